What follows belongs to an exercise in optimizing a design on an open flow for a short achievable clock period and few clock cycles per item; a production flow would make more cautious choices. Only simulation tests tie the RTL to the original design; equivalence was not proved. Runs are listed by start time; runs that overlapped did not see each other's results, and the first one shown may already differ from the original design. Not every run is shown, and edits may drop behaviour that the tests do not exercise. No driver is modelled on the clock port, so clock power and skew are understated where the tree is cut down; a real chip needs a root buffer or a tree.

[flow/design.v]
package mips_pkg;
	typedef enum logic [5:0] {
		SPECIAL = 6'h00,	 
		ADDIU   = 6'h09,
		LW      = 6'h23,
		SW      = 6'h2b
	} opcode_e;
	typedef enum logic [5:0] {
		SLL  = 6'h00,	 
		ADDU = 6'h21,
		SUBU = 6'h23
	} funct_e;
	typedef enum logic [1:0] {
		ADD_RT  = 2'd0,	 
		SUB_RT  = 2'd1,	 
		ADD_IMM = 2'd2	 
	} alu_op_e;
	typedef struct packed {
		alu_op_e    alu_op;
		logic       mem_rd;	 
		logic       mem_wr;	 
		logic       wb_en;	 
		logic [4:0] dest;	 
	} ctrl_t;
endpackage
`timescale 1ns/1ps
module regfile (
	input  logic                  clk,
	input  logic                  reset,
	input  logic [4:0]            rd0_sel,
	input  logic [4:0]            rd1_sel,
	input  logic                  wr_en,
	input  logic [4:0]            wr_sel,
	input  logic [32-1:0] wr_data,
	output logic [32-1:0] rd0_data,
	output logic [32-1:0] rd1_data
);
	logic [32-1:0] regs [32];
	logic                  wr_live;	 
	assign wr_live = wr_en && (wr_sel != 5'd0);	 
	always_ff @(posedge clk) begin
		if (reset) begin
			for (int i = 0; i < 32; i++)
				regs[i] <= (i == 29) ? 32'h8012_0000 : '0;	 
		end else if (wr_live) begin
			regs[wr_sel] <= wr_data;
		end
	end
	assign rd0_data = (wr_live && wr_sel == rd0_sel) ? wr_data : regs[rd0_sel];
	assign rd1_data = (wr_live && wr_sel == rd1_sel) ? wr_data : regs[rd1_sel];
endmodule
`timescale 1ns/1ps
module fetch_decode (
	input  logic                  clk,
	input  logic                  reset,
	input  logic [32-1:0] instr_in,
	output logic [32-1:0] instr_addr,
	output logic [4:0]            rs_sel,	 
	output logic [4:0]            rt_sel,
	input  logic [32-1:0] rs_data,
	input  logic [32-1:0] rt_data,
	output logic                  id_valid,
	output mips_pkg::ctrl_t       id_ctrl,
	output logic [4:0]            id_rs_sel,
	output logic [4:0]            id_rt_sel,
	output logic [32-1:0] id_rs_val,
	output logic [32-1:0] id_rt_val,
	output logic [15:0]           id_imm
);
	logic [32-1:0] pc;
	logic [32-1:0] if_instr;	 
	logic                  if_valid;
	mips_pkg::opcode_e     opcode;
	mips_pkg::funct_e      funct;
	mips_pkg::ctrl_t       dec_ctrl;
	logic                  uses_rt;	 
	logic                  stall;	 
	assign instr_addr = pc;
	always_ff @(posedge clk) begin
		if (reset) begin
			pc       <= 32'h8002_0000;
			if_valid <= 1'b0;
		end else if (!stall) begin
			pc       <= pc + 32'(4);
			if_valid <= 1'b1;
		end
	end
	always_ff @(posedge clk)
		if (!stall)
			if_instr <= instr_in;	 
	assign opcode = mips_pkg::opcode_e'(if_instr[31:26]);
	assign funct  = mips_pkg::funct_e'(if_instr[5:0]);
	assign rs_sel = if_instr[25:21];
	assign rt_sel = if_instr[20:16];
	always_comb begin
		dec_ctrl.alu_op = mips_pkg::ADD_RT;
		dec_ctrl.mem_rd = 1'b0;
		dec_ctrl.mem_wr = 1'b0;
		dec_ctrl.wb_en  = 1'b0;
		dec_ctrl.dest   = 5'd0;
		uses_rt         = 1'b0;
		case (opcode)
			mips_pkg::SPECIAL: begin
				case (funct)
					mips_pkg::ADDU, mips_pkg::SUBU: begin
						dec_ctrl.alu_op = (funct == mips_pkg::SUBU) ? mips_pkg::SUB_RT
						                                              : mips_pkg::ADD_RT;
						dec_ctrl.wb_en  = 1'b1;
						dec_ctrl.dest   = if_instr[15:11];	 
						uses_rt         = 1'b1;
					end
					default: ;	 
				endcase
			end
			mips_pkg::ADDIU: begin
				dec_ctrl.alu_op = mips_pkg::ADD_IMM;
				dec_ctrl.wb_en  = 1'b1;
				dec_ctrl.dest   = if_instr[20:16];	 
			end
			mips_pkg::LW: begin
				dec_ctrl.alu_op = mips_pkg::ADD_IMM;	 
				dec_ctrl.mem_rd = 1'b1;
				dec_ctrl.wb_en  = 1'b1;
				dec_ctrl.dest   = if_instr[20:16];
			end
			mips_pkg::SW: begin
				dec_ctrl.alu_op = mips_pkg::ADD_IMM;
				dec_ctrl.mem_wr = 1'b1;
				uses_rt         = 1'b1;	 
			end
			default: ;
		endcase
	end
	assign stall = if_valid && id_valid && id_ctrl.mem_rd && (id_ctrl.dest != 5'd0) &&
	               ((id_ctrl.dest == rs_sel) || (uses_rt && id_ctrl.dest == rt_sel));
	always_ff @(posedge clk) begin
		if (reset) begin
			id_valid <= 1'b0;
			id_ctrl  <= '0;
		end else begin
			id_valid <= if_valid && !stall;	 
			id_ctrl  <= dec_ctrl;
		end
	end
	always_ff @(posedge clk) begin
		id_rs_sel <= rs_sel;
		id_rt_sel <= rt_sel;
		id_rs_val <= rs_data;
		id_rt_val <= rt_data;
		id_imm    <= if_instr[15:0];
	end
endmodule
`timescale 1ns/1ps
module execute (
	input  logic                  clk,
	input  logic                  reset,
	input  logic                  id_valid,
	input  mips_pkg::ctrl_t       id_ctrl,
	input  logic [4:0]            id_rs_sel,
	input  logic [4:0]            id_rt_sel,
	input  logic [32-1:0] id_rs_val,
	input  logic [32-1:0] id_rt_val,
	input  logic [15:0]           id_imm,
	input  logic                  wb_en,	 
	input  logic [4:0]            wb_sel,
	input  logic [32-1:0] wb_data,
	output logic                  ex_me_valid,
	output mips_pkg::ctrl_t       ex_me_ctrl,
	output logic [32-1:0] ex_me_result,	 
	output logic [32-1:0] ex_me_store_data	 
);
	logic                  me_fwd;	 
	logic [32-1:0] op_a;	 
	logic [32-1:0] op_b;	 
	logic [32-1:0] imm_ext;
	logic [32-1:0] alu_out;
	function automatic logic [32-1:0] pick_operand(
		input logic [4:0]            sel,
		input logic [32-1:0] id_val,
		input logic                  me_ok,
		input logic [4:0]            me_dest,
		input logic [32-1:0] me_val,
		input logic                  wb_ok,
		input logic [4:0]            wb_dest,
		input logic [32-1:0] wb_val
	);
		if (me_ok && me_dest == sel)
			pick_operand = me_val;
		else if (wb_ok && wb_dest == sel)
			pick_operand = wb_val;
		else
			pick_operand = id_val;
	endfunction
	assign me_fwd = ex_me_valid && ex_me_ctrl.wb_en && !ex_me_ctrl.mem_rd &&
	                (ex_me_ctrl.dest != 5'd0);
	assign op_a = pick_operand(id_rs_sel, id_rs_val, me_fwd, ex_me_ctrl.dest, ex_me_result,
	                           wb_en, wb_sel, wb_data);
	assign op_b = pick_operand(id_rt_sel, id_rt_val, me_fwd, ex_me_ctrl.dest, ex_me_result,
	                           wb_en, wb_sel, wb_data);
	assign imm_ext = {{(32-16){id_imm[15]}}, id_imm};	 
	always_comb begin
		case (id_ctrl.alu_op)
			mips_pkg::SUB_RT:  alu_out = op_a - op_b;
			mips_pkg::ADD_IMM: alu_out = op_a + imm_ext;	 
			default:           alu_out = op_a + op_b;	 
		endcase
	end
	always_ff @(posedge clk) begin
		if (reset) begin
			ex_me_valid <= 1'b0;
			ex_me_ctrl  <= '0;
		end else begin
			ex_me_valid <= id_valid;
			ex_me_ctrl  <= id_ctrl;
		end
	end
	always_ff @(posedge clk) begin
		ex_me_result     <= alu_out;
		ex_me_store_data <= op_b;	 
	end
endmodule
`timescale 1ns/1ps
module mem_writeback (
	input  logic                  clk,
	input  logic                  reset,
	input  logic [32-1:0] data_in,
	input  logic                  ex_me_valid,	 
	input  mips_pkg::ctrl_t       ex_me_ctrl,
	input  logic [32-1:0] ex_me_result,
	input  logic [32-1:0] ex_me_store_data,
	output logic [32-1:0] data_addr,
	output logic [32-1:0] data_out,
	output logic                  data_rd_wr,	 
	output logic                  wb_en,
	output logic [4:0]            wb_sel,
	output logic [32-1:0] wb_data
);
	logic                  wb_valid;	 
	logic [4:0]            wb_dest;
	logic [32-1:0] wb_value;
	assign data_addr  = ex_me_result;
	assign data_out   = ex_me_store_data;
	assign data_rd_wr = !(ex_me_valid && ex_me_ctrl.mem_wr);	 
	always_ff @(posedge clk) begin
		if (reset)
			wb_valid <= 1'b0;
		else
			wb_valid <= ex_me_valid && ex_me_ctrl.wb_en && (ex_me_ctrl.dest != 5'd0);
	end
	always_ff @(posedge clk) begin
		wb_dest  <= ex_me_ctrl.dest;
		wb_value <= ex_me_ctrl.mem_rd ? data_in : ex_me_result;	 
	end
	assign wb_en   = wb_valid;
	assign wb_sel  = wb_dest;
	assign wb_data = wb_value;
endmodule
`timescale 1ns/1ps
module mips_core (
	input  logic                  clk,
	input  logic                  reset,
	input  logic [32-1:0] instr_in,
	input  logic [32-1:0] data_in,
	output logic [32-1:0] instr_addr,
	output logic [32-1:0] data_addr,
	output logic [32-1:0] data_out,
	output logic                  data_rd_wr
);
	logic [4:0]            rs_sel, rt_sel;	 
	logic [32-1:0] rs_data, rt_data;
	logic                  id_valid;	 
	mips_pkg::ctrl_t       id_ctrl;
	logic [4:0]            id_rs_sel, id_rt_sel;
	logic [32-1:0] id_rs_val, id_rt_val;
	logic [15:0]           id_imm;
	logic                  wb_en;	 
	logic [4:0]            wb_sel;
	logic [32-1:0] wb_data;
	logic                  ex_me_valid;	 
	mips_pkg::ctrl_t       ex_me_ctrl;
	logic [32-1:0] ex_me_result;
	logic [32-1:0] ex_me_store_data;
	regfile regfile_inst (
		.clk(clk), .reset(reset),
		.rd0_sel(rs_sel), .rd1_sel(rt_sel),
		.wr_en(wb_en), .wr_sel(wb_sel), .wr_data(wb_data),
		.rd0_data(rs_data), .rd1_data(rt_data)
	);
	fetch_decode fetch_decode_inst (
		.clk(clk), .reset(reset), .instr_in(instr_in), .instr_addr(instr_addr),
		.rs_sel(rs_sel), .rt_sel(rt_sel), .rs_data(rs_data), .rt_data(rt_data),
		.id_valid(id_valid), .id_ctrl(id_ctrl), .id_rs_sel(id_rs_sel), .id_rt_sel(id_rt_sel),
		.id_rs_val(id_rs_val), .id_rt_val(id_rt_val), .id_imm(id_imm)
	);
	execute execute_inst (
		.clk(clk), .reset(reset),
		.id_valid(id_valid), .id_ctrl(id_ctrl), .id_rs_sel(id_rs_sel), .id_rt_sel(id_rt_sel),
		.id_rs_val(id_rs_val), .id_rt_val(id_rt_val), .id_imm(id_imm),
		.wb_en(wb_en), .wb_sel(wb_sel), .wb_data(wb_data),
		.ex_me_valid(ex_me_valid), .ex_me_ctrl(ex_me_ctrl), .ex_me_result(ex_me_result),
		.ex_me_store_data(ex_me_store_data)
	);
	mem_writeback mem_writeback_inst (
		.clk(clk), .reset(reset), .data_in(data_in), .ex_me_valid(ex_me_valid), .ex_me_ctrl(ex_me_ctrl),
		.ex_me_result(ex_me_result), .ex_me_store_data(ex_me_store_data),
		.data_addr(data_addr), .data_out(data_out), .data_rd_wr(data_rd_wr),
		.wb_en(wb_en), .wb_sel(wb_sel), .wb_data(wb_data)
	);
endmodule
[flow/run.sh]
#!/bin/bash
# synth_recipe.tcl (not shown) runs the flow's synth.tcl, then flattens the netlist and writes it again
# the make line also repeats each setting of config.mk as NAME=value (left out here)
make -C /OpenROAD-flow-scripts/flow DESIGN_CONFIG=/design/flow/config.mk WORK_HOME=/design/flow/orfs CLKGATE_MAP_FILE= SYNTH_SCRIPT=/design/flow/synth_recipe.tcl finish
[flow/config.mk]
export PLATFORM = sky130hd
export DESIGN_NAME = mips_core
export DESIGN_NICKNAME = mips_core
export VERILOG_FILES = /design/flow/design.v
export SDC_FILE = /design/flow/constraint.sdc
export NUM_CORES = 4
export LEC_CHECK = 0
export CAP_MARGIN = 20
export CORE_MARGIN = 2
export CORE_UTILIZATION = 40
export SLEW_MARGIN = 20
[flow/constraint.sdc]
create_clock -name core_clock -period 5.0 [get_ports {clk}]
set_input_delay 1.0000 -clock core_clock [delete_from_list [all_inputs] [get_ports {clk}]]
set_output_delay 1.0000 -clock core_clock [all_outputs]
set_load 0.01 [all_outputs]
==> reports/summary.md, run 1 <==
Compared with the post-synthesis result, the final layout area differs by 16.0%. The number of hold-slack violations in the final timing report is 0. The remaining antenna violation count after routing is 0, and the detailed router's first-iteration violation count is 5,523. In this run the critical register-to-register path is captured at execute_inst.ex_me_result[27]. The number of synthesized register bits was 1,309. The number of nets in the layout is 4,896.

After legalization and detailed placement, the total HPWL measured 134 mm. The least setup slack across all paths after layout was 126 ps. The nature of the critical path endpoint was a flip-flop.

Of all cell types, the one taking the most synthesized area is sky130_fd_sc_hd__edfxtp_1. Buffers inserted to repair hold after CTS numbered 0. The leading cell type by number of instances after synthesis was sky130_fd_sc_hd__edfxtp_1.

The worst relative slew slack is 23.0%. The flow ran to the end and the layout has no timing, DRC or antenna violations. The tree built by TritonCTS fans out to 1,309 sinks.

The endpoint of the worst hold path was fetch_decode_inst.id_imm[10]. The number of pins with negative max-slew slack in the final report came out at 0. After clock tree synthesis, the clock-pin slew on the worst setup and hold paths is 60 ps. The H-tree was split into 4 levels. The share of cells above drive strength 1 is 26.7%. The placed instances occupy a cell area of 72,800 um2.

Counting stages on the worst path, the most repeated cell is sky130_fd_sc_hd__or4_4. The commonest cells after synthesis are sky130_fd_sc_hd__edfxtp_1, sky130_fd_sc_hd__and2_1, sky130_fd_sc_hd__mux4_2, sky130_fd_sc_hd__clkbuf_1, sky130_fd_sc_hd__dfxtp_1. Critical-path cell with the highest stage delay: sky130_fd_sc_hd__or4_4.

For this run, the leading register cell type out of synthesis is sky130_fd_sc_hd__edfxtp_1. The final critical-path required period is 4870 ps. The synthesized netlist occupies a cell area of 67,000 um2.

For the number of inserted filler cells in the final layout, the log shows 14,266. For this design the top-level I/O count stands at 163. The critical path goes through or4_4 > o211ai_2 > or4_4 > nand3_4 > o21ai_4 > ha_4 > nand2_2 > or4_4 > mux2_4 > a222oi_1 > inv_1 > ha_4 > a21o_1 > a21oi_2 > nor2b_1 > o21ai_1 > o21ai_2 > o41ai_2 > buf_4 > a21bo_4 > a31o_4 > o21a_1 > xnor2_1.

Tracing the worst setup path back leads to its startpoint at execute_inst.ex_me_ctrl[1]. The total iterations of the first detailed-routing run was 6; the count of cells along the worst hold path was 0. The clock insertion delay at the later pin of the skew report came out at 780 ps. In this run the horizontal extent of the chip is 413 um. The logs give -75.3 ps for the worst slack at placement and 5710 ps for the data required time of the worst path. In this run the most critical hold path is launched from fetch_decode_inst.if_instr[10].

Class of the worst hold path: flip-flop to flip-flop. The final critical path takes up 97.5% of the cycle. The transition time at the pin with the least slew margin was 1160 ps; the number of enable flip-flop cells after synthesis was 1,056. The logs give 42,844 for the via count of the first global-routing pass and 0.904 for the weighted congestion at the end of routability-driven global placement. The kind of cell with the highest combined delay on the critical path was compound AO/OA/AOI/OAI gates.

The tools report the maximum number of pins on one net before global-route repair as 70. The tree is rooted in a sky130_fd_sc_hd__clkbuf_16. The run gives 145 as the clock buffer count from CTS.

For this run, asynchronously set or reset flops after synthesis account for 0%. Setup repair after global routing could not meet its margin everywhere. A synthesized cell averages 14.4 um2.

Synthesis produced a netlist whose cell count is 4,648. Data arrives at the worst endpoint at 5590 ps. Sequential elements use 54.9% of the synthesized area. TritonCTS built the clock tree. On the worst path, the slowest cell contributes a delay of 550 ps. Ranked by total cell area, the synthesized netlist is headed by sky130_fd_sc_hd__edfxtp_1, sky130_fd_sc_hd__mux4_2, sky130_fd_sc_hd__and2_1. Yosys printed 4 warnings. The logs give 0 for the leftover overflow at the end of global routing and 167,000 um2 for the core box area. The worst register-to-register path begins at execute_inst.ex_me_ctrl[1]. The largest fanout on the critical path came out at 4. The die covers 171,000 um2. After detailed routing, the number of remaining DRC violations is 0.

Together, buffers and inverters on the worst path number 2. The average via count per standard cell was 5.95; the routed via count was 42,354. The initialized floorplan defines 150 standard-cell rows. After detailed routing, the total wire length is 215 mm. The clock passes through at most 3 buffers. The tools report the setup slack of the worst register-to-register path as 130 ps. STA classifies the critical path startpoint as a flip-flop. The die boundary height came out at 413 um. The worst setup path is of the flip-flop to flip-flop kind. The area fraction of the dominant cell type after synthesis is 47.3%. Port buffering added 160 buffers. The post-layout instance area came out at 77,800 um2.

Count of cells along the worst register-to-register path: 23. The total global routing track utilization is 25.1%. In this run, distinct cell masters in the synthesized netlist total 79. Wire length per cell: 30.2 um. The number of antenna violations at the first check in global routing was 12. Setup violations remaining at the end of the flow were counted as 0. The first global-routing pass estimated 307 mm of wire.

The peak clock frequency supported by timing is 205 MHz. The tools report the max-capacitance violation count as 0. The clock tree skew after final layout came out at 31.4 ps. For this configuration, the core starts out at a cell density of 40.2%.
registers in the layout, summed over array words and instances (netlist names), 8 cells and up, named ones only:
name and count:
fetch_decode_inst.id_imm 16, execute_inst.ex_me_store_data 32, fetch_decode_inst.if_instr 32, execute_inst.ex_me_result 32, fetch_decode_inst.id_rs_val 32, fetch_decode_inst.pc 30
mem_writeback_inst.wb_value 32, fetch_decode_inst.id_rt_val 32, execute_inst.ex_me_ctrl 8, regfile_inst.regs 1024, fetch_decode_inst.id_ctrl 10
what timing repair did:
item,in CTS,in global routing
setup buffers,0,9
gates cloned,0,1
resized for setup,1,56
pin swaps,2,19
setup endpoints to repair,4,17
how the worst max path moves through the flow:
stage                                          endpoint  depth (start not counted)
final                     execute_inst.ex_me_result[27]                         23
after detailed placement  execute_inst.ex_me_result[27]                         23
after floorplan           execute_inst.ex_me_result[27]                         28
after CTS                 execute_inst.ex_me_result[27]                         23
after global routing      execute_inst.ex_me_result[27]                         23
after global placement    execute_inst.ex_me_result[27]                         23
per-layer routing:
metal | global-route usage [%] | part of all wire, % | vias to the layer above
met1 | 34.1 | 39 | 21937
met4 | 9.78 | 4.1 | 0
li1 | - | - | 17861
met5 | 0 | 0 | -
met3 | 3.90 | 8.4 | 361
met2 | 40.5 | 48 | 2195
cells by family (layout without fill, tap and decap cells):
family          Yosys count  count (layout)  synth area share [%]
simple gates           1547            1547                  13.0
flops                  1309            1309                  54.9
mux                     798             798                  24.0
buf+inv                 503             730                  2.92
compound gates          362             362                  3.34
xor+xnor                 92              92                  1.21
fa+ha+maj                36              36                 0.683
other cells               1              37               0.00559
metrics by stage:
stage          cells  TNS (ps)  utilization (%)  hold slack, ps
2_1_floorplan   4681     -13.6                -             323
3_3_place_gp    6840      -100             43.6             328
3_5_place_dp    6841      -151             43.6             328
4_1_cts         7102         0             46.4             322
5_1_grt         7112      -331             46.6             345
6_report        7115         0             46.6             321
cells in the final DEF (no fill, tap or decap), types with 10 or more instances in the layout:
cell type,count
sky130_fd_sc_hd__and3_1,17
sky130_fd_sc_hd__clkdlybuf4s50_1,159
sky130_fd_sc_hd__conb_1,34
sky130_fd_sc_hd__a31oi_2,11
sky130_fd_sc_hd__nor2b_1,18
sky130_fd_sc_hd__ha_1,33
sky130_fd_sc_hd__mux2_2,48
sky130_fd_sc_hd__a222oi_1,12
sky130_fd_sc_hd__buf_12,39
sky130_fd_sc_hd__nor2_1,170
sky130_fd_sc_hd__nand2_1,167
sky130_fd_sc_hd__clkbuf_1,35
sky130_fd_sc_hd__or3_1,13
sky130_fd_sc_hd__nand4_1,15
sky130_fd_sc_hd__mux4_2,640
sky130_fd_sc_hd__nor2_4,30
sky130_fd_sc_hd__nor3_1,54
sky130_fd_sc_hd__clkinv_1,19
sky130_fd_sc_hd__clkbuf_16,153
sky130_fd_sc_hd__inv_1,43
sky130_fd_sc_hd__xor2_1,40
sky130_fd_sc_hd__dfxtp_1,239
sky130_fd_sc_hd__xnor2_1,48
sky130_fd_sc_hd__clkbuf_8,12
sky130_fd_sc_hd__a21oi_1,89
sky130_fd_sc_hd__clkinv_2,22
sky130_fd_sc_hd__o21ai_4,33
sky130_fd_sc_hd__buf_4,219
sky130_fd_sc_hd__nand3_1,37
sky130_fd_sc_hd__and2_1,964
sky130_fd_sc_hd__a21o_1,23
sky130_fd_sc_hd__mux2i_1,106
sky130_fd_sc_hd__dfxtp_4,10
sky130_fd_sc_hd__o21ai_0,99
sky130_fd_sc_hd__a31oi_1,17
sky130_fd_sc_hd__edfxtp_1,1056
final cells by class:
| type | instances | area (um2) | share of cell area [%] |
|---|---|---|---|
| inverters | 45 | 170 | 0.219 |
| multi-input cells | 2869 | 29300 | 37.7 |
| flip-flops and latches | 1309 | 36800 | 47.3 |
| clock inverters | 61 | 513 | 0.660 |
| well taps | 2204 | 2760 | 3.55 |
| clock buffers | 200 | 4110 | 5.28 |
| diodes | 3 | 7.51 | 0.00965 |
| repair buffers | 424 | 4110 | 5.29 |
Testbench counts, summed over its fixed seeds: cycles 16,908, instrs 16,248.
Power of run 1 is not shown: the default activity estimate is doubtful for this run.
==> run 2, diff against run 1 <==
==> flow/design.v (replaced) <==
package mips_pkg;
	typedef enum logic [5:0] {
		SPECIAL = 6'h00,	 
		ADDIU   = 6'h09,
		LW      = 6'h23,
		SW      = 6'h2b
	} opcode_e;
	typedef enum logic [5:0] {
		SLL  = 6'h00,	 
		ADDU = 6'h21,
		SUBU = 6'h23
	} funct_e;
	typedef enum logic [1:0] {
		ADD_RT  = 2'd0,	 
		SUB_RT  = 2'd1,	 
		ADD_IMM = 2'd2	 
	} alu_op_e;
	typedef struct packed {
		alu_op_e    alu_op;
		logic       mem_rd;	 
		logic       mem_wr;	 
		logic       wb_en;	 
		logic [4:0] dest;	 
	} ctrl_t;
endpackage
`timescale 1ns/1ps
module mips_pgn (input logic g1, p1, g0, p0, output logic gn, pn);
	assign gn = ~(g1 | (p1 & g0));
	assign pn = ~(p1 & p0);
endmodule
module mips_pgp (input logic gn1, pn1, gn0, pn0, output logic g, p);
	assign g = ~(gn1 & (pn1 | gn0));
	assign p = ~(pn1 | pn0);
endmodule
module mips_inv (input logic a, output logic y);
	assign y = ~a;
endmodule
module mips_ks16c (
	input  logic [15:0] p,
	input  logic [15:0] g,
	output logic [15:0] c
);
	logic [15:0] g1n, p1n, g2, p2, g3n, p3n, g4, p4;
	genvar i;
	for (i = 0; i < 16; i++) begin : l1
		if (i >= 1) begin : c
			mips_pgn u (.g1(g[i]), .p1(p[i]), .g0(g[i-1]), .p0(p[i-1]), .gn(g1n[i]), .pn(p1n[i]));
		end else begin : w
			mips_inv ug (.a(g[i]), .y(g1n[i]));
			mips_inv up (.a(p[i]), .y(p1n[i]));
		end
	end
	for (i = 0; i < 16; i++) begin : l2
		if (i >= 2) begin : c
			mips_pgp u (.gn1(g1n[i]), .pn1(p1n[i]), .gn0(g1n[i-2]), .pn0(p1n[i-2]), .g(g2[i]), .p(p2[i]));
		end else begin : w
			mips_inv ug (.a(g1n[i]), .y(g2[i]));
			mips_inv up (.a(p1n[i]), .y(p2[i]));
		end
	end
	for (i = 0; i < 16; i++) begin : l3
		if (i >= 4) begin : c
			mips_pgn u (.g1(g2[i]), .p1(p2[i]), .g0(g2[i-4]), .p0(p2[i-4]), .gn(g3n[i]), .pn(p3n[i]));
		end else begin : w
			mips_inv ug (.a(g2[i]), .y(g3n[i]));
			mips_inv up (.a(p2[i]), .y(p3n[i]));
		end
	end
	for (i = 0; i < 16; i++) begin : l4
		if (i >= 8) begin : c
			mips_pgp u (.gn1(g3n[i]), .pn1(p3n[i]), .gn0(g3n[i-8]), .pn0(p3n[i-8]), .g(g4[i]), .p(p4[i]));
		end else begin : w
			mips_inv ug (.a(g3n[i]), .y(g4[i]));
			mips_inv up (.a(p3n[i]), .y(p4[i]));
		end
	end
	assign c = g4;
endmodule
module mips_ks16 (
	input  logic [15:0] p,
	input  logic [15:0] g,
	input  logic        cin,
	output logic [16:0] s
);
	logic [15:0] c;
	mips_ks16c ks (.p(p), .g(g), .c(c));
	assign s = {c[15], p ^ {c[14:0], cin}};
endmodule
module mips_incdec16 (
	input  logic [15:0] x,
	output logic [15:0] inc,
	output logic [15:0] dec
);
	logic [15:0] q1, q0;
	always_comb begin
		q1 = x;
		q0 = ~x;
		for (int d = 1; d < 16; d = d * 2)
			for (int i = 15; i >= d; i--) begin
				q1[i] = q1[i] & q1[i-d];
				q0[i] = q0[i] & q0[i-d];
			end
	end
	assign inc = x ^ {q1[14:0], 1'b1};
	assign dec = x ^ {q0[14:0], 1'b1};
endmodule
module mips_agu (
	input  logic [31:0] base,
	input  logic [15:0] imm,
	output logic [31:0] addr
);
	logic [16:0] lo;
	logic [15:0] inc, dec, hi_c0, hi_c1;
	mips_ks16 ks (.p(base[15:0] ^ imm), .g(base[15:0] & imm), .cin(1'b0), .s(lo));
	mips_incdec16 incdec (.x(base[31:16]), .inc(inc), .dec(dec));
	assign hi_c0 = imm[15] ? dec : base[31:16];	 
	assign hi_c1 = imm[15] ? base[31:16] : inc;	 
	assign addr  = {lo[16] ? hi_c1 : hi_c0, lo[15:0]};
endmodule
module mips_ao21 (input logic a, b, c, output logic y);
	assign y = (a & b) | c;
endmodule
module mips_aoi21 (input logic a, b, c, output logic y);
	assign y = ~((a & b) | c);
endmodule
`timescale 1ns/1ps
module mips_core (
	input  logic                  clk,
	input  logic                  reset,
	input  logic [32-1:0] instr_in,
	input  logic [32-1:0] data_in,
	output logic [32-1:0] instr_addr,
	output logic [32-1:0] data_addr,
	output logic [32-1:0] data_out,
	output logic                  data_rd_wr
);
	function automatic logic [31:1] onehot5(input logic [4:0] r);
		for (int i = 1; i < 32; i++)
			onehot5[i] = (r == 5'(i));
	endfunction
	logic stall;
	logic [31:0] pc;	 
	logic [31:0] pc_nx;	 
	logic [31:0] ir;	 
	logic [31:1] ir_rs_oh, ir_rt_oh;	 
	assign instr_addr = pc;
	always_ff @(posedge clk) begin
		if (reset) begin
			pc       <= 32'h8002_0000;
			pc_nx    <= 32'h8002_0000 + 32'd4;
			ir       <= 32'd0;
			ir_rs_oh <= '0;
			ir_rt_oh <= '0;
		end else if (!stall) begin
			pc       <= pc_nx;
			pc_nx    <= pc_nx + 32'd4;
			ir       <= instr_in;
			ir_rs_oh <= onehot5(instr_in[25:21]);
			ir_rt_oh <= onehot5(instr_in[20:16]);
		end
	end
	logic [5:0]  op, fn;
	logic [4:0]  rs, rt, rd;
	logic [15:0] imm;
	logic        d_addiu, d_lw, d_sw, d_r, d_sub, d_mem, d_wen;
	logic [4:0]  d_dest;
	assign op  = ir[31:26];
	assign fn  = ir[5:0];
	assign rs  = ir[25:21];
	assign rt  = ir[20:16];
	assign rd  = ir[15:11];
	assign imm = ir[15:0];
	assign d_addiu = (op == 6'h09);
	assign d_lw    = (op == 6'h23);
	assign d_sw    = (op == 6'h2b);
	assign d_r     = (op == 6'h00) && ((fn == 6'h21) || (fn == 6'h23));
	assign d_sub   = (op == 6'h00) && (fn == 6'h23);
	assign d_mem   = d_lw || d_sw;
	assign d_dest  = d_r ? rd : rt;
	assign d_wen   = (d_addiu || d_lw || d_r) && (d_dest != 5'd0);
	logic        x1_wen, x1_load, x1_store;	 
	logic [4:0]  x1_dest;
	logic        x2_wen, x2_load;	 
	logic [4:0]  x2_dest;
	logic [15:0] x2_lo, x2_lo_n;	 
	logic [31:0] hi_res;	 
	logic        w_wen;	 
	logic [31:1] w_oh;	 
	logic [15:0] w_hi, w_hi_n;	 
	logic [31:0] w_val;	 
	logic [31:0] rf [1:31];
	always_ff @(posedge clk) begin
		if (reset) begin
			for (int i = 1; i < 32; i++)
				rf[i] <= (i == 29) ? 32'h8012_0000 : 32'd0;
		end else if (w_wen) begin
			for (int i = 1; i < 32; i++)
				if (w_oh[i])
					rf[i] <= w_val;
		end
	end
	logic [31:0] rf_rs, rf_rt;
	always_comb begin
		rf_rs = '0;
		rf_rt = '0;
		for (int i = 1; i < 32; i++) begin
			rf_rs = rf_rs | ({32{ir_rs_oh[i]}} & rf[i]);
			rf_rt = rf_rt | ({32{ir_rt_oh[i]}} & rf[i]);
		end
	end
	logic h1_rs, h1_rt, h2_rs, h2_rt, h3_rs, h3_rt;
	assign h1_rs = x1_wen && (x1_dest == rs);
	assign h1_rt = x1_wen && (x1_dest == rt);
	assign h2_rs = x2_wen && (x2_dest == rs);
	assign h2_rt = x2_wen && (x2_dest == rt);
	assign h3_rs = w_wen && |(w_oh & ir_rs_oh);
	assign h3_rt = w_wen && |(w_oh & ir_rt_oh);
	logic        rs_x2a, rs_x2l, rs_w, rs_rf, rt_x2a, rt_x2l, rt_w, rt_rf;
	logic [31:0] rs_val, rt_val;
	assign rs_x2a = h2_rs && !x2_load;
	assign rs_x2l = h2_rs && x2_load;
	assign rs_w   = !h2_rs && h3_rs;
	assign rs_rf  = !h2_rs && !h3_rs;
	assign rt_x2a = h2_rt && !x2_load;
	assign rt_x2l = h2_rt && x2_load;
	assign rt_w   = !h2_rt && h3_rt;
	assign rt_rf  = !h2_rt && !h3_rt;
	logic [31:0] rs_early, rt_early;
	assign rs_early = ({32{rs_x2l}} & data_in) | ({32{rs_w}} & w_val) | ({32{rs_rf}} & rf_rs);
	assign rt_early = ({32{rt_x2l}} & data_in) | ({32{rt_w}} & w_val) | ({32{rt_rf}} & rf_rt);
	for (genvar i = 0; i < 32; i++) begin : join_rs
		mips_ao21 u_rs (.a(hi_res[i]), .b(rs_x2a), .c(rs_early[i]), .y(rs_val[i]));
		mips_ao21 u_rt (.a(hi_res[i]), .b(rt_x2a), .c(rt_early[i]), .y(rt_val[i]));
	end
	assign stall = (d_mem && h1_rs) || (d_r && h1_rs && h1_rt && x1_load);
	logic [31:0] b_val, b_val_n, b_early;
	logic        b_x2a;
	assign b_x2a   = d_r && rt_x2a;
	assign b_early = ({32{d_r && rt_x2l}} & data_in) |
	                 ({32{d_r && rt_w}} & w_val) | ({32{d_r && rt_rf}} & rf_rt) |
	                 ({32{!d_r}} & {{16{imm[15]}}, imm});
	for (genvar i = 0; i < 32; i++) begin : join_b
		mips_ao21 u_p (.a(hi_res[i]), .b(b_x2a), .c(b_early[i]), .y(b_val[i]));
		mips_aoi21 u_n (.a(hi_res[i]), .b(b_x2a), .c(b_early[i]), .y(b_val_n[i]));
	end
	logic [31:0] x1_a, x1_b, x1_bn, x1_s;	 
	logic        x1_cin;
	logic        x1_sa_x2, x1_sa_e;	 
	logic        x1_sb_x2, x1_sb_x2n, x1_sb_e, x1_sb_en;	 
	logic        x1_nrm, x1_dp, x1_dn, x1_so_a, x1_so_b, x1_so_bn;	 
	logic        x1_hb_ep, x1_hb_en;	 
	logic        x1_la, x1_lb, x1_lbn;	 
	logic        x1_ha_1, x1_hb_1, x1_hb_1n;	 
	logic        x1_ss_x2, x1_ss_din, x1_ss_e;	 
	logic        d_bp, d_bn;	 
	logic        din_a, din_b;	 
	assign d_bp  = d_r && !d_sub;
	assign d_bn  = d_sub;
	assign din_a = h1_rs && x1_load;
	assign din_b = d_r && h1_rt && x1_load;
	always_ff @(posedge clk) begin
		if (reset || stall) begin
			x1_wen   <= 1'b0;
			x1_load  <= 1'b0;
			x1_store <= 1'b0;
		end else begin
			x1_wen   <= d_wen;
			x1_load  <= d_lw;
			x1_store <= d_sw;
		end
	end
	always_ff @(posedge clk) begin
		x1_dest   <= d_dest;
		x1_a      <= rs_val;
		x1_b      <= b_val;
		x1_bn     <= b_val_n;
		x1_s      <= rt_val;
		x1_cin    <= d_sub;
		x1_sa_x2  <= h1_rs && !x1_load;
		x1_sa_e   <= !h1_rs;
		x1_sb_x2  <= d_bp && h1_rt && !x1_load;
		x1_sb_x2n <= d_bn && h1_rt && !x1_load;
		x1_sb_e   <= !(d_r && h1_rt) && !d_sub;
		x1_sb_en  <= !(d_r && h1_rt) && d_sub;
		x1_nrm    <= !din_a && !din_b;
		x1_dp     <= din_a || (din_b && !d_sub);
		x1_dn     <= din_b && d_sub;
		x1_so_a   <= !din_a;
		x1_so_b   <= din_a && !d_sub;
		x1_so_bn  <= din_a && d_sub;
		x1_la     <= din_a;
		x1_lb     <= din_b && !d_sub;
		x1_lbn    <= din_b && d_sub;
		x1_hb_ep  <= !din_b && !d_sub;
		x1_hb_en  <= !din_b && d_sub;
		x1_ha_1   <= h1_rs && !x1_load;
		x1_hb_1   <= d_bp && h1_rt && !x1_load;
		x1_hb_1n  <= d_bn && h1_rt && !x1_load;
		x1_ss_x2  <= h1_rt && !x1_load;
		x1_ss_din <= h1_rt && x1_load;
		x1_ss_e   <= !h1_rt;
	end
	logic        x2_c;	 
	logic [15:0] a_lo, b_lo, g_lo, o_lo, din_lo;
	logic [16:0] lo_sum, nrm_sum, dp_sum, dn_sum;
	assign a_lo = ({16{x1_sa_x2}} & x2_lo) | ({16{x1_sa_e}} & x1_a[15:0]);
	assign b_lo = ({16{x1_sb_x2}} & x2_lo) | ({16{x1_sb_x2n}} & x2_lo_n) |
	              ({16{x1_sb_e}} & x1_b[15:0]) | ({16{x1_sb_en}} & x1_bn[15:0]);
	assign g_lo = ({16{x1_sa_x2}} & x2_lo & b_lo) | ({16{x1_sa_e}} & x1_a[15:0] & b_lo);
	logic [15:0] p_lo, gc_lo;
	assign p_lo  = a_lo ^ b_lo;
	assign gc_lo = {g_lo[15:1], g_lo[0] | (p_lo[0] & x1_cin)};
	mips_ks16 ks_lo (.p(p_lo), .g(gc_lo), .cin(x1_cin), .s(nrm_sum));
	assign o_lo   = ({16{x1_so_a}} & x1_a[15:0]) | ({16{x1_so_b}} & x1_b[15:0]) |
	                ({16{x1_so_bn}} & x1_bn[15:0]);
	assign din_lo = data_in[15:0];
	logic [15:0] gc_dp, gc_dn;
	logic        o_or_c, o_and_c;
	assign o_or_c  = o_lo[0] | x1_cin;
	assign o_and_c = o_lo[0] & x1_cin;
	assign gc_dp = {din_lo[15:1] & o_lo[15:1], din_lo[0] ? o_or_c : o_and_c};
	assign gc_dn = {~din_lo[15:1] & o_lo[15:1], din_lo[0] ? o_and_c : o_or_c};
	mips_ks16 ks_dp (.p(din_lo ^ o_lo), .g(gc_dp), .cin(x1_cin), .s(dp_sum));
	mips_ks16 ks_dn (.p(~din_lo ^ o_lo), .g(gc_dn), .cin(x1_cin), .s(dn_sum));
	assign lo_sum = ({17{x1_nrm}} & nrm_sum) | ({17{x1_dp}} & dp_sum) | ({17{x1_dn}} & dn_sum);
	logic [15:0] a_hi_x1, b_hi_x1;
	assign a_hi_x1 = x1_la ? data_in[31:16] : x1_a[31:16];
	assign b_hi_x1 = ({16{x1_lb}} & data_in[31:16]) | ({16{x1_lbn}} & ~data_in[31:16]) |
	                 ({16{x1_hb_ep}} & x1_b[31:16]) | ({16{x1_hb_en}} & x1_bn[31:16]);
	logic [31:0] addr;
	mips_agu agu (.base(x1_a), .imm(x1_b[15:0]), .addr(addr));
	logic [31:0] sd;
	logic [31:0] sd_early;
	assign sd_early = ({32{x1_ss_din}} & data_in) | ({32{x1_ss_e}} & x1_s);
	for (genvar i = 0; i < 32; i++) begin : join_sd
		mips_ao21 u_sd (.a(hi_res[i]), .b(x1_ss_x2), .c(sd_early[i]), .y(sd[i]));
	end
	logic [15:0] x2_a_hi, x2_b_hi;
	logic        x2_ha_1, x2_ha_e, x2_hb_1, x2_hb_1n, x2_hb_e;
	logic [31:0] x2_addr, x2_sd;
	logic        x2_st_n;
	always_ff @(posedge clk) begin
		if (reset) begin
			x2_wen  <= 1'b0;
			x2_load <= 1'b0;
			x2_st_n <= 1'b1;
		end else begin
			x2_wen  <= x1_wen;
			x2_load <= x1_load;
			x2_st_n <= !x1_store;
		end
	end
	always_ff @(posedge clk) begin
		x2_dest  <= x1_dest;
		x2_lo    <= lo_sum[15:0];
		x2_lo_n  <= ~lo_sum[15:0];
		x2_c     <= lo_sum[16];
		x2_a_hi  <= a_hi_x1;
		x2_b_hi  <= b_hi_x1;
		x2_ha_1  <= x1_ha_1;
		x2_ha_e  <= !x1_ha_1;
		x2_hb_1  <= x1_hb_1;
		x2_hb_1n <= x1_hb_1n;
		x2_hb_e  <= !x1_hb_1 && !x1_hb_1n;
		x2_addr  <= addr;
		x2_sd    <= sd;
	end
	assign data_addr  = x2_addr;
	assign data_out   = x2_sd;
	assign data_rd_wr = x2_st_n;
	logic [15:0] a_hi, b_hi, g_hi;
	logic [16:0] hi_sum;
	assign a_hi = ({16{x2_ha_1}} & w_hi) | ({16{x2_ha_e}} & x2_a_hi);
	assign b_hi = ({16{x2_hb_1}} & w_hi) | ({16{x2_hb_1n}} & w_hi_n) | ({16{x2_hb_e}} & x2_b_hi);
	assign g_hi = ({16{x2_ha_1}} & w_hi & b_hi) | ({16{x2_ha_e}} & x2_a_hi & b_hi);
	logic [15:0] p_hi, gc_hi;
	assign p_hi  = a_hi ^ b_hi;
	assign gc_hi = {g_hi[15:1], g_hi[0] | (p_hi[0] & x2_c)};
	mips_ks16 ks_hi (.p(p_hi), .g(gc_hi), .cin(x2_c), .s(hi_sum));
	assign hi_res = {hi_sum[15:0], x2_lo};
	logic [31:0] w_alu, w_ld;
	logic        w_isld;
	assign w_val = w_isld ? w_ld : w_alu;
	always_ff @(posedge clk) begin
		if (reset)
			w_wen <= 1'b0;
		else
			w_wen <= x2_wen;
	end
	always_ff @(posedge clk) begin
		w_oh   <= onehot5(x2_dest);
		w_alu  <= hi_res;
		w_ld   <= data_in;
		w_isld <= x2_load;
		w_hi   <= hi_sum[15:0];
		w_hi_n <= ~hi_sum[15:0];
	end
endmodule
--- a/flow/config.mk
+++ b/flow/config.mk
@@ -6,6 +6,13 @@
 export NUM_CORES = 4
 export LEC_CHECK = 0
+export ABC_CLOCK_PERIOD_IN_PS = 100
 export CAP_MARGIN = 20
+export CELL_PAD_IN_SITES_DETAIL_PLACEMENT = 1
+export CELL_PAD_IN_SITES_GLOBAL_PLACEMENT = 1
 export CORE_MARGIN = 2
 export CORE_UTILIZATION = 40
+export SETUP_SLACK_MARGIN = 2.6
 export SLEW_MARGIN = 20
+export SYNTH_HIERARCHICAL = 1
+export SYNTH_MINIMUM_KEEP_SIZE = 0
+export TNS_END_PERCENT = 100
==> reports/summary.md, run 2 <==
The die boundary height is 423 um (+2.3%). The run gives 0 (unchanged) as the final routed DRC violation total. The flow ran to the end, but the layout failed its checks. The library cell used most frequently in the layout, excluding fill and tap cells, is sky130_fd_sc_hd__dfxtp_1.

The top cell types in the final layout, fill and taps aside, are sky130_fd_sc_hd__dfxtp_1, sky130_fd_sc_hd__nor2_1, sky130_fd_sc_hd__a211oi_1. The average via count per standard cell came out at 7.23 (+21%). The setup slack of the worst register-to-register path was 1950 ps (+1830 ps); the area of the mapped netlist was 70,200 um2 (+4.7%).

The maximum root-to-sink buffer count was 3 (unchanged). The flip-flop count of the largest register after layout is 992 (-3.1%). The path class of the tightest hold or removal check is flip-flop to flip-flop. The worst register-to-register path begins at w_oh[28].

STA classifies the critical path startpoint as a flip-flop. The clock buffer count from CTS is 174 (+20%), and the wire length per cell is 42.2 um (+40%). Number of sinks driven by the clock tree: 1,557 (+19%). The tools report the routed wire length as 446 mm (+110%). The weighted congestion at the end of routability-driven global placement is 0.934 (+3.2%), and the worst relative slew slack is -1.48% (-24 points). Die outline area: 179,000 um2 (+4.6%).

The via count of the first global-routing pass came out at 71,129 (+66%). The tree is rooted in a sky130_fd_sc_hd__clkbuf_16. The total iterations of the first detailed-routing run came out at 8 (+2).

The routed via count was 76,455 (+81%). The number of inserted filler cells in the final layout is 18,954 (+33%), and the number of antenna violations at the first check in global routing is 40 (+28). The clock insertion delay at the later pin of the skew report was 870 ps (+90 ps); the overall die width was 423 um (+2.3%).

The number of hold-slack violations in the final timing report is 0 (unchanged), and the final critical-path required period is 3050 ps (-1830 ps). The slowest stage of the critical path is the sky130_fd_sc_hd__or4_4 cell. The leftover overflow at the end of global routing was 0 (unchanged); the layout overhead on the synthesized area was 27.7%. The critical path goes through a22oi_2 > nand4_1 > o41a_4 > buf_12 > buf_16 > or4_4 > nand3_2 > o21ai_1 > a21o_1. The logs give 40.3% (+0.14 points) for the starting density of the core and 40,100 um2 (+37%) for the area of combinational cells with multiple inputs. The remaining antenna violation count after routing was 0 (unchanged); the count of buffering cells on the critical path with inverters included was 2 (unchanged). The endpoint of the worst hold path is x2_dest[4]. Delay of the slowest critical-path stage: 610 ps (+60 ps). The run gives 9 (+5) as the warning count from the yosys run.

The count of cells along the worst register-to-register path is 9 (-61%), and the data required time of the worst path is 5750 ps (+40 ps). The clock slew seen by the registers of the worst setup and hold paths was 60 ps (about the same); the largest fanout on the critical path was 10 (+6). The hold-fix buffer count after cts came out at 0 (unchanged).

The clock tree skew after final layout is 34.7 ps (+3.35 ps). Setup repair after global routing could not meet its margin everywhere. The count of buffers inserted at the top-level ports works out to 160 (unchanged). The run gives 232 mm (+73%) as the placed wire-length estimate.

The peak clock frequency supported by timing is 328 MHz (+60%), and the transition time at the pin with the least slew margin is 1520 ps (+367 ps). The run gives 174,000 um2 (+4.3%) as the core box area. The critical path arrival was 3800 ps (-1790 ps). The worst setup path is captured at a flip-flop. The kind of cell with the highest combined delay on the critical path is compound AO/OA/AOI/OAI gates. The startpoint of the worst hold path was x1_dest[4]. Number of nets in the layout: 8,188 (+67%). The ratio of final minimum period to clock period was 61.0% (-37 points); the area taken by flip-flops and latches was 31,500 um2 (-14%). The checks that failed: max-capacitance violations, max-slew violations. The logs give 0 (unchanged) for the total of endpoints with negative setup slack in the final report and 7,935 (+71%) for the gate count after technology mapping. TritonCTS built the clock tree. The share of cells above drive strength 1 was 27.0% (+0.28 points); the detailed router's first-iteration violation count was 13,045 (+140%). Number of rows created at floorplan: 153 (+2.0%). The run gives 0 ps (unchanged) as the total negative slack for setup checks. The worst setup path is of the flip-flop to flip-flop kind. The count of cells along the worst hold path is 0 (unchanged). Register with the most flip-flops: rf. For the number of pins with negative max-slew slack in the final report, the log shows 23 (+23). The tools report the first-pass GRT wire length as 561 mm (+83%). The total global routing track utilization is 43.7% (+19 points). Count of H-tree levels built during CTS: 4 (unchanged).

The tools report the max-capacitance violation count as 1 (+1). The tools report the maximum number of pins on one net before global-route repair as 231 (+230%). Reg-to-reg critical path endpoint: x1_a[20]. The synthesized area per cell works out to 8.84 um2 (-39%). Hold slack: 427 ps (+106 ps). For the count of boundary I/O pins, the log shows 163 (unchanged).
-- run 2: changes by cell type in the layout (fill, tap and decap cells not counted), moves of 134 or more --
cell,change
sky130_fd_sc_hd__dfxtp_1,+1173
sky130_fd_sc_hd__edfxtp_1,-1056
sky130_fd_sc_hd__a211oi_1,+989
sky130_fd_sc_hd__and2_1,-957
sky130_fd_sc_hd__nor2_1,+930
sky130_fd_sc_hd__mux4_2,-640
sky130_fd_sc_hd__a22oi_1,+575
sky130_fd_sc_hd__a22o_1,+240
sky130_fd_sc_hd__a21oi_2,+226
sky130_fd_sc_hd__nand4_1,+206
sky130_fd_sc_hd__a221oi_1,+150
sky130_fd_sc_hd__nand2_1,+134
-- run 2: layer usage --
| layer | vias up | wire length, um | global-route usage, % |
|---|---|---|---|
| li1 | 30083 | - | - |
| met1 | 37845 | 166000 | 56.4 |
| met2 | 6427 | 182000 | 64.1 |
| met3 | 2076 | 60800 | 12.8 |
| met4 | 24 | 36900 | 26.7 |
| met5 | - | 195 | 0.161 |
-- run 2: worst max-delay path by stage --
stage                            from         to  slack, ps  depth (start not counted)
final                        w_oh[28]   x1_a[20]       1950                          9
after global routing         w_oh[12]   x1_a[20]       2030                          9
after CTS                     x1_so_a  x2_lo[15]       2230                         12
after detailed placement  data_in[10]  x2_lo[15]       1460                         11
after global placement    ir_rt_oh[7]   x1_b[17]       1390                          8
after floorplan            x2_dest[3]    x1_b[0]       2460                          8
-- run 2: worst reg2reg max path, cell delays in order (launching register included) --
cell	delay [ps]
sky130_fd_sc_hd__dfxtp_1	490
sky130_fd_sc_hd__a22oi_2	230
sky130_fd_sc_hd__nand4_1	200
sky130_fd_sc_hd__o41a_4	590
sky130_fd_sc_hd__buf_12	190
sky130_fd_sc_hd__buf_16	190
sky130_fd_sc_hd__or4_4	630
sky130_fd_sc_hd__nand3_2	150
sky130_fd_sc_hd__o21ai_1	90
sky130_fd_sc_hd__a21o_1	190
-- run 2: layout make-up --
class	instances	share of cell area (%)
inverter	177	0.826
tap	2325	3.25
clock inverter	59	0.849
antenna	33	0.0922
multi-input combinational	5403	44.7
sequential	1557	35.2
clock buffer	258	5.67
timing repair buffer	759	9.37
-- run 2: timing repair --
item | 4_1_cts | 5_1_grt
setup buffers | 251 | 113
hold endpoints to repair | 0 | 0
gates resized for setup | 1032 | 643
cloned | 33 | 53
setup endpoints to repair | 839 | 583
pin swaps | 258 | 390
-- run 2: through the flow --
stage	cells	cell area (um2)	setup WS (ps)	util, %
2_1_floorplan	7936	70600	2460	-
3_3_place_gp	9766	74000	1390	42.5
3_5_place_dp	9768	74000	1460	42.5
4_1_cts	10369	85000	2230	48.8
5_1_grt	10544	89500	2030	51.4
6_report	10571	89600	1950	51.5
Testbench counts for the RTL of run 2, summed over its fixed seeds: cycles 16,435, instrs 16,248.
Power of run 2 is not shown: the default activity estimate is doubtful for this run.
==> run 3, diff against run 2 <==
--- a/flow/design.v
+++ b/flow/design.v
@@ -160,4 +160,28 @@
 		end
 	end
+	logic [31:0] rf [1:31];	 
+	logic [31:0] rf_rs, rf_rt;
+	always_comb begin
+		rf_rs = '0;
+		rf_rt = '0;
+		for (int i = 1; i < 32; i++) begin
+			rf_rs = rf_rs | ({32{ir_rs_oh[i]}} & rf[i]);
+			rf_rt = rf_rt | ({32{ir_rt_oh[i]}} & rf[i]);
+		end
+	end
+	logic [31:0] d_ir;	 
+	logic [31:0] d_rs_rf, d_rt_rf;	 
+	always_ff @(posedge clk) begin
+		if (reset)
+			d_ir <= 32'd0;
+		else if (!stall)
+			d_ir <= ir;
+	end
+	always_ff @(posedge clk) begin
+		if (!stall) begin
+			d_rs_rf <= rf_rs;
+			d_rt_rf <= rf_rt;
+		end
+	end
 	logic [5:0]  op, fn;
 	logic [4:0]  rs, rt, rd;
@@ -165,10 +189,10 @@
 	logic        d_addiu, d_lw, d_sw, d_r, d_sub, d_mem, d_wen;
 	logic [4:0]  d_dest;
-	assign op  = ir[31:26];
-	assign fn  = ir[5:0];
-	assign rs  = ir[25:21];
-	assign rt  = ir[20:16];
-	assign rd  = ir[15:11];
-	assign imm = ir[15:0];
+	assign op  = d_ir[31:26];
+	assign fn  = d_ir[5:0];
+	assign rs  = d_ir[25:21];
+	assign rt  = d_ir[20:16];
+	assign rd  = d_ir[15:11];
+	assign imm = d_ir[15:0];
 	assign d_addiu = (op == 6'h09);
 	assign d_lw    = (op == 6'h23);
@@ -187,7 +211,10 @@
 	logic        w_wen;	 
 	logic [31:1] w_oh;	 
+	logic [4:0]  w_dest;
+	logic        w2_wen, w3_wen;	 
+	logic [4:0]  w2_dest, w3_dest;
+	logic [31:0] w2_val, w3_val;
 	logic [15:0] w_hi, w_hi_n;	 
 	logic [31:0] w_val;	 
-	logic [31:0] rf [1:31];
 	always_ff @(posedge clk) begin
 		if (reset) begin
@@ -200,33 +227,35 @@
 		end
 	end
-	logic [31:0] rf_rs, rf_rt;
-	always_comb begin
-		rf_rs = '0;
-		rf_rt = '0;
-		for (int i = 1; i < 32; i++) begin
-			rf_rs = rf_rs | ({32{ir_rs_oh[i]}} & rf[i]);
-			rf_rt = rf_rt | ({32{ir_rt_oh[i]}} & rf[i]);
-		end
-	end
-	logic h1_rs, h1_rt, h2_rs, h2_rt, h3_rs, h3_rt;
+	logic h1_rs, h1_rt, h2_rs, h2_rt, h3_rs, h3_rt, h4_rs, h4_rt, h5_rs, h5_rt;
 	assign h1_rs = x1_wen && (x1_dest == rs);
 	assign h1_rt = x1_wen && (x1_dest == rt);
 	assign h2_rs = x2_wen && (x2_dest == rs);
 	assign h2_rt = x2_wen && (x2_dest == rt);
-	assign h3_rs = w_wen && |(w_oh & ir_rs_oh);
-	assign h3_rt = w_wen && |(w_oh & ir_rt_oh);
-	logic        rs_x2a, rs_x2l, rs_w, rs_rf, rt_x2a, rt_x2l, rt_w, rt_rf;
-	logic [31:0] rs_val, rt_val;
+	assign h3_rs = w_wen && (w_dest == rs);
+	assign h3_rt = w_wen && (w_dest == rt);
+	assign h4_rs = w2_wen && (w2_dest == rs);
+	assign h4_rt = w2_wen && (w2_dest == rt);
+	assign h5_rs = w3_wen && (w3_dest == rs);
+	assign h5_rt = w3_wen && (w3_dest == rt);
+	logic        rs_x2a, rs_x2l, rs_w, rs_w2, rs_w3, rs_rf;
+	logic        rt_x2a, rt_x2l, rt_w, rt_w2, rt_w3, rt_rf;
+	logic [31:0] rs_val, rt_val, rs_old, rt_old;
 	assign rs_x2a = h2_rs && !x2_load;
 	assign rs_x2l = h2_rs && x2_load;
 	assign rs_w   = !h2_rs && h3_rs;
-	assign rs_rf  = !h2_rs && !h3_rs;
+	assign rs_w2  = !h2_rs && !h3_rs && h4_rs;
+	assign rs_w3  = !h2_rs && !h3_rs && !h4_rs && h5_rs;
+	assign rs_rf  = !h2_rs && !h3_rs && !h4_rs && !h5_rs;
 	assign rt_x2a = h2_rt && !x2_load;
 	assign rt_x2l = h2_rt && x2_load;
 	assign rt_w   = !h2_rt && h3_rt;
-	assign rt_rf  = !h2_rt && !h3_rt;
+	assign rt_w2  = !h2_rt && !h3_rt && h4_rt;
+	assign rt_w3  = !h2_rt && !h3_rt && !h4_rt && h5_rt;
+	assign rt_rf  = !h2_rt && !h3_rt && !h4_rt && !h5_rt;
+	assign rs_old = ({32{rs_w2}} & w2_val) | ({32{rs_w3}} & w3_val) | ({32{rs_rf}} & d_rs_rf);
+	assign rt_old = ({32{rt_w2}} & w2_val) | ({32{rt_w3}} & w3_val) | ({32{rt_rf}} & d_rt_rf);
 	logic [31:0] rs_early, rt_early;
-	assign rs_early = ({32{rs_x2l}} & data_in) | ({32{rs_w}} & w_val) | ({32{rs_rf}} & rf_rs);
-	assign rt_early = ({32{rt_x2l}} & data_in) | ({32{rt_w}} & w_val) | ({32{rt_rf}} & rf_rt);
+	assign rs_early = ({32{rs_x2l}} & data_in) | ({32{rs_w}} & w_val) | rs_old;
+	assign rt_early = ({32{rt_x2l}} & data_in) | ({32{rt_w}} & w_val) | rt_old;
 	for (genvar i = 0; i < 32; i++) begin : join_rs
 		mips_ao21 u_rs (.a(hi_res[i]), .b(rs_x2a), .c(rs_early[i]), .y(rs_val[i]));
@@ -237,7 +266,5 @@
 	logic        b_x2a;
 	assign b_x2a   = d_r && rt_x2a;
-	assign b_early = ({32{d_r && rt_x2l}} & data_in) |
-	                 ({32{d_r && rt_w}} & w_val) | ({32{d_r && rt_rf}} & rf_rt) |
-	                 ({32{!d_r}} & {{16{imm[15]}}, imm});
+	assign b_early = ({32{d_r}} & rt_early) | ({32{!d_r}} & {{16{imm[15]}}, imm});
 	for (genvar i = 0; i < 32; i++) begin : join_b
 		mips_ao21 u_p (.a(hi_res[i]), .b(b_x2a), .c(b_early[i]), .y(b_val[i]));
@@ -383,8 +410,20 @@
 	assign w_val = w_isld ? w_ld : w_alu;
 	always_ff @(posedge clk) begin
-		if (reset)
-			w_wen <= 1'b0;
-		else
-			w_wen <= x2_wen;
+		if (reset) begin
+			w_wen  <= 1'b0;
+			w2_wen <= 1'b0;
+			w3_wen <= 1'b0;
+		end else begin
+			w_wen  <= x2_wen;
+			w2_wen <= w_wen;
+			w3_wen <= w2_wen;
+		end
+	end
+	always_ff @(posedge clk) begin
+		w_dest  <= x2_dest;
+		w2_dest <= w_dest;
+		w3_dest <= w2_dest;
+		w2_val  <= w_val;
+		w3_val  <= w2_val;
 	end
 	always_ff @(posedge clk) begin
==> flow/flow/run.sh (new file) <==
#!/bin/bash
# Standard layout with these changes:
#  - ports get buf_8 buffers (not the smallest buffer, a delay cell);
#  - the resizer may swap a cell for any cell of the same function (not only
#    one of the same footprint);
#  - a222oi, which the library has in one weak size only, is not used, so
#    that the resizer can size every gate of the mapped netlist;
#  - timing repair does not clone gates (a clone can be left driving a net
#    too heavy for it, a slew violation);
#  - sink clusters of at most 24 registers, no dummy loads for balancing;
set -euo pipefail
here=$(pwd)
export POST_CTS_TCL=$here/flow/post_cts.tcl
# the platform's own don't-use list, plus a222oi; given on make's command
# line, as ORFS passes only those on to its per-step makes
base_du=$(make -s -C "$FLOW_HOME" DESIGN_CONFIG=$here/config.mk WORK_HOME=$here/orfs \
  print-DONT_USE_CELLS 2> $here/print_dont_use.log | sed -n 's/^DONT_USE_CELLS: //p')
[[ -n "$base_du" ]] || { echo "no DONT_USE_CELLS from the platform" >&2; exit 1; }
du="$base_du sky130_fd_sc_hd__a222oi_1"
export CTS_ARGS="-sink_clustering_enable -repair_clock_nets -sink_clustering_size 24 -sink_clustering_max_diameter 80 -dont_use_dummy_load"
bash standard.sh MATCH_CELL_FOOTPRINT=0 SKIP_GATE_CLONING=1 "BUFFER_PORTS_ARGS=-buffer_cell sky130_fd_sc_hd__buf_8" \
  "DONT_USE_CELLS=$du" finish > $here/standard_flow.log 2>&1
==> flow/flow/post_cts.tcl (new file) <==
set block [ord::get_db_block]

proc out_net_of {inst} {
  foreach it [$inst getITerms] {
    if {[$it isOutputSignal]} { return [$it getNet] }
  }
  return ""
}

proc loads_of {net drv} {
  set l {}
  foreach it [$net getITerms] {
    if {[$it getInst] != $drv} { lappend l $it }
  }
  return $l
}

proc move_loads {from_net to_net drv} {
  foreach it [loads_of $from_net $drv] {
    $it disconnect
    $it connect $to_net
  }
}

proc drop_inst {inst} {
  set net [out_net_of $inst]
  foreach it [$inst getITerms] { $it disconnect }
  odb::dbInst_destroy $inst
  if {$net ne "" && [llength [$net getITerms]] == 0 && [llength [$net getBTerms]] == 0} {
    odb::dbNet_destroy $net
  }
}

set port_net [$block findNet clk]
set port_loads [$port_net getITerms]
puts "post_cts: clock port drives [llength $port_loads] pin(s)"
if {[llength $port_loads] == 1} {
  set root [[lindex $port_loads 0] getInst]
  set rnet [out_net_of $root]
  set l1 {}
  foreach it [loads_of $rnet $root] { lappend l1 [$it getInst] }
  set n [llength $l1]
  set all_bufs 1
  foreach i $l1 {
    if {![string match "sky130_fd_sc_hd__clkbuf_*" [[$i getMaster] getName]]} { set all_bufs 0 }
  }
  puts "post_cts: root [$root getName] drives $n cell(s), all clock buffers: $all_bufs"
  if {$all_bufs && $n > 4 && $n <= 8} {
    set left $l1
    while {[llength $left] > 1} {
      set a [lindex $left 0]
      set left [lrange $left 1 end]
      lassign [$a getLocation] ax ay
      set best -1
      set bestd 1e18
      for {set k 0} {$k < [llength $left]} {incr k} {
        lassign [[lindex $left $k] getLocation] bx by
        set d [expr {abs($bx - $ax) + abs($by - $ay)}]
        if {$d < $bestd} { set bestd $d; set best $k }
      }
      set b [lindex $left $best]
      set left [lreplace $left $best $best]
      lassign [$b getLocation] bx by
      puts "post_cts: merge [$b getName] into [$a getName] ($bestd dbu apart)"
      move_loads [out_net_of $b] [out_net_of $a] $b
      drop_inst $b
      $a setLocation [expr {($ax + $bx) / 2}] [expr {($ay + $by) / 2}]
      $a setPlacementStatus PLACED
    }
    set l1 {}
    foreach it [loads_of $rnet $root] { lappend l1 [$it getInst] }
    set n [llength $l1]
  }
  if {$all_bufs && $n <= 4} {
    move_loads $rnet $port_net $root
    drop_inst $root
    puts "post_cts: root buffer removed, the port drives $n buffer(s)"
    detailed_placement
    check_placement -verbose
    estimate_parasitics -placement
    report_clock_latency
  }
}
==> flow/standard.sh (new file) <==
#!/bin/bash
# synth_recipe.tcl (not shown) runs the flow's synth.tcl, then flattens the netlist and writes it again
# the make line also repeats each setting of config.mk as NAME=value (left out here)
make -C /OpenROAD-flow-scripts/flow DESIGN_CONFIG=/design/flow/config.mk WORK_HOME=/design/flow/orfs CLKGATE_MAP_FILE= SYNTH_SCRIPT=/design/flow/synth_recipe.tcl "${@:-finish}"
--- a/flow/config.mk
+++ b/flow/config.mk
@@ -12,5 +12,5 @@
 export CORE_MARGIN = 2
 export CORE_UTILIZATION = 40
-export SETUP_SLACK_MARGIN = 2.6
+export SETUP_SLACK_MARGIN = 2.75
 export SLEW_MARGIN = 20
 export SYNTH_HIERARCHICAL = 1
removed: flow/run.sh
==> reports/summary.md, run 3 <==
Ratio of final minimum period to clock period: 59.6% (-1.4 points). In this run the worst setup path begins at d_ir[23]. The worst setup path is captured at a flip-flop. By startpoint and endpoint, the worst setup path is classified as flip-flop to flip-flop.

The number of sinks driven by the clock tree came out at 1,734 (+11%). The synthesized area per cell is 8.93 um2 (+0.96%), and the flip-flop count of the largest register after layout is 992 (unchanged). The count of boundary I/O pins is 163 (unchanged). The tightest min-delay check is of the flip-flop to flip-flop type. Overall die width: 441 um (+4.2%). For the number of rows created at floorplan, the log shows 160 (+4.6%).

The routed wire length came out at 486 mm (+9.0%). The worst relative slew slack is 24.4% (+26 points), and the post-layout instance area is 98,700 um2 (+10%). Compared with the post-synthesis result, the final layout area differs by 29.5%. The logs give 35,800 um2 (+14%) for the area taken by flip-flops and latches and 2020 ps (+69.2 ps) for the least setup slack across all paths after layout.

The total negative slack for setup checks is 0 ps (unchanged). The tools report the first-pass GRT wire length as 610 mm (+8.7%). The total iterations of the first detailed-routing run was 7 (-1). The library cells used most frequently in the layout, excluding fill and tap cells, are sky130_fd_sc_hd__dfxtp_1, sky130_fd_sc_hd__nor2_1, sky130_fd_sc_hd__a211oi_1. The max-capacitance violation count came out at 0 (-1).

The average via count per standard cell is 7.15 (-1.2%), and the starting density of the core is 40.2% (-0.15 points). Transition time at the pin with the least slew margin: 1110 ps (-413 ps). The count of buffering cells on the critical path with inverters included works out to 2 (unchanged).

The warning count from the yosys run is 9 (unchanged). The logs give 102 ps (+66.9 ps) for the clock tree skew after final layout and 194,000 um2 (+8.6%) for the die outline area. The critical path arrival is 3530 ps (-270 ps), and the delay of the slowest critical-path stage is 470 ps (-140 ps). The final routed DRC violation total is 0 (unchanged).

The via count of the first global-routing pass is 74,677 (+5.0%), and the clock slew seen by the registers of the worst setup and hold paths is 90 ps (+30 ps). The count of buffers inserted at the top-level ports is 160 (unchanged). The tools report the area of combinational cells with multiple inputs as 42,800 um2 (+6.9%). STA classifies the critical path startpoint as a flip-flop. The die boundary height came out at 441 um (+4.2%).

The tools report the startpoint of the worst hold path as w2_val[19]. Wire length per cell: 42.9 um (+1.7%). The run gives 233 mm (+0.47%) as the placed wire-length estimate. The tools report the total global routing track utilization as 44.5% (+0.76 points). The gate count after technology mapping is 8,539 (+7.6%). The weighted congestion at the end of routability-driven global placement was 0.892 (-4.5%); the peak clock frequency supported by timing was 336 MHz (+2.3%). Kind of cell with the highest combined delay on the critical path: compound AO/OA/AOI/OAI gates. The number of antenna violations at the first check in global routing is 40 (unchanged), and the number of hold-slack violations in the final timing report is 0 (unchanged). Traced cell by cell, the critical path runs through buf_4 > xnor2_1 > nand4_1 > o211ai_1 > bufbuf_16 > o22ai_1 > a22o_1 > a221o_1 > a21o_1.

The remaining antenna violation count after routing was 0 (unchanged). The run gives 76,200 um2 (+8.6%) as the area of the mapped netlist. The flow ran to the end and the layout has no timing, DRC or antenna violations. The largest fanout on the critical path was 32 (+22); the final critical-path required period was 2980 ps (-69.2 ps). The tools report the data required time of the worst path as 5550 ps (-200 ps). Critical register-to-register path startpoint: d_ir[23]. The tools report the detailed router's first-iteration violation count as 12,154 (-6.8%). Setup repair after global routing could not meet its margin everywhere. The number of inserted filler cells in the final layout is 20,429 (+7.8%), and the clock insertion delay at the later pin of the skew report is 720 ps (-150 ps).

The run gives 81,200 um2 (+9.7%) as the placement-stage cell area. Number of nets in the layout: 8,902 (+8.7%). The core box area is 190,000 um2 (+9.1%). The maximum number of pins on one net before global-route repair is 158 (-32%). The logs give 1600 ps (+132 ps) for the worst slack at placement and 80,948 (+5.9%) for the routed via count.

Ranked by flip-flop count, first place goes to rf. Leaving out fill and tap cells, the most frequent cell in the layout is sky130_fd_sc_hd__dfxtp_1. The leftover overflow at the end of global routing was 0 (unchanged); the number of pins with negative max-slew slack in the final report was 0 (-100%). The total of endpoints with negative setup slack in the final report was 0 (unchanged); the share of cells above drive strength 1 was 28.9% (+1.9 points). The critical-path cell with the highest stage delay was sky130_fd_sc_hd__o211ai_1.
==> run 3: path summary, 6_finish.rpt <==
kind | cells after the start | slack (ps) | to
setup / recovery | 9 | 2020 | x1_a[11]
hold / removal | 0 | 370 | w3_val[19]
setup reg to reg | 9 | 2020 | x1_a[11]
hold reg to reg | 0 | 370 | w3_val[19]
==> run 3: final cells by class <==
cell class | count | area share [%]
clock buffer | 112 | 2.84
tap | 2511 | 3.18
sequential | 1734 | 36.3
inverter | 221 | 0.923
timing repair buffer | 974 | 13.3
multi-input combinational | 5743 | 43.4
antenna | 28 | 0.0710
==> run 3: layer usage <==
layer / vias up / GRT usage, % / routed length, um
met4: 28 / 30.6 / 48700
met5: - / 0 / 203
met1: 40331 / 54.8 / 174000
met2: 6468 / 66.8 / 203000
met3: 2322 / 13.0 / 60400
li1: 31799 / - / -
==> run 3: per-stage QoR <==
stage	cells	hold WS, ps	util [%]
floorplan	8540	329	-
global placement	10559	359	42.7
detailed placement	10561	362	42.8
global route	11298	384	52.0
finish	11323	372	52.0
==> run 3: worst reg2reg max path, cell delays in order, from the launching register on <==
cell                        delay, ps
sky130_fd_sc_hd__dfxtp_4          400
sky130_fd_sc_hd__buf_4            150
sky130_fd_sc_hd__xnor2_1          240
sky130_fd_sc_hd__nand4_1          250
sky130_fd_sc_hd__o211ai_1         470
sky130_fd_sc_hd__bufbuf_16        450
sky130_fd_sc_hd__o22ai_1          190
sky130_fd_sc_hd__a22o_1           250
sky130_fd_sc_hd__a221o_1          280
sky130_fd_sc_hd__a21o_1           190
Testbench counts for the RTL of run 3, summed over its fixed seeds: cycles 16,443, instrs 16,248.
Power of run 3 is not shown: the default activity estimate is doubtful for this run.
==> run 4, diff against run 3 <==
--- a/flow/design.v
+++ b/flow/design.v
@@ -217,13 +217,11 @@
 	logic [15:0] w_hi, w_hi_n;	 
 	logic [31:0] w_val;	 
-	always_ff @(posedge clk) begin
-		if (reset) begin
-			for (int i = 1; i < 32; i++)
-				rf[i] <= (i == 29) ? 32'h8012_0000 : 32'd0;
-		end else if (w_wen) begin
-			for (int i = 1; i < 32; i++)
-				if (w_oh[i])
-					rf[i] <= w_val;
-		end
+	logic rf_rst;
+	always_ff @(posedge clk)
+		rf_rst <= reset;
+	always_ff @(posedge clk) begin
+		for (int i = 1; i < 32; i++)
+			if (w_oh[i])
+				rf[i] <= rf_rst ? ((i == 29) ? 32'h8012_0000 : 32'd0) : w_val;
 	end
 	logic h1_rs, h1_rt, h2_rs, h2_rt, h3_rs, h3_rt, h4_rs, h4_rt, h5_rs, h5_rt;
@@ -410,4 +408,10 @@
 	assign w_val = w_isld ? w_ld : w_alu;
 	always_ff @(posedge clk) begin
+		if (reset)
+			w_oh <= '1;
+		else
+			w_oh <= x2_wen ? onehot5(x2_dest) : '0;
+	end
+	always_ff @(posedge clk) begin
 		if (reset) begin
 			w_wen  <= 1'b0;
@@ -428,5 +432,4 @@
 	end
 	always_ff @(posedge clk) begin
-		w_oh   <= onehot5(x2_dest);
 		w_alu  <= hi_res;
 		w_ld   <= data_in;
--- a/flow/flow/run.sh
+++ b/flow/flow/run.sh
@@ -6,6 +6,4 @@
 #  - a222oi, which the library has in one weak size only, is not used, so
 #    that the resizer can size every gate of the mapped netlist;
-#  - timing repair does not clone gates (a clone can be left driving a net
-#    too heavy for it, a slew violation);
 #  - sink clusters of at most 24 registers, no dummy loads for balancing;
 set -euo pipefail
@@ -19,4 +17,4 @@
 du="$base_du sky130_fd_sc_hd__a222oi_1"
 export CTS_ARGS="-sink_clustering_enable -repair_clock_nets -sink_clustering_size 24 -sink_clustering_max_diameter 80 -dont_use_dummy_load"
-bash standard.sh MATCH_CELL_FOOTPRINT=0 SKIP_GATE_CLONING=1 "BUFFER_PORTS_ARGS=-buffer_cell sky130_fd_sc_hd__buf_8" \
+bash standard.sh MATCH_CELL_FOOTPRINT=0 "BUFFER_PORTS_ARGS=-buffer_cell sky130_fd_sc_hd__buf_8" \
   "DONT_USE_CELLS=$du" finish > $here/standard_flow.log 2>&1
==> reports/summary.md, run 4 <==
For the number of sinks driven by the clock tree, the log shows 1,735 (+0.058%). The die outline area is 189,000 um2 (-2.8%), and the clock tree skew after final layout is 97.1 ps (-4.44 ps). The total of endpoints with negative setup slack in the final report is 0 (unchanged), and the peak clock frequency supported by timing is 400 MHz (+19%).

The area of the mapped netlist was 74,100 um2 (-2.8%). The remaining antenna violation count after routing is 0 (unchanged). The worst setup path is launched from a flip-flop. The number of inserted filler cells in the final layout is 18,229 (-11%). The routed wire length is 383 mm (-21%). The area taken by flip-flops and latches is 45,800 um2 (+28%), and the largest fanout on the critical path is 8 (-75%). The tools report the core box area as 183,000 um2 (-3.3%). The via count of the first global-routing pass is 60,631 (-19%), and the total iterations of the first detailed-routing run is 8 (+1).

The data required time of the worst path is 5500 ps (-50 ps), and the wire length per cell is 42.1 um (-1.9%). The count of buffers inserted at the top-level ports was 160 (unchanged); the overall die width was 434 um (-1.4%). The total negative slack for setup checks is 0 ps (unchanged), and the weighted congestion at the end of routability-driven global placement is 0.904 (+1.3%). The placed wire-length estimate is 200 mm (-14%), and the final critical-path required period is 2500 ps (-475 ps). The clock slew seen by the registers of the worst setup and hold paths works out to 100 ps (about the same).

The flow ran to the end and the layout has no timing, DRC or antenna violations. The tools report the critical path arrival as 3000 ps (-530 ps). By startpoint and endpoint, the worst setup path is classified as flip-flop to flip-flop.

The detailed router's first-iteration violation count is 9,740 (-20%). More flip-flops sit in one register than any other, and that register is rf. The transition time at the pin with the least slew margin is 1250 ps (+143 ps).

The number of rows created at floorplan came out at 157 (-1.9%). Warning count from the yosys run: 9 (unchanged). The die boundary height is 434 um (-1.4%). The worst setup path is captured at a flip-flop.

The worst relative slew slack was 16.5% (-8.0 points); the synthesized area per cell was 12.0 um2 (+34%). The ratio of final minimum period to clock period was 50.1% (-9.5 points); the total global routing track utilization was 38.2% (-6.3 points). Leaving out fill and tap cells, the most frequent cell in the layout is sky130_fd_sc_hd__edfxtp_1. Setup repair after global routing could not meet its margin everywhere. For the number of nets in the layout, the log shows 6,737 (-24%). The max-capacitance violation count was 0 (unchanged); the gate count after technology mapping was 6,178 (-28%).

The area of combinational cells with multiple inputs was 31,600 um2 (-26%); the share of cells above drive strength 1 was 33.5% (+4.6 points). The first-pass GRT wire length is 500 mm (-18%). The clock insertion delay at the later pin of the skew report was 680 ps (-40 ps). The worst slack at placement was 1480 ps (-115 ps); the least setup slack across all paths after layout was 2500 ps (+475 ps). The number of hold-slack violations in the final timing report was 0 (unchanged); the number of pins with negative max-slew slack in the final report was 0 (unchanged). Leaving out fill and tap cells, the most frequent cells in the layout are sky130_fd_sc_hd__edfxtp_1, sky130_fd_sc_hd__a22oi_1, sky130_fd_sc_hd__dfxtp_1. The count of boundary I/O pins is 163 (unchanged).

Layout overhead on the synthesized area: 26.6%. The class of the worst hold path is flip-flop to flip-flop. Leftover overflow at the end of global routing: 0 (unchanged). The final routed DRC violation total came out at 0 (unchanged). The number of antenna violations at the first check in global routing is 24 (-40%), and the flip-flop count of the largest register after layout is 992 (unchanged). The tools report the maximum number of pins on one net before global-route repair as 139 (-12%). Average via count per standard cell: 6.96 (-2.6%). The starting density of the core came out at 40.4% (+0.20 points).

The run gives 63,322 (-22%) as the routed via count.
==> run 4: cell count changes in the layout (fill, tap and decap cells not counted), sizes merged, moves of 32 or more <==
cell / before / now
a211oi: 1000 / 1
nand2: 662 / 604
or3: 78 / 10
a22o: 210 / 176
buf: 965 / 703
dfxtp: 1670 / 679
a221o: 32 / 0
nor2: 1158 / 173
nor2b: 15 / 65
nand3: 185 / 252
o21ai: 128 / 165
inv: 220 / 176
edfxtp: 64 / 1056
mux2i: 99 / 137
==> run 4: stage by stage <==
step | util [%] | hold WS, ps | area (um2) | std cells
global placement | 43.3 | 353 | 79500 | 8512
floorplan | - | 326 | 74700 | 6179
global route | 51.1 | 353 | 93700 | 9083
detailed placement | 43.3 | 360 | 79500 | 8512
finish | 51.1 | 348 | 93700 | 9096
==> run 4: final timing paths <==
| check | start | endpoint | slack, ps | cells after the start |
|---|---|---|---|---|
| max | x1_hb_1n | x2_lo_n[5] | 2500 | 13 |
| min | w2_val[26] | w3_val[26] | 350 | 0 |
| max reg2reg | x1_hb_1n | x2_lo_n[5] | 2500 | 13 |
| min reg2reg | w2_val[26] | w3_val[26] | 350 | 0 |
==> run 4: per-layer routing <==
metal  vias to the layer above  track usage (%)  share of wire, %
met3                      1541             10.5                13
met1                     32098             48.6                36
met2                      5125             58.4                43
li1                      24538                -                 -
met4                        20             21.9               7.7
met5                         -                0             0.051
==> run 4: area by class of cell <==
type / instances / area share (%)
timing repair buffer: 743 / 10.1
tap: 2464 / 3.29
timing repair inverter: 23 / 0.488
multi-input combinational: 3850 / 33.7
sequential: 1735 / 48.8
antenna: 13 / 0.0347
inverter: 163 / 0.727
clock buffer: 105 / 2.80
==> run 4: critical path, cell delays in order (launching register included) <==
cell and delay, ps:
sky130_fd_sc_hd__dfxtp_4 410, sky130_fd_sc_hd__buf_12 160, sky130_fd_sc_hd__a22o_1 210, sky130_fd_sc_hd__a221oi_2 260
sky130_fd_sc_hd__xor2_1 120, sky130_fd_sc_hd__buf_4 190, sky130_fd_sc_hd__a21oi_4 180, sky130_fd_sc_hd__o21ai_2 100
sky130_fd_sc_hd__a21oi_2 180, sky130_fd_sc_hd__inv_2 70, sky130_fd_sc_hd__xor2_2 200, sky130_fd_sc_hd__nand2_1 110
sky130_fd_sc_hd__nand3_4 180, sky130_fd_sc_hd__inv_2 30
Testbench counts for the RTL of run 4, summed over its fixed seeds: cycles 16,443, instrs 16,248.
Power of run 4 is not shown: the default activity estimate is doubtful for this run.
==> run 5, diff against run 4 <==
--- a/flow/config.mk
+++ b/flow/config.mk
@@ -12,5 +12,5 @@
 export CORE_MARGIN = 2
 export CORE_UTILIZATION = 40
-export SETUP_SLACK_MARGIN = 2.75
+export SETUP_SLACK_MARGIN = 2.6
 export SLEW_MARGIN = 20
 export SYNTH_HIERARCHICAL = 1
==> reports/summary.md, run 5 <==
The placement-stage cell area is 79,100 um2 (-0.44%). The category of the critical setup timing path is flip-flop to flip-flop. The starting density of the core was 40.4% (unchanged); the remaining antenna violation count after routing was 0 (unchanged).

The area of the mapped netlist was 74,100 um2 (unchanged). Weighted congestion at the end of routability-driven global placement: 0.894 (-1.1%). For the placed wire-length estimate, the log shows 196 mm (-1.9%). STA classifies the critical path startpoint as a flip-flop. The clock tree skew after final layout is 88.0 ps (-9.15 ps), and the number of pins with negative max-slew slack in the final report is 0 (unchanged). The largest fanout on the critical path came out at 8 (unchanged).

The clock insertion delay at the later pin of the skew report was 670 ps (about the same). The logs give 465 mm (-7.1%) for the first-pass GRT wire length and 183,000 um2 (unchanged) for the core box area. The routed wire length was 343 mm (-11%). The run finished with no timing, DRC or antenna violations. The data required time of the worst path was 5490 ps (about the same); the count of buffers inserted at the top-level ports was 160 (unchanged). The wire length per cell is 38.8 um (-7.9%).

The die outline area was 189,000 um2 (unchanged); the total of endpoints with negative setup slack in the final report was 0 (unchanged). Leaving out fill and tap cells, the most frequent cell in the layout is sky130_fd_sc_hd__edfxtp_1. The run gives 13.9% (-2.6 points) as the worst relative slew slack. The ratio of final minimum period to clock period works out to 50.2% (+0.17 points). The final critical-path required period is 2510 ps (+8.61 ps). Share of cells above drive strength 1: 23.7% (-9.8 points). The flip-flop count of the largest register after layout is 992 (unchanged). Warning count from the yosys run: 9 (unchanged).

Nature of the critical path endpoint: a flip-flop. The critical path arrival is 3000 ps (about the same), and the average via count per standard cell is 6.76 (-2.9%). The leftover overflow at the end of global routing was 0 (unchanged). Post-layout instance area: 87,100 um2 (-7.0%).

In the layout the commonest cells are sky130_fd_sc_hd__edfxtp_1, sky130_fd_sc_hd__a22oi_1, sky130_fd_sc_hd__dfxtp_1. The total iterations of the first detailed-routing run was 8 (unchanged); the layout overhead on the synthesized area was 17.7%. The number of nets in the layout is 6,481 (-3.8%), and the peak clock frequency supported by timing is 398 MHz (-0.34%). Clock slew seen by the registers of the worst setup and hold paths: 90 ps (about the same). Setup repair after global routing could not meet its margin everywhere.

Gate count after technology mapping: 6,178 (unchanged). The max-capacitance violation count is 0 (unchanged). The die boundary height works out to 434 um (unchanged). In this run the worst hold path is classified as flip-flop to flip-flop. Via count of the first global-routing pass: 58,623 (-3.3%). The number of antenna violations at the first check in global routing came out at 15 (-38%). The logs give 0 (unchanged) for the final routed DRC violation total and 163 (unchanged) for the count of boundary I/O pins. The number of inserted filler cells in the final layout is 18,718 (+2.7%). The run gives 34.9% (-3.3 points) as the total global routing track utilization.

Synthesized area per cell: 12.0 um2 (unchanged). Routed via count: 59,743 (-5.7%). The maximum number of pins on one net before global-route repair was 111 (-20%).

The tools report the number of sinks driven by the clock tree as 1,735 (unchanged). For the total negative slack for setup checks, the log shows 0 ps (unchanged). The transition time at the pin with the least slew margin was 1290 ps (+39.3 ps). The number of hold-slack violations in the final timing report came out at 0 (unchanged). The overall die width is 434 um (unchanged), and the detailed router's first-iteration violation count is 8,492 (-13%). The run gives 157 (unchanged) as the number of rows created at floorplan. More flip-flops sit in one register than any other, and that register is rf.
==> run 5: worst paths after layout <==
check              from    endpoint  slack (ps)  cells after the start
max            x2_lo[3]  x2_lo_n[5]        2490                     11
min reg2reg  w2_val[18]  w3_val[18]         370                      0
min          w2_val[18]  w3_val[18]         370                      0
max reg2reg    x2_lo[3]  x2_lo_n[5]        2490                     11
==> run 5: critical path, cell delays in order, from the launching register on <==
cell	delay, ps
sky130_fd_sc_hd__dfxtp_1	450
sky130_fd_sc_hd__a22o_1	300
sky130_fd_sc_hd__a221oi_2	280
sky130_fd_sc_hd__xor2_2	300
sky130_fd_sc_hd__nand2_2	170
sky130_fd_sc_hd__nor2_2	200
sky130_fd_sc_hd__a21oi_2	90
sky130_fd_sc_hd__inv_1	70
sky130_fd_sc_hd__xor2_1	220
sky130_fd_sc_hd__nand2_1	100
sky130_fd_sc_hd__nand3_2	180
sky130_fd_sc_hd__inv_1	50
==> run 5: cell type report <==
cell class	count	area (um2)	share of cell area [%]
diodes	12	30.0	0.0345
clock buffers	105	2630	3.02
inverters	163	684	0.785
multi-input cells	3846	29100	33.4
flip-flops and latches	1735	45700	52.4
well taps	2464	3080	3.54
repair buffers	512	5930	6.80
repair inverters	2	31.3	0.0359
==> run 5: through the flow <==
stage                     hold slack, ps  cells  util [%]  worst slack [ps]
after floorplan                      326   6179         -              1890
after global placement               360   8512      43.1              1500
after detailed placement             363   8512      43.1              1410
after global routing                 380   8829      47.5              2390
final                                366   8839      47.5              2490
==> run 5: per-layer routing <==
layer  up-vias  wire [um]  global-route usage, %
li1      24017          -                      -
met1     30232     128000                   44.3
met2      4195     150000                   54.2
met3      1295      39700                   9.31
met4         4      24300                   19.1
met5         -         25                      0
Power of run 5 is not shown: the default activity estimate is doubtful for this run.
==> run 6, diff against run 5 <==
--- a/flow/design.v
+++ b/flow/design.v
@@ -348,5 +348,10 @@
 	mips_ks16 ks_dp (.p(din_lo ^ o_lo), .g(gc_dp), .cin(x1_cin), .s(dp_sum));
 	mips_ks16 ks_dn (.p(~din_lo ^ o_lo), .g(gc_dn), .cin(x1_cin), .s(dn_sum));
-	assign lo_sum = ({17{x1_nrm}} & nrm_sum) | ({17{x1_dp}} & dp_sum) | ({17{x1_dn}} & dn_sum);
+	logic [16:0] din_sum, lo_sum_n;
+	assign din_sum = ({17{x1_dp}} & dp_sum) | ({17{x1_dn}} & dn_sum);
+	for (genvar i = 0; i < 17; i++) begin : join_lo
+		mips_ao21 u_p (.a(nrm_sum[i]), .b(x1_nrm), .c(din_sum[i]), .y(lo_sum[i]));
+		mips_aoi21 u_n (.a(nrm_sum[i]), .b(x1_nrm), .c(din_sum[i]), .y(lo_sum_n[i]));
+	end
 	logic [15:0] a_hi_x1, b_hi_x1;
 	assign a_hi_x1 = x1_la ? data_in[31:16] : x1_a[31:16];
@@ -379,5 +384,5 @@
 		x2_dest  <= x1_dest;
 		x2_lo    <= lo_sum[15:0];
-		x2_lo_n  <= ~lo_sum[15:0];
+		x2_lo_n  <= lo_sum_n[15:0];
 		x2_c     <= lo_sum[16];
 		x2_a_hi  <= a_hi_x1;
--- a/flow/config.mk
+++ b/flow/config.mk
@@ -12,5 +12,5 @@
 export CORE_MARGIN = 2
 export CORE_UTILIZATION = 40
-export SETUP_SLACK_MARGIN = 2.6
+export SETUP_SLACK_MARGIN = 2.75
 export SLEW_MARGIN = 20
 export SYNTH_HIERARCHICAL = 1
==> reports/summary.md, run 6 <==
For the number of nets in the layout, the log shows 6,697 (+3.3%). The run gives 0 (unchanged) as the final routed DRC violation total. The remaining antenna violation count after routing is 0 (unchanged), and the count of buffers inserted at the top-level ports is 160 (unchanged). Following the worst setup path forward leads to its endpoint at d_rs_rf[12]. The largest fanout on the critical path came out at 8 (unchanged). The flip-flop count of the largest register after layout came out at 992 (unchanged). The logs give 9 (unchanged) for the warning count from the yosys run and 488 mm (+5.0%) for the first-pass GRT wire length. Leaving out fill and tap cells, the most frequent cell in the layout is sky130_fd_sc_hd__edfxtp_1. For the number of sinks driven by the clock tree, the log shows 1,735 (unchanged). The clock slew seen by the registers of the worst setup and hold paths came out at 100 ps (about the same). Gate count after technology mapping: 6,154 (-0.39%). The routed wire length was 374 mm (+9.0%). The number of pins with negative max-slew slack in the final report came out at 0 (unchanged).

The routed via count was 62,490 (+4.6%). The worst setup path is captured at a flip-flop. The topmost layer with routed signal wires was met5.

The tools report the total iterations of the first detailed-routing run as 6 (-2). The count of boundary I/O pins was 163 (unchanged). Clock insertion delay at the later pin of the skew report: 690 ps (+20 ps). The clock tree skew after final layout was 88.4 ps (+0.450 ps).

The core box area is 183,000 um2 (-0.21%), and the maximum number of pins on one net before global-route repair is 89 (-20%). The ratio of final minimum period to clock period was 51.7% (+1.5 points); the synthesized area per cell was 12.0 um2 (-0.14%). The run gives 10,215 (+20%) as the detailed router's first-iteration violation count. The total global routing track utilization is 37.2% (+2.3 points), and the data required time of the worst path is 5390 ps (-100 ps). The met2 routed wirelength is 163 mm (+8.5%), and the share of cells above drive strength 1 is 34.2% (+11 points). The weighted congestion at the end of routability-driven global placement is 0.910 (+1.7%). The overall die width was 433 um (-0.26%). The run gives 2970 ps (-30 ps) as the critical path arrival. The run gives 2410 ps (-70 ps) as the setup slack of the worst register-to-register path. The die boundary height is 433 um (-0.26%), and the final critical-path required period is 2590 ps (+74.0 ps). The run gives 197 mm (+0.17%) as the placed wire-length estimate. The library cells used most frequently in the layout, excluding fill and tap cells, are sky130_fd_sc_hd__edfxtp_1, sky130_fd_sc_hd__a22oi_1, sky130_fd_sc_hd__nand2_1. The die outline area was 188,000 um2 (-0.52%). Peak clock frequency supported by timing: 387 MHz (-2.9%). For the via count of the first global-routing pass, the log shows 59,856 (+2.1%).

The register with the most flip-flops in the final layout is rf. The endpoint identified for the worst register-to-register timing path is d_rs_rf[12]. The run gives 157 (unchanged) as the number of rows created at floorplan. The worst setup path is launched from a flip-flop. The count of cells along the worst register-to-register path is 9 (-2).

The average via count per standard cell works out to 6.90 (+2.1%). Relative to the synthesized area, the layout overhead comes to 26.5%. The critical path starts at d_ir[29]. The run gives 0 (unchanged) as the leftover overflow at the end of global routing.

The category of the critical setup timing path is flip-flop to flip-flop. Wire length per cell: 41.3 um (+6.5%). The flow ran to the end and the layout has no timing, DRC or antenna violations. The amount of wire on met3 after detailed routing was 45.9 mm (+16%). The run gives 73,700 um2 (-0.53%) as the area of the mapped netlist. The max-capacitance violation count was 0 (unchanged).

For the total of endpoints with negative setup slack in the final report, the log shows 0 (unchanged). The startpoint identified for the worst register-to-register timing path is d_ir[29]. The number of antenna violations at the first check in global routing came out at 26 (+11). For the worst relative slew slack, the log shows 14.3% (+0.49 points). The tools report the starting density of the core as 40.2% (-0.13 points).

The transition time at the pin with the least slew margin is 1280 ps (-7.37 ps), and the number of hold-slack violations in the final timing report is 0 (unchanged). For the total negative slack for setup checks, the log shows 0 ps (unchanged). The class of the worst hold path is flip-flop to flip-flop. The tools report the routed length on met1 as 135 mm (+5.0%).

Setup repair after global routing could not meet its margin everywhere.
[run 6: final cells by class]
| class | instances | area (um2) |
|---|---|---|
| Tap cell | 2464 | 3080 |
| Timing Repair inverter | 17 | 374 |
| Inverter | 142 | 709 |
| Sequential cell | 1735 | 45800 |
| Multi-Input combinational cell | 3868 | 31200 |
| Clock buffer | 108 | 2700 |
| Antenna cell | 11 | 27.5 |
| Fill cell | 18132 | 89900 |
| Timing Repair Buffer | 709 | 9270 |
[run 6: worst min-delay path by stage]
stage / from / to / slack (ps) / cells after the start
2_1_floorplan: x2_dest[4] / w_dest[4] / 330 / 0
3_3_place_gp: w2_val[18] / w3_val[18] / 360 / 0
3_5_place_dp: w2_val[30] / w3_val[30] / 360 / 0
5_1_grt: w2_val[3] / w3_val[3] / 330 / 0
6_report: w2_val[3] / w3_val[3] / 330 / 0
[run 6: metrics by stage]
stage | cells | hold WS (ps) | util (%) | worst slack, ps | instance area, um2
2_1_floorplan | 6155 | 326 | - | 2550 | 74400
3_3_place_gp | 8511 | 356 | 43.4 | 1520 | 79400
3_5_place_dp | 8512 | 359 | 43.4 | 1460 | 79400
5_1_grt | 9043 | 330 | 50.9 | 2360 | 93200
6_report | 9054 | 334 | 50.9 | 2410 | 93200
[run 6: metal layers]
metal	track usage, %	vias to the layer above
li1	-	24447
met1	47.8	31688
met2	56.2	4858
met3	10.2	1485
met4	21.6	12
met5	0	-
[run 6: critical path: stages (launching register included)]
cell	delay, ps
sky130_fd_sc_hd__dfxtp_4	380
sky130_fd_sc_hd__nor4b_4	350
sky130_fd_sc_hd__nand3_1	150
sky130_fd_sc_hd__or4_4	560
sky130_fd_sc_hd__a21oi_4	190
sky130_fd_sc_hd__buf_12	140
sky130_fd_sc_hd__buf_12	120
sky130_fd_sc_hd__clkinv_16	80
sky130_fd_sc_hd__buf_16	170
sky130_fd_sc_hd__clkbuf_16	180
Testbench counts for the RTL of run 6, summed over its fixed seeds: cycles 16,443, instrs 16,248.
Power of run 6 is not shown: the default activity estimate is doubtful for this run.

[static timing again, ports no longer ideal]
No port has a modelled driver above. Below, the same layouts with a new extraction and two added sets of constraints. Step 1, drivers: a clkbuf_16 drives clk and a buf_2 each remaining input, both assumed. Step 2 also shifts input and output timing later by t, the mid clock arrival at the registers, as if the neighbouring blocks saw the same clock. a / b / c = ideal / step 1 / step 2; a / b = the first two.
| run | t (ns) | setup slack, ns | slew at the worst register clock pin (ns) |
|---|---|---|---|
| run 1 | 0.859 | 0.126 / 0.126 / 0.126 | 0.07 / 0.07 |
| run 2 | 0.961 | 1.952 / 1.952 / 1.470 | 0.07 / 0.07 |
| run 3 | 0.866 | 2.022 / 2.022 / 2.017 | 0.11 / 0.11 |
| run 4 | 0.798 | 2.497 / 2.497 / 2.031 | 0.10 / 0.10 |
| run 5 | 0.796 | 2.489 / 2.489 / 2.098 | 0.11 / 0.11 |
| run 6 | 0.814 | 2.415 / 2.415 / 2.035 | 0.11 / 0.11 |
For run 2, which loses most, drivers alone change the setup slack by 0.000 ns; drivers and shift together by -0.482 ns.
